Background: an optimization exercise with open tools, aiming at a short achievable clock period and few clock cycles. Do not read the settings as production practice. In this exercise RTL edits were held to simulation tests only and were not proved equivalent to the original. Order is by start time. A run may have started before the one above it ended, and the first run may already hold edits. Some runs may be left out. An edit can pass the tests and still lose a function that they never use. Power is estimated from default activity; no workload was simulated.

==> design/flow/design.v <==
`default_nettype none
package isaPkg;
	typedef logic [15:0] word_t;
	typedef logic [3:0] regAddr_t;
	typedef logic [1:0] regPrefix_t;
	typedef enum logic [3:0] {
		opLw   = 4'b0001,
		opSw   = 4'b0010,
		opJmp  = 4'b0011,
		opBeq  = 4'b0100,
		opBnq  = 4'b0101,
		opAdd  = 4'b1000,
		opAddi = 4'b1001,
		opNand = 4'b1011,
		opSub  = 4'b1100,
		opOr   = 4'b1111
	} opcode_t;
	localparam regPrefix_t baseRegPrefix = 2'b10;
	localparam regPrefix_t dataRegPrefix = 2'b11;
	typedef struct packed {
		opcode_t opcode;
		regAddr_t rs1;
		regAddr_t rs2;
		regAddr_t rd;
		regAddr_t baseReg;
		regAddr_t memReg;
		word_t simm8;
		word_t memOffset;
		word_t jumpOffset;
	} instrFields_t;
endpackage
`default_nettype wire
`default_nettype none
package ctrlPkg;
	typedef enum logic [1:0] {
		aluAdd,
		aluSub,
		aluNand,
		aluOr
	} aluOp_t;
	typedef enum logic [1:0] {
		srcPc,
		srcRs1,
		srcRd,
		srcBase
	} srcA_t;
	typedef enum logic [2:0] {
		srcRs2,
		srcOne,
		srcSimm8,
		srcMemOffset,
		srcJumpOffset
	} srcB_t;
	typedef struct packed {
		aluOp_t aluOp;
		srcA_t srcA;
		srcB_t srcB;
		logic pcWrite;
		logic pcFromReg;
		logic branchEq;
		logic branchNe;
		logic irWrite;
		logic regWrite;
		logic regDstRd;
		logic memToReg;
		logic memRead;
		logic memWrite;
	} ctrlSig_t;
	localparam ctrlSig_t ctrlIdle = '0;
endpackage
`default_nettype wire
`timescale 1ns/100ps
`default_nettype none
module cpuTop #(
	parameter isaPkg::word_t resetPc = '0
) (
	input wire clk,
	input wire rst,
	input wire isaPkg::word_t instr,
	output isaPkg::word_t instrAddr,
	output isaPkg::word_t dataAddr,
	output isaPkg::word_t dataWrData,
	output logic dataWrite,
	output logic dataRead,
	input wire isaPkg::word_t dataRdData
);
	logic [15:0] pcF;
	logic [15:0] irD;
	logic [15:0] pcD1;
	logic vD;
	logic [15:0] regs [1:15];
	logic [15:0] rv [16];
	logic weE;
	logic [3:0] wE;
	logic lwE;
	logic [1:0] aluOpE;
	logic [15:0] opAE;
	logic [15:0] opBE;
	logic fAE;
	logic fBE;
	logic [15:0] resR;
	logic [15:0] addrE;
	logic [15:0] wdataE;
	logic rdE;
	logic wrE;
	assign instrAddr = pcF;
	assign dataAddr = addrE;
	assign dataWrData = wdataE;
	assign dataRead = rdE;
	assign dataWrite = wrE;
	logic [15:0] opA;
	logic [15:0] opB;
	logic [15:0] alu;
	logic [15:0] resE;
	assign opA = fAE ? resR : opAE;
	assign opB = fBE ? resR : opBE;
	always_comb begin
		case (aluOpE)
			2'd1: alu = opA - opB;
			2'd2: alu = ~(opA & opB);
			2'd3: alu = opA | opB;
			default: alu = opA + opB;
		endcase
	end
	assign resE = lwE ? dataRdData : alu;
	logic [3:0] opD;
	logic [3:0] rdD;
	logic [3:0] rs1D;
	logic [3:0] rs2D;
	logic [3:0] baseD;
	logic [3:0] memD;
	logic isLw, isSw, isJmp, isBeq, isBnq, isAddi, isAluR;
	logic [15:0] vRs1, vRs2, vRd, vBase, vMem;
	logic [15:0] simm8;
	logic [15:0] memOff;
	logic [15:0] jmpTgt;
	logic [15:0] brTgt;
	logic [15:0] memAddr;
	logic [15:0] memData;
	logic fwdRd;
	logic eq;
	logic stall;
	logic taken;
	logic redirect;
	logic [15:0] target;
	logic wrD;
	logic [3:0] wD;
	logic [1:0] aluOpD;
	assign opD = irD[15:12];
	assign rdD = irD[11:8];
	assign rs1D = irD[7:4];
	assign rs2D = irD[3:0];
	assign baseD = {2'b10, irD[9:8]};
	assign memD = {2'b11, irD[11:10]};
	assign isLw = (opD == 4'b0001);
	assign isSw = (opD == 4'b0010);
	assign isJmp = (opD == 4'b0011);
	assign isBeq = (opD == 4'b0100);
	assign isBnq = (opD == 4'b0101);
	assign isAddi = (opD == 4'b1001);
	assign isAluR = (opD == 4'b1000) || (opD == 4'b1011) || (opD == 4'b1100) || (opD == 4'b1111);
	always_comb begin
		rv[0] = '0;
		for (int i = 1; i < 16; i++) begin
			rv[i] = regs[i];
		end
	end
	assign vRs1 = rv[rs1D];
	assign vRs2 = rv[rs2D];
	assign vRd = rv[rdD];
	assign vBase = rv[baseD];
	assign vMem = rv[memD];
	assign simm8 = {{8{irD[7]}}, irD[7:0]};
	assign memOff = {{7{irD[7]}}, irD[7:0], 1'b0};
	assign jmpTgt = pcD1 + {{4{irD[11]}}, irD[11:0]};
	assign memAddr = vBase + memOff;
	assign fwdRd = weE && (wE == rdD);
	assign brTgt = fwdRd ? resE : vRd;
	assign memData = (weE && (wE == memD)) ? resE : vMem;
	assign eq = (vRs1 == vRs2);
	assign stall = vD && weE && (
		((isLw || isSw) && (wE == baseD)) ||
		((isBeq || isBnq) && ((wE == rs1D) || (wE == rs2D))));
	assign taken = vD && !stall && ((isBeq && eq) || (isBnq && !eq));
	assign redirect = taken || (vD && isJmp);
	assign target = taken ? brTgt : jmpTgt;
	always_comb begin
		wrD = 1'b0;
		wD = rdD;
		if (isLw) begin
			wrD = 1'b1;
			wD = memD;
		end else if ((isAluR || isAddi) && (rdD != 4'd0)) begin
			wrD = 1'b1;
		end
		case (opD)
			4'b1011: aluOpD = 2'd2;
			4'b1100: aluOpD = 2'd1;
			4'b1111: aluOpD = 2'd3;
			default: aluOpD = 2'd0;
		endcase
	end
	always_ff @(posedge clk or posedge rst) begin
		if (rst) begin
			pcF <= resetPc;
			vD <= 1'b0;
			weE <= 1'b0;
			rdE <= 1'b0;
			wrE <= 1'b0;
		end else begin
			if (!stall) begin
				if (redirect) begin
					pcF <= target;
					vD <= 1'b0;
				end else begin
					pcF <= pcF + 16'd1;
					vD <= 1'b1;
				end
			end
			weE <= vD && !stall && wrD;
			rdE <= vD && !stall && isLw;
			wrE <= vD && !stall && isSw;
		end
	end
	always_ff @(posedge clk) begin
		if (!stall) begin
			irD <= instr;
			pcD1 <= pcF + 16'd1;
		end
		wE <= wD;
		lwE <= isLw;
		aluOpE <= aluOpD;
		opAE <= isAddi ? vRd : vRs1;
		opBE <= isAddi ? simm8 : vRs2;
		fAE <= weE && (wE == (isAddi ? rdD : rs1D));
		fBE <= weE && !isAddi && (wE == rs2D);
		resR <= resE;
		addrE <= memAddr;
		wdataE <= memData;
	end
	always_ff @(posedge clk or posedge rst) begin
		if (rst) begin
			for (int i = 1; i < 16; i++) begin
				regs[i] <= '0;
			end
		end else if (weE) begin
			regs[wE] <= resE;
		end
	end
endmodule
`default_nettype wire
==> design/flow/run.sh <==
#!/bin/bash
# synth_recipe.tcl (not shown) runs the flow's synth.tcl, then flattens the netlist and writes it again
# the make line also repeats each setting of config.mk as NAME=value (left out here)
make -C /OpenROAD-flow-scripts/flow DESIGN_CONFIG=/design/flow/config.mk WORK_HOME=/design/flow/orfs CLKGATE_MAP_FILE= SYNTH_SCRIPT=/design/flow/synth_recipe.tcl finish
==> design/flow/config.mk <==
export PLATFORM = sky130hd
export DESIGN_NAME = cpuTop
export DESIGN_NICKNAME = cpuTop
export VERILOG_FILES = /design/flow/design.v
export SDC_FILE = /design/flow/constraint.sdc
export NUM_CORES = 4
export LEC_CHECK = 0
export CAP_MARGIN = 20
export CORE_MARGIN = 2
export CORE_UTILIZATION = 40
export SLEW_MARGIN = 20
==> design/flow/constraint.sdc <==
create_clock -name core_clock -period 10.0 [get_ports {clk}]
set_input_delay 2.0000 -clock core_clock [delete_from_list [all_inputs] [get_ports {clk}]]
set_output_delay 2.0000 -clock core_clock [all_outputs]
set_load 0.01 [all_outputs]
==> results by group, run 1 <==
CTS
  – Insertion delay to the later sink of the worst-skew pair: 620 ps
  – Cells resized by post-CTS repair: 0
  – Post-CTS Setup Repair Bufs: 0
  – Longest Clk Path Bufs: 3
  – Max H-tree Level: 2
  – CTS clock-pin slew for the worst setup and hold paths: roughly 60 ps
  – Hold_buf cts: 0
  – CTS tree: done
  – Clk root buf: clkbuf_16
  – Clk sinks: about 380
  – TritonCTS Buffers: 44

Power
  – Leak: ~11 nW
  – Int Pwr: 0.00485 W
  – Logic pwr share: 45.3%
  – Clock power frac: 18.6%
  – PwrDens: 332 mW/mm²
  – Final total power: approximately 0.009 W
  – Peak supply drop: 0.448 mV
  – Switching Power: a little over 0.004 W
  – Switching share of power: between 40% and 50%
  – Part of the power in registers: around 36%

Yosys
  – XOR/XNOR Fraction of Synth Area: 3.58%
  – Post-synth EDFFs: 32
  – Synthesis-stage register bit count: roughly 380
  – Area fraction in and, or, nand and nor cells after synthesis: roughly 18%
  – Yosys cell types: between 90 and 100
  – Mux contribution to synthesized area: 14.2%
  – Adder-cell share of the synthesized area: 2.78%
  – Mapped Avg Cell Area: between 9 and 10 µm²
  – Mapped cell area: roughly 0.024 mm²
  – Syn_nets: ~2.7k
  – Largest family of logic cells by synthesized area: simple AND/OR/NAND/NOR gates
  – Yosys warns: 3
  – Main synth FF type: dfrtp_1
  – Post-Syn Instances: about 2.6k
  – Compound-Gate Fraction of Synth Area: ~17%
  – Post-synth ARST share: between 60% and 70%
  – Sequential fraction of the synthesis area: about two fifths

Finish
  – Register area: around 0.009 mm²
  – Final Util: roughly 46%
  – Share of layout cells above drive strength 1: roughly an eighth
  – # nets final: 2,721
  – Filler cells: about 5.6k
  – Area grow syn2layout: 12.9%
  – Multi-input gate area: roughly 0.014 mm²

Detailed routing
  – Vias: approximately 22k
  – Drt via density: 6.52
  – Final wirelength: around 110,000 µm
  – 1st-pass router iterations: 9
  – DRC: 0
  – Iteration-0 DRC Markers: around 3.2k
  – WL/cell: slightly above 30 µm
  – Post-DRT Antenna Nets: 0

STA
  – RSZ-0062 raised after global routing: no
  – Final setup viols: 0
  – Clk_skew: 47.9 ps
  – Worst slew pin tran: ~1300 ps
  – Max-slew violations: 0
  – Fin crit period: between 5000 and 6000 ps
  – Headroom to the max-slew limit: 15.6%
  – Final Cycle Share: about half
  – Final hold viol count: 0
  – Final setup TNS: 0 ps
  – Achievable Freq: 196 MHz

Place
  – Number of I/O port buffers: 83
  – GP Congestion: approximately 1.0
  – Final HPWL DP: 71,300 µm

Min path
  – Worst Hold Class: register to register

Die
  – Core area: approximately 0.059 mm²
  – DIE AREA: between 0.06 and 0.07 mm²
  – # IOs: 84
  – DIE HEIGHT: ~250 µm
  – Die W: between 200 and 250 µm
  – Row Count: 89
  – Initial Utilization: 40.3%

Worst setup path
  – Crit-path max FO: 32
  – Worst setup SP type: register
  – Critical path arrival: 5580 ps
  – Setup CP Type: register to register
  – CP endpoint kind: register
  – Delay of the slowest critical-path stage: slightly below 900 ps
  – CP required: ~10,000 ps
  – Slowest-stage cell, CP: nand4_1
  – Most frequent cell on the critical path: a21oi_1
  – CP Cell Sequence: buf_4, mux2i_1, ha_1, nand3_1, nor4_1, and3b_1, nor2_1, xor2_1, ha_1, a21oi_1, o21bai_1, o21ai_0, a21oi_1, or4b_2, nand4_1, o21a_1, a21oi_1, a221oi_2

GRT
  – Remaining Overflow, GRT: 0
  – Initial antenna violation count: 3
  – First-pass GRT wire length: 154,000 µm
  – Largest net degree at the start of global routing: 143
  – Number of global-route vias before repair: 22.0k
  – All-Layer GR Usage: approximately a third

Run status
  – Run status: no timing/DRC/antenna violations

Flow run
  – Max_cap viols: 0
state kept, by name, indices dropped and copies added (netlist names):
name and count:
wdataE 16, aluOpE 2, resR 16, opBE 16, weE 1, irD 16
wrE 1, pcD1 16, regs 240, opAE 16, rdE 1, addrE 16
lwE 1, fBE 1, pcF 16, wE 4, fAE 1, vD 1
final cells by class:
class / instances / area share [%]
Clock buffer: 71 / 4.87
Multi-Input combinational cell: 1995 / 50.4
Timing Repair Buffer: 161 / 5.34
Sequential cell: 381 / 34.5
Antenna cell: 4 / 0.0373
Tap cell: 773 / 3.60
Clock inverter: 11 / 0.541
Inverter: 53 / 0.769
Yosys cell counts (all sizes together), types with 6 or more instances:
cell type,count,area share (%)
a211o,8,0.29
nand2,553,8.8
xnor2,56,2.1
a31oi,14,0.37
and4,6,0.22
a22o,40,1.5
nor2,176,2.8
nand2b,18,0.47
nor4,14,0.46
mux2i,141,5.9
mux4,37,3.5
dfxtp,89,7.5
nand3,62,1.3
o21ai,139,2.9
edfxtp,32,4.0
a32oi,6,0.22
nand4,21,0.55
a221o,6,0.25
or3,9,0.24
ha,48,2.5
nor2b,28,0.74
o32ai,6,0.22
a21oi,79,1.7
xor2,41,1.5
inv,52,0.82
nand3b,13,0.41
buf,85,2.3
nor3,37,0.82
dfrtp,260,27
a222oi,19,0.80
o21a,11,0.35
o221ai,16,0.62
a211oi,16,0.55
and3,13,0.34
o22ai,32,0.84
clkbuf,107,1.7
mux2,101,4.8
a22oi,81,2.6
o211ai,27,0.85
a221oi,30,1.2
power groups by stage:
stage                     Combinational, W  Sequential (W)  Clock, W
after CTS                          0.00393         0.00316   0.00167
after detailed placement           0.00391         0.00318         0
after floorplan                    0.00258         0.00286         0
final                              0.00403         0.00321   0.00166
after global placement             0.00387         0.00316         0
after global routing               0.00436         0.00326   0.00174
cell usage in the layout, fill, tap and decap left out, types with 19 or more instances in the layout:
| cell type | Yosys | routed |
|---|---|---|
| mux2i_1 | 141 | 141 |
| clkbuf_16 | 0 | 47 |
| a21oi_1 | 78 | 77 |
| a22o_1 | 40 | 40 |
| clkbuf_1 | 107 | 20 |
| o21ai_0 | 138 | 137 |
| xor2_1 | 41 | 41 |
| nor3_1 | 35 | 29 |
| a22oi_1 | 81 | 81 |
| ha_1 | 48 | 48 |
| o211ai_1 | 27 | 27 |
| mux4_2 | 37 | 37 |
| nor2_1 | 174 | 164 |
| a221oi_1 | 26 | 26 |
| dfrtp_1 | 260 | 260 |
| dfxtp_1 | 89 | 89 |
| nor2b_1 | 28 | 23 |
| nand4_1 | 21 | 21 |
| o22ai_1 | 32 | 32 |
| edfxtp_1 | 32 | 32 |
| nand2_1 | 551 | 549 |
| xnor2_1 | 56 | 56 |
| clkdlybuf4s50_1 | 0 | 83 |
| buf_4 | 9 | 76 |
| a222oi_1 | 19 | 19 |
| mux2_2 | 99 | 99 |
| nand3_1 | 62 | 59 |
| inv_1 | 50 | 49 |
worst max-delay path: cells and delay by family, from the launching register on:
family	cells	cell delay, ps
xor+xnor	1	170
fa+ha+maj	2	620
buf+inv	1	340
flops	1	310
compound gates	7	1320
simple gates	6	1790
mux	1	400
path summary, 6_finish.rpt:
path                                         start  cells past startpoint                  endpoint  slack [ps]
max                                    fBE$_DFF_P_                     18       pcF[14]$_DFFE_PP0N_        4890
min                        regs[11][0]$_DFFE_PP0P_                      2   regs[11][0]$_DFFE_PP0P_         530
max reg2reg                            fBE$_DFF_P_                     18       pcF[14]$_DFFE_PP0N_        4890
min reg2reg                regs[11][0]$_DFFE_PP0P_                      2   regs[11][0]$_DFFE_PP0P_         530
max in group asynchronous                      rst                      3    regs[9][3]$_DFFE_PP0P_        6580
min in group asynchronous                      rst                      2  regs[12][15]$_DFFE_PP0P_        2000
through the flow:
step / setup slack [ps] / hold slack, ps / instances / instance area (µm²)
after global placement: 5120 / 512 / 3361 / 25300
after detailed placement: 4990 / 515 / 3362 / 25300
after floorplan: 845 / 477 / 2621 / 23800
after global routing: 4640 / 560 / 3445 / 26800
after CTS: 4960 / 530 / 3444 / 26800
final: 4890 / 533 / 3449 / 26800
cell families after synthesis:
| kind of cell | after synthesis |
|---|---|
| AO/OA/AOI/OAI | 585 |
| XOR/XNOR | 97 |
| adder cells (fa/ha/maj) | 51 |
| buffers and inverters | 245 |
| flip-flops | 381 |
| multiplexers | 279 |
| AND/OR/NAND/NOR | 983 |
routing by layer:
metal / routed length [µm] / GRT usage (%)
met5: 24 / 0
met4: 8140 / 22.6
met3: 13000 / 12.4
met2: 44200 / 49.7
met1: 41700 / 44.1
Testbench counts, summed over its fixed seeds: cycles 108,629.
==> inputs of run 2 (changes only) <==
--- a/design/flow/config.mk
+++ b/design/flow/config.mk
@@ -6,6 +6,9 @@
 export NUM_CORES = 4
 export LEC_CHECK = 0
+export ABC_CLOCK_PERIOD_IN_PS = 2500
 export CAP_MARGIN = 20
 export CORE_MARGIN = 2
 export CORE_UTILIZATION = 40
+export SETUP_SLACK_MARGIN = 5
 export SLEW_MARGIN = 20
+export TNS_END_PERCENT = 100
==> run 2 against run 1 <==
Net effect: largest cell class unchanged; global-route usage down 0.62 points; critical endpoint is now pcF[0]$_DFFE_PP0N_; clock skew down 12 ps; synthesized cell count unchanged; first-iteration DRC count up 11%; largest power group unchanged; sequential power about the same; clock power about the same; fmax up 1.1%; flip-flop and latch count unchanged; area after synthesis unchanged; still clean on timing, DRC and antenna; sequential share of layout area up 0.055 points; clock-buffer cell count down 2.
==> results by group, run 2 <==
Run status
  – Run status: no timing/DRC/antenna violations

STA
  – Headroom to the max-slew limit: 13.7% (-1.8 points)
  – Final hold viol count: 0 (unchanged)
  – Fin crit period: 5060 ps (-53.9 ps)
  – Final setup viols: 0 (unchanged)
  – Final Cycle Share: 50.6% (-0.54 points)
  – Max-slew violations: 0 (unchanged)
  – Final setup TNS: 0 ps (unchanged)
  – Achievable Freq: 198 MHz (+1.1%)
  – Worst slew pin tran: 1280 ps (+18.2 ps)
  – Clk_skew: 35.9 ps (-12.0 ps)
  – Hold_ws: 526 ps (-6.21 ps)
  – RSZ-0062 raised after global routing: no

CTS
  – Max H-tree Level: 2 (unchanged)
  – CTS tree: done
  – Clk root buf: clkbuf_16
  – CTS clock-pin slew for the worst setup and hold paths: 60 ps (about the same)
  – Clk sinks: 381 (unchanged)
  – Longest Clk Path Bufs: 3 (unchanged)
  – Hold_buf cts: 0 (unchanged)
  – Insertion delay to the later sink of the worst-skew pair: 610 ps (about the same)
  – Post-CTS Setup Repair Bufs: 0 (unchanged)
  – TritonCTS Buffers: 45 (+2.3%)

Worst setup path
  – CP required: 10,500 ps (+30 ps)
  – Critical path arrival: 5550 ps (-30 ps)
  – CP endpoint kind: register
  – Crit-path max FO: 33 (+3.1%)
  – Setup CP Type: register to register
  – Worst setup SP type: register

GRT
  – Grt met1 use: 44.7% (+0.54 points)
  – Remaining Overflow, GRT: 0 (unchanged)
  – Grt met3 use: 10.0% (-2.4 points)
  – First-pass GRT wire length: 151,000 µm (-1.6%)
  – All-Layer GR Usage: 34.1% (-0.62 points)
  – Initial antenna violation count: 0 (-3)
  – Layer with the highest usage: met2
  – Number of global-route vias before repair: 21.8k (-1.0%)
  – Largest net degree at the start of global routing: 157 (+9.8%)
  – M2 GR Usage: 49.5% (-0.16 points)

Yosys
  – Sequential fraction of the synthesis area: 38.9% (unchanged)
  – Post-synth ARST share: 68.2% (unchanged)
  – Count leader, synth: nand2_1
  – Yosys top cell by area: dfrtp_1
  – Synth cell count leaders: 551 x nand2_1, 260 x dfrtp_1, 174 x nor2_1, 141 x mux2i_1, 138 x o21ai_0
  – Mapped Avg Cell Area: 9.06 µm² (unchanged)
  – Syn_nets: 2,706 (unchanged)
  – Top cell type's share of synthesized area: 27.4% (unchanged)
  – Post-synth EDFFs: 32 (unchanged)
  – Mapped cell area: 0.0238 mm² (unchanged)
  – Yosys warns: 3 (unchanged)
  – Main synth FF type: dfrtp_1
  – Yosys cell types: 93 (unchanged)
  – Synth top area cells: dfrtp_1 27%, nand2_1 8.7%, dfxtp_1 7.5%
  – Post-Syn Instances: 2,621 (unchanged)
  – Synthesis-stage register bit count: 381 (unchanged)

Finish
  – Area grow syn2layout: 12.8%
  – Register name with the most flops: regs
  – Commonest non-fill, non-tap cell in the layout: nand2_1
  – # nets final: 2,716 (-0.18%)
  – Commonest non-fill, non-tap cells in the layout: 548 x nand2_1, 260 x dfrtp_1, 165 x nor2_1
  – Largest register FFs: 240 (unchanged)
  – Share of layout cells above drive strength 1: 13.2% (+0.21 points)

Die
  – # IOs: 84 (unchanged)
  – Die W: 248 µm (unchanged)
  – DIE AREA: 0.0614 mm² (unchanged)
  – DIE HEIGHT: 248 µm (unchanged)
  – Initial Utilization: 40.3% (unchanged)
  – Row Count: 89 (unchanged)
  – Core area: 0.0589 mm² (unchanged)

Detailed routing
  – WL/cell: 30.5 µm (-1.8%)
  – Post-DRT Antenna Nets: 0 (unchanged)
  – DRC: 0 (unchanged)
  – Vias: 22.5k (-0.16%)
  – Final wirelength: 105,000 µm (-2.0%)
  – Drt via density: 6.52 (about the same)
  – Iteration-0 DRC Markers: 3,508 (+11%)
  – 1st-pass router iterations: 10 (+1)

Power
  – Logic pwr share: 45.4% (about the same)
  – PwrDens: 331 mW/mm² (-0.13%)
  – Clock power frac: 18.5% (about the same)
  – Switching Power: 0.00404 W (-0.14%)
  – Peak supply drop: 0.381 mV (-15%)
  – Int Pwr: 0.00484 W (-0.39%)
  – Leak: 11.3 nW (-0.13%)
  – Part of the power in registers: 36.2% (about the same)
  – Switching share of power: 45.5% (+0.061 points)

Place
  – Number of I/O port buffers: 83 (unchanged)
  – GP Congestion: 1.07 (+2.3%)
  – Final HPWL DP: 70,500 µm (-1.0%)

Min path
  – Worst Hold Class: register to register

Flow run
  – Max_cap viols: 0 (unchanged)
run 2: changes by cell type in the layout (fill, tap and decap cells not counted), sizes merged:
| cell | previous run | this run |
|---|---|---|
| clkinv | 7 | 13 |
| inv | 54 | 52 |
| bufinv | 2 | 0 |
| diode | 4 | 1 |
| clkinvlp | 1 | 3 |
| buf | 78 | 72 |
| clkbuf | 71 | 69 |
run 2: what timing repair did:
action | CTS | global route
setup endpoints to repair | 0 | 16
resized for setup | 0 | 5
hold endpoints to repair | 0 | 0
run 2: worst paths after layout:
check	start	endpoint	slack (ps)	depth (start not counted)
max in group asynchronous	rst	regs[10][4]$_DFFE_PP0P_	6620	3
min	regs[11][0]$_DFFE_PP0P_	regs[11][0]$_DFFE_PP0P_	530	2
min in group asynchronous	rst	regs[15][15]$_DFFE_PP0P_	1910	2
max reg2reg	irD[3]$_DFFE_PN_	pcF[0]$_DFFE_PP0N_	4940	12
min reg2reg	regs[11][0]$_DFFE_PP0P_	regs[11][0]$_DFFE_PP0P_	530	2
max	irD[3]$_DFFE_PN_	pcF[0]$_DFFE_PP0N_	4940	12
run 2: cells by family after synthesis:
group | count (synthesis) | synth area share (%)
xor+xnor | 97 | 3.58
fa+ha+maj | 51 | 2.78
flops | 381 | 38.9
compound gates | 585 | 17.4
mux | 279 | 14.2
buf+inv | 245 | 4.81
simple gates | 983 | 18.3
run 2: power groups by stage:
| stage | sequential, W | clock, W | combinational (W) |
|---|---|---|---|
| 3_3_place_gp | 0.00316 | 0 | 0.00385 |
| 2_1_floorplan | 0.00286 | 0 | 0.00258 |
| 3_5_place_dp | 0.00318 | 0 | 0.00389 |
| 5_1_grt | 0.00327 | 0.00172 | 0.00435 |
| 4_1_cts | 0.00316 | 0.00165 | 0.00392 |
| 6_report | 0.00321 | 0.00164 | 0.00402 |
run 2: final cells by class:
cell class	instances	area, µm²
timing repair buffer	155	1400
antenna	1	2.50
tap	773	967
inverter	53	203
clock inverter	15	104
multi-input combinational	1995	13500
sequential	381	9250
clock buffer	69	1350
fill	5684	32100
run 2: metrics by stage:
| stage | worst slack (ps) | util [%] | cell area (µm²) | instances | total power, W |
|---|---|---|---|---|---|
| 5_1_grt | 5010 | 45.5 | 26800 | 3441 | 0.00934 |
| 3_5_place_dp | 5050 | 42.9 | 25300 | 3354 | 0.00706 |
| 6_report | 4940 | 45.5 | 26800 | 3442 | 0.00887 |
| 4_1_cts | 5000 | 45.4 | 26700 | 3438 | 0.00872 |
| 2_1_floorplan | 4570 | - | 23800 | 2621 | 0.00544 |
| 3_3_place_gp | 5120 | 42.9 | 25300 | 3354 | 0.00701 |
run 2: metal layers:
layer / share of wire, % / wire (µm)
met1: 40 / 41500
met2: 42 / 43800
met3: 12 / 12400
met5: 0 / 0
met4: 6.9 / 7260
run 2: critical path: stages (launching register included):
cell and delay (ps):
edfxtp_1 320, buf_4 380, buf_4 580, nor2b_1 370, a22oi_1 250, o221ai_1 130
nor4_1 1050, xor2_1 190, nand4_1 240, nor3_2 480, and4b_1 510, nor2_4 110
a211o_1 280
==> inputs of run 3 (changes only) <==
==> design/flow/flow/run.sh (new file) <==
#!/bin/bash
set -euo pipefail
bash standard.sh SETUP_SLACK_MARGIN=7 finish > standard_flow.log 2>&1
==> design/flow/standard.sh (new file) <==
#!/bin/bash
# synth_recipe.tcl (not shown) runs the flow's synth.tcl, then flattens the netlist and writes it again
# the make line also repeats each setting of config.mk as NAME=value (left out here)
make -C /OpenROAD-flow-scripts/flow DESIGN_CONFIG=/design/flow/config.mk WORK_HOME=/design/flow/orfs CLKGATE_MAP_FILE= SYNTH_SCRIPT=/design/flow/synth_recipe.tcl "${@:-finish}"
removed: design/flow/run.sh
==> run 3 against run 2 <==
Net effect: synthesized cell count did not move; global-route usage increased by 3.1 points; critical endpoint unchanged; area after synthesis unchanged.
==> results by group, run 3 <==
Run status
  – Run status: no timing/DRC/antenna violations

Place
  – Cells after DPL: 3,365 (+0.33%)
  – GP Congestion: 1.01 (-5.7%)
  – Number of I/O port buffers: 83 (unchanged)
  – Final HPWL DP: 71,800 µm (+1.8%)

Power
  – Switching Power: 0.00495 W (+23%)
  – Int Pwr: 0.00629 W (+30%)
  – Peak supply drop: 0.322 mV (-15%)
  – PwrDens: 358 mW/mm² (+8.2%)
  – Switching share of power: 44.0% (-1.5 points)
  – Logic pwr share: 54.9% (+9.5 points)
  – Leak: 13.6 nW (+20%)
  – Clock power frac: 16.1% (-2.4 points)
  – Part of the power in registers: 29.0% (-7.2 points)

Worst setup path
  – Most frequent cell on the critical path: buf_6
  – RR Endpoint: pcF[0]$_DFFE_PP0N_
  – Critical path arrival: 4290 ps (-1260 ps)
  – CP top delay family: simple AND/OR/NAND/NOR gates
  – CP Cell Sequence: buf_6, buf_16, or3b_4, buf_4, nor2_1, a211oi_1, o211ai_1, xnor2_1, nand4_1, nor4_4, buf_6, and4b_4, nor2_4, a211o_1
  – Crit-path max FO: 24 (-27%)
  – R2R Path Start: irD[3]$_DFFE_PN_
  – Critical Path Start: irD[3]$_DFFE_PN_
  – CP endpoint: pcF[0]$_DFFE_PP0N_
  – Worst setup SP type: register
  – Slowest-stage cell, CP: a211oi_1
  – Worst R2R Path Depth: 14 (+2)
  – WP depth: 14 (+2)
  – Reg-to-reg setup timing slack: 6220 ps (+1270 ps)
  – CP endpoint kind: register
  – CP required: 10,510 ps (about the same)
  – CP bufs+invs: 4 (+2)
  – Setup CP Type: register to register
  – Delay of the slowest critical-path stage: 390 ps (-660 ps)

Yosys
  – Post-synth EDFFs: 32 (unchanged)
  – Yosys top cell by area: dfrtp_1
  – Mapped cell area: 0.0238 mm² (unchanged)
  – XOR/XNOR Fraction of Synth Area: 3.58% (unchanged)
  – Area fraction in and, or, nand and nor cells after synthesis: 18.3% (unchanged)
  – Sequential fraction of the synthesis area: 38.9% (unchanged)
  – Post-synth ARST share: 68.2% (unchanged)
  – Compound-Gate Fraction of Synth Area: 17.4% (unchanged)
  – Yosys cell types: 93 (unchanged)
  – Mapped Avg Cell Area: 9.06 µm² (unchanged)
  – Syn_nets: 2,706 (unchanged)
  – Adder-cell share of the synthesized area: 2.78% (unchanged)
  – Main synth FF type: dfrtp_1
  – Synthesis-stage register bit count: 381 (unchanged)
  – Synth top area cells: dfrtp_1 27%, nand2_1 8.7%, dfxtp_1 7.5%
  – Largest family of logic cells by synthesized area: simple AND/OR/NAND/NOR gates
  – Count leader, synth: nand2_1
  – Synth cell count leaders: 551 x nand2_1, 260 x dfrtp_1, 174 x nor2_1, 141 x mux2i_1, 138 x o21ai_0
  – Top cell type's share of synthesized area: 27.4% (unchanged)
  – Post-Syn Instances: 2,621 (unchanged)
  – Mux contribution to synthesized area: 14.2% (unchanged)
  – Yosys warns: 3 (unchanged)

Finish
  – Area grow syn2layout: 32.0%
  – Register name with the most flops: regs
  – Share of layout cells above drive strength 1: 31.4% (+18 points)
  – Commonest non-fill, non-tap cell in the layout: nand2_1
  – Filler cells: 5,311 (-6.6%)
  – Commonest non-fill, non-tap cells in the layout: 494 x nand2_1, 250 x dfrtp_1, 193 x buf_4
  – Multi-input gate area: 0.0150 mm² (+11%)
  – # nets final: 2,959 (+8.9%)
  – Largest register FFs: 240 (unchanged)
  – Fin cells: 3,685 (+7.1%)
  – Register area: 0.00930 mm² (+0.53%)

STA
  – Final hold viol count: 0 (unchanged)
  – Final setup viols: 0 (unchanged)
  – Max-slew violations: 0 (unchanged)
  – Fin crit period: 3780 ps (-1270 ps)
  – Final Cycle Share: 37.8% (-13 points)
  – Achievable Freq: 264 MHz (+34%)
  – Final setup TNS: 0 ps (unchanged)
  – Worst slew pin tran: 1420 ps (+143 ps)
  – Headroom to the max-slew limit: 4.92% (-8.8 points)
  – RSZ-0062 raised after global routing: yes
  – Clk_skew: 30.1 ps (-5.76 ps)

CTS
  – CTS clock-pin slew for the worst setup and hold paths: 60 ps (about the same)
  – Longest Clk Path Bufs: 3 (unchanged)
  – Max H-tree Level: 2 (unchanged)
  – Insertion delay to the later sink of the worst-skew pair: 640 ps (+30 ps)
  – Clk sinks: 381 (unchanged)
  – CTS tree: done
  – Hold_buf cts: 0 (unchanged)
  – Clk root buf: clkbuf_16
  – TritonCTS Buffers: 45 (unchanged)

Die
  – DIE AREA: 0.0614 mm² (unchanged)
  – Row Count: 89 (unchanged)
  – DIE HEIGHT: 248 µm (unchanged)
  – Die W: 248 µm (unchanged)
  – Initial Utilization: 40.3% (unchanged)
  – # IOs: 84 (unchanged)
  – Core area: 0.0589 mm² (unchanged)

Flow run
  – Max_cap viols: 0 (unchanged)

GRT
  – Remaining Overflow, GRT: 0 (unchanged)
  – All-Layer GR Usage: 37.2% (+3.1 points)
  – Largest net degree at the start of global routing: 79 (-50%)
  – Initial antenna violation count: 6 (+6)
  – Number of global-route vias before repair: 23.2k (+6.5%)
  – First-pass GRT wire length: 164,000 µm (+8.1%)

Detailed routing
  – Vias: 24.3k (+8.3%)
  – Drt via density: 6.60 (+1.1%)
  – Post-DRT Antenna Nets: 0 (unchanged)
  – 1st-pass router iterations: 11 (+1)
  – Final wirelength: 117,000 µm (+12%)
  – DRC: 0 (unchanged)
  – Iteration-0 DRC Markers: 3,487 (-0.60%)
  – WL/cell: 31.9 µm (+4.5%)

Min path
  – Worst Hold Class: register to register
[run 3: cell counts after synthesis]
No cell type changed its count.
[run 3: repair_timing]
action / CTS / global route
setup buffers: 131 / 81
pin swaps: 74 / 100
gates cloned: 18 / 5
resized for setup: 495 / 211
setup endpoints to repair: 610 / 383
[run 3: logic make-up (layout without fill, tap and decap cells)]
group	Yosys count	count (layout)
multiplexers	279	279
buffers and inverters	245	534
other	0	1
AO/OA/AOI/OAI	585	585
XOR/XNOR	97	97
flip-flops	381	381
adder cells (fa/ha/maj)	51	51
AND/OR/NAND/NOR	983	984
[run 3: worst reg2reg max path, cell delays in order (launching register included)]
cell	delay [ps]
edfxtp_1	380
buf_6	210
buf_16	240
or3b_4	340
buf_4	160
nor2_1	50
a211oi_1	390
o211ai_1	220
xnor2_1	250
nand4_1	180
nor4_4	310
buf_6	180
and4b_4	360
nor2_4	100
a211o_1	300
[run 3: cell type report]
cell class / count / area share, %
tap: 773 / 3.08
timing repair buffer: 396 / 13.7
antenna: 1 / 0.00798
sequential: 381 / 29.6
inverter: 53 / 0.658
multi-input combinational: 1996 / 47.7
timing repair inverter: 1 / 0.0160
clock inverter: 21 / 0.730
clock buffer: 63 / 4.47
[run 3: stage by stage]
stage                     utilization, %  power, W  worst slack [ps]  hold slack (ps)  instance area, µm²
after floorplan                        -   0.00571              4570              477               24200
after global placement              43.4   0.00719              5100              508               25600
after detailed placement            43.4   0.00725              5060              517               25600
after CTS                           50.5    0.0104              6220              533               29800
after global routing                53.2    0.0117              6100              548               31400
final                               53.2    0.0112              6220              533               31400
[run 3: power by group through the flow]
| stage | logic (W) | registers, W | clock network [W] |
|---|---|---|---|
| floorplan | 0.00284 | 0.00286 | 0 |
| global placement | 0.00402 | 0.00318 | 0 |
| detailed placement | 0.00406 | 0.00319 | 0 |
| CTS | 0.00540 | 0.00318 | 0.00181 |
| global route | 0.00648 | 0.00330 | 0.00188 |
| finish | 0.00617 | 0.00326 | 0.00181 |
[run 3: worst min path at each step]
stage          cells after the start                      from  slack (ps)                       end
5_1_grt                            2   regs[9][14]$_DFFE_PP0P_         550   regs[9][14]$_DFFE_PP0P_
6_report                           2    regs[9][5]$_DFFE_PP0P_         530    regs[9][5]$_DFFE_PP0P_
3_5_place_dp                       2   regs[9][11]$_DFFE_PP0P_         520   regs[9][11]$_DFFE_PP0P_
4_1_cts                            2   regs[9][11]$_DFFE_PP0P_         530   regs[9][11]$_DFFE_PP0P_
3_3_place_gp                       2   regs[9][13]$_DFFE_PP0P_         510   regs[9][13]$_DFFE_PP0P_
2_1_floorplan                      2  regs[10][14]$_DFFE_PP0P_         480  regs[10][14]$_DFFE_PP0P_
[run 3: routing by layer]
layer	share of wire, %	wire length, µm	global-route usage (%)
met3	13	15400	13.7
met2	42	49500	54.5
met4	7.6	8970	23.6
met1	37	43400	46.1
met5	0.13	149	0.397
==> inputs of run 4 (changes only) <==
==> design/flow/design.v (replaced) <==
`default_nettype none
package isaPkg;
	typedef logic [15:0] word_t;
	typedef logic [3:0] regAddr_t;
	typedef logic [1:0] regPrefix_t;
	typedef enum logic [3:0] {
		opLw   = 4'b0001,
		opSw   = 4'b0010,
		opJmp  = 4'b0011,
		opBeq  = 4'b0100,
		opBnq  = 4'b0101,
		opAdd  = 4'b1000,
		opAddi = 4'b1001,
		opNand = 4'b1011,
		opSub  = 4'b1100,
		opOr   = 4'b1111
	} opcode_t;
	localparam regPrefix_t baseRegPrefix = 2'b10;
	localparam regPrefix_t dataRegPrefix = 2'b11;
	typedef struct packed {
		opcode_t opcode;
		regAddr_t rs1;
		regAddr_t rs2;
		regAddr_t rd;
		regAddr_t baseReg;
		regAddr_t memReg;
		word_t simm8;
		word_t memOffset;
		word_t jumpOffset;
	} instrFields_t;
endpackage
`default_nettype wire
`default_nettype none
package ctrlPkg;
	typedef enum logic [1:0] {
		aluAdd,
		aluSub,
		aluNand,
		aluOr
	} aluOp_t;
	typedef enum logic [1:0] {
		srcPc,
		srcRs1,
		srcRd,
		srcBase
	} srcA_t;
	typedef enum logic [2:0] {
		srcRs2,
		srcOne,
		srcSimm8,
		srcMemOffset,
		srcJumpOffset
	} srcB_t;
	typedef struct packed {
		aluOp_t aluOp;
		srcA_t srcA;
		srcB_t srcB;
		logic pcWrite;
		logic pcFromReg;
		logic branchEq;
		logic branchNe;
		logic irWrite;
		logic regWrite;
		logic regDstRd;
		logic memToReg;
		logic memRead;
		logic memWrite;
	} ctrlSig_t;
	localparam ctrlSig_t ctrlIdle = '0;
endpackage
`default_nettype wire
`timescale 1ns/100ps
`default_nettype none
module cpuTop #(
	parameter isaPkg::word_t resetPc = '0
) (
	input wire clk,
	input wire rst,
	input wire isaPkg::word_t instr,
	output isaPkg::word_t instrAddr,
	output isaPkg::word_t dataAddr,
	output isaPkg::word_t dataWrData,
	output logic dataWrite,
	output logic dataRead,
	input wire isaPkg::word_t dataRdData
);
	logic [15:0] pcF;
	logic vD;
	logic pD;
	logic [15:0] irD;
	logic [15:0] pcD;
	logic [15:0] pcD1;
	logic [15:0] selAD;
	logic [15:0] selR1D;
	logic [15:0] selR2D;
	logic [3:0] selBaseD;
	logic [3:0] selMemD;
	logic [3:0] srcAD;
	logic isLwD, isSwD, isJmpD, isBrD, isBeqD, isAddiD, wrD, subD;
	logic [1:0] aluOpD;
	logic [15:0] regs [1:15];
	logic btbV [16];
	logic [11:0] btbTag [16];
	logic [15:0] btbTgt [16];
	logic weE;
	logic [3:0] wE;
	logic lwE;
	logic [1:0] aluOpE;
	logic cinE;
	logic [15:0] opAE;
	logic [15:0] opBE;
	logic chkE;
	logic [15:0] tgtE;
	logic [15:0] pcE;
	logic [15:0] addrE;
	logic [15:0] wdataE;
	logic rdE;
	logic wrE;
	assign instrAddr = pcF;
	assign dataAddr = addrE;
	assign dataWrData = wdataE;
	assign dataRead = rdE;
	assign dataWrite = wrE;
	logic [15:0] sum;
	logic [15:0] alu;
	logic [15:0] resE;
	logic redirE;
	assign sum = opAE + opBE + {15'd0, cinE};
	always_comb begin
		case (aluOpE)
			2'd2: alu = ~(opAE & opBE);
			2'd3: alu = opAE | opBE;
			default: alu = sum;
		endcase
	end
	assign resE = lwE ? dataRdData : alu;
	assign redirE = chkE && (opAE != tgtE);
	logic [3:0] idxF;
	logic hitF;
	logic [15:0] predF;
	logic [3:0] opF;
	logic useRdF;
	assign idxF = pcF[3:0];
	assign hitF = btbV[idxF] && (btbTag[idxF] == pcF[15:4]);
	assign predF = btbTgt[idxF];
	assign opF = instr[15:12];
	assign useRdF = (opF == 4'b1001) || (opF == 4'b0100) || (opF == 4'b0101);
	logic [15:0] vA, vR1, vR2, vBase, vMem;
	logic [15:0] simm8;
	logic [15:0] memOff;
	logic [15:0] jmpTgt;
	logic [15:0] valA;
	logic [15:0] valB;
	logic [15:0] memData;
	logic fwdA, fwdB, fwdM;
	logic eq;
	logic stall;
	logic brTaken;
	logic go;
	logic redirD;
	logic [15:0] tgtD;
	logic [15:0] seqF;
	logic [15:0] pcNext;
	always_comb begin
		vA = '0;
		vR1 = '0;
		vR2 = '0;
		for (int k = 1; k < 16; k++) begin
			vA = vA | ({16{selAD[k]}} & regs[k]);
			vR1 = vR1 | ({16{selR1D[k]}} & regs[k]);
			vR2 = vR2 | ({16{selR2D[k]}} & regs[k]);
		end
		vBase = '0;
		vMem = '0;
		for (int k = 0; k < 4; k++) begin
			vBase = vBase | ({16{selBaseD[k]}} & regs[8 + k]);
			vMem = vMem | ({16{selMemD[k]}} & regs[12 + k]);
		end
	end
	assign simm8 = {{8{irD[7]}}, irD[7:0]};
	assign memOff = {{7{irD[7]}}, irD[7:0], 1'b0};
	assign jmpTgt = pcD1 + {{4{irD[11]}}, irD[11:0]};
	assign fwdA = weE && (wE == srcAD);
	assign fwdB = weE && (wE == irD[3:0]);
	assign fwdM = weE && (wE == {2'b11, irD[11:10]});
	assign valA = fwdA ? resE : vA;
	assign valB = isAddiD ? simm8 : (fwdB ? resE : vR2);
	assign memData = fwdM ? resE : vMem;
	assign eq = (vR1 == vR2);
	assign stall = vD && weE && (
		((isLwD || isSwD) && (wE == {2'b10, irD[9:8]})) ||
		(isBrD && ((wE == irD[7:4]) || (wE == irD[3:0]))));
	assign go = vD && !stall && !redirE;
	assign brTaken = isBrD && (eq == isBeqD);
	assign redirD = pD ? !brTaken : (brTaken || isJmpD);
	assign tgtD = (isBrD && !pD) ? valA : (isJmpD ? jmpTgt : pcD1);
	assign seqF = hitF ? predF : pcF + 16'd1;
	always_comb begin
		if (redirE) begin
			pcNext = opAE;
		end else if (stall) begin
			pcNext = pcF;
		end else if (vD && redirD) begin
			pcNext = tgtD;
		end else begin
			pcNext = seqF;
		end
	end
	always_ff @(posedge clk or posedge rst) begin
		if (rst) begin
			pcF <= resetPc;
			vD <= 1'b0;
			weE <= 1'b0;
			rdE <= 1'b0;
			wrE <= 1'b0;
			chkE <= 1'b0;
		end else begin
			pcF <= pcNext;
			if (redirE) begin
				vD <= 1'b0;
			end else if (!stall) begin
				vD <= !(vD && redirD);
			end
			weE <= go && wrD;
			rdE <= go && isLwD;
			wrE <= go && isSwD;
			chkE <= go && pD && brTaken;
		end
	end
	always_ff @(posedge clk) begin
		if (!stall) begin
			irD <= instr;
			pD <= hitF;
			pcD <= pcF;
			pcD1 <= pcF + 16'd1;
			selAD <= 16'd1 << (useRdF ? instr[11:8] : instr[7:4]);
			srcAD <= useRdF ? instr[11:8] : instr[7:4];
			selR1D <= 16'd1 << instr[7:4];
			selR2D <= 16'd1 << instr[3:0];
			selBaseD <= 4'd1 << instr[9:8];
			selMemD <= 4'd1 << instr[11:10];
			isLwD <= (opF == 4'b0001);
			isSwD <= (opF == 4'b0010);
			isJmpD <= (opF == 4'b0011);
			isBrD <= (opF == 4'b0100) || (opF == 4'b0101);
			isBeqD <= (opF == 4'b0100);
			isAddiD <= (opF == 4'b1001);
			wrD <= (opF == 4'b0001) || ((instr[11:8] != 4'd0) && (
				(opF == 4'b1000) || (opF == 4'b1001) || (opF == 4'b1011) ||
				(opF == 4'b1100) || (opF == 4'b1111)));
			subD <= (opF == 4'b1100);
			case (opF)
				4'b1011: aluOpD <= 2'd2;
				4'b1111: aluOpD <= 2'd3;
				default: aluOpD <= 2'd0;
			endcase
		end
		wE <= isLwD ? {2'b11, irD[11:10]} : irD[11:8];
		lwE <= isLwD;
		aluOpE <= aluOpD;
		cinE <= subD;
		opAE <= valA;
		opBE <= subD ? ~valB : valB;
		tgtE <= pcF;
		pcE <= pcD;
		addrE <= vBase + memOff;
		wdataE <= memData;
	end
	logic bwEn;
	logic bwValid;
	logic [3:0] bwIdx;
	logic [11:0] bwTag;
	logic [15:0] bwTgt;
	always_ff @(posedge clk or posedge rst) begin
		if (rst) begin
			bwEn <= 1'b0;
		end else begin
			bwEn <= redirE || (vD && !stall && (isBrD || pD));
		end
	end
	always_ff @(posedge clk) begin
		if (redirE) begin
			bwValid <= 1'b1;
			bwIdx <= pcE[3:0];
			bwTag <= pcE[15:4];
			bwTgt <= opAE;
		end else begin
			bwValid <= brTaken;
			bwIdx <= pcD[3:0];
			bwTag <= pcD[15:4];
			bwTgt <= valA;
		end
	end
	always_ff @(posedge clk or posedge rst) begin
		if (rst) begin
			for (int i = 0; i < 16; i++) begin
				btbV[i] <= 1'b0;
			end
		end else if (bwEn) begin
			btbV[bwIdx] <= bwValid;
		end
	end
	always_ff @(posedge clk) begin
		if (bwEn && bwValid) begin
			btbTag[bwIdx] <= bwTag;
			btbTgt[bwIdx] <= bwTgt;
		end
	end
	always_ff @(posedge clk or posedge rst) begin
		if (rst) begin
			for (int i = 1; i < 16; i++) begin
				regs[i] <= '0;
			end
		end else if (weE) begin
			regs[wE] <= resE;
		end
	end
endmodule
`default_nettype wire
==> run 4 against run 3 <==
Net effect: clock power increased by 120%; die area increased by 83%; total power increased by 52%; global-route usage decreased by 9.0 points; synthesized cell count increased by 31%; clock-buffer cell count increased by 80; non-clock buffer count decreased by 20; critical endpoint is now pcF[13]$_DFFE_PP0P_; largest cell class is now sequential cells; largest power group is now registers; highest routed layer unchanged.
==> results by group, run 4 <==
Die
  – # IOs: 84 (unchanged)
  – Core area: 0.109 mm² (+85%)
  – Row Count: 121 (+36%)
  – DIE AREA: 0.112 mm² (+83%)
  – DIE HEIGHT: 335 µm (+35%)
  – Initial Utilization: 40.3% (-0.055 points)
  – Die W: 335 µm (+35%)

Detailed routing
  – Final wirelength: 160,000 µm (+36%)
  – 1st-pass router iterations: 11 (unchanged)
  – Post-DRT Antenna Nets: 0 (unchanged)
  – Iteration-0 DRC Markers: 5,076 (+46%)
  – Vias: 32.7k (+34%)
  – DRC: 0 (unchanged)
  – Drt via density: 6.30 (-4.5%)
  – WL/cell: 30.8 µm (-3.2%)

GRT
  – Largest net degree at the start of global routing: 87 (+10%)
  – First-pass GRT wire length: 229,000 µm (+40%)
  – Remaining Overflow, GRT: 0 (unchanged)
  – All-Layer GR Usage: 28.2% (-9.0 points)
  – Number of global-route vias before repair: 31.8k (+37%)
  – Initial antenna violation count: 8 (+2)

Worst setup path
  – Setup CP Type: register to register
  – Worst setup SP type: register
  – CP endpoint kind: register
  – Crit-path max FO: 7 (-71%)
  – CP required: 10,580 ps (+70 ps)
  – Critical path arrival: 4330 ps (+40 ps)

STA
  – Clk_skew: 29.5 ps (-0.631 ps)
  – Max-slew violations: 0 (unchanged)
  – Hold_ws: 341 ps (-192 ps)
  – Achievable Freq: 267 MHz (+1.1%)
  – Fin crit period: 3740 ps (-41.4 ps)
  – Final Cycle Share: 37.4% (-0.41 points)
  – Headroom to the max-slew limit: 7.88% (+3.0 points)
  – RSZ-0062 raised after global routing: yes
  – Final setup viols: 0 (unchanged)
  – Final hold viol count: 0 (unchanged)
  – PnR worst setup slack: 6260 ps (+41.4 ps)
  – Worst slew pin tran: 1380 ps (-42.9 ps)
  – Final setup TNS: 0 ps (unchanged)

Place
  – Cells after DPL: 4,794 (+42%)
  – Number of I/O port buffers: 83 (unchanged)
  – Final HPWL DP: 91,200 µm (+27%)
  – GP Congestion: 0.963 (-4.7%)
  – Post-DP Area: 0.0465 mm² (+82%)
  – Place WS: 5200 ps (+140 ps)

Yosys
  – Synth cell count leaders: 560 x edfxtp_1, 373 x nand2_1, 301 x o21ai_0, 286 x a22oi_1, 278 x dfrtp_1
  – Syn_nets: 3,546 (+31%)
  – Count leader, synth: edfxtp_1
  – Mapped cell area: 0.0438 mm² (+85%)
  – Top cell type's share of synthesized area: 38.4% (+11 points)
  – Mapped Avg Cell Area: 12.7 µm² (+40%)
  – Main synth FF type: edfxtp_1
  – Yosys top cell by area: edfxtp_1
  – Post-synth ARST share: 28.5% (-40 points)
  – Yosys warns: 3 (unchanged)
  – Yosys cell types: 74 (-20%)
  – Post-synth EDFFs: 560 (+1700%)
  – Synth top area cells: edfxtp_1 38%, dfrtp_1 16%, dfxtp_1 6.3%
  – Sequential fraction of the synthesis area: 60.5% (+22 points)
  – Synthesis-stage register bit count: 975 (+160%)
  – Post-Syn Instances: 3,443 (+31%)

CTS
  – Clk root buf: clkbuf_16
  – CTS clock-pin slew for the worst setup and hold paths: 60 ps (about the same)
  – Max H-tree Level: 3 (+1)
  – TritonCTS Buffers: 103 (+130%)
  – Clk sinks: 975 (+160%)
  – CTS tree: done
  – Insertion delay to the later sink of the worst-skew pair: 710 ps (+70 ps)
  – Longest Clk Path Bufs: 3 (unchanged)

Finish
  – Fin cells: 5,183 (+41%)
  – Share of layout cells above drive strength 1: 25.7% (-5.8 points)
  – Commonest non-fill, non-tap cells in the layout: 560 x edfxtp_1, 356 x nand2_1, 277 x a22oi_1
  – Largest registers: btbTgt: 256 flops, regs: 240 flops, btbTag: 192 flops
  – # nets final: 3,780 (+28%)
  – Final instance area: 0.0536 mm² (+71%)
  – Commonest non-fill, non-tap cell in the layout: edfxtp_1
  – Area grow syn2layout: 22.3%
  – Largest register FFs: 256 (+6.7%)
  – Register name with the most flops: btbTgt
  – Filler cells: 9,348 (+76%)

Flow run
  – Max_cap viols: 0 (unchanged)

Power
  – Peak supply drop: 0.177 mV (-45%)
  – PwrDens: 319 mW/mm² (-11%)
  – Leak: 20.5 nW (+51%)

Run status
  – Run status: no timing/DRC/antenna violations

Min path
  – Worst Hold Class: register to register
run 4: changes by cell type after synthesis, sizes merged, moves of 40 or more:
cell | before | now
a22oi | 81 | 286
mux2 | 101 | 58
edfxtp | 32 | 560
buf | 85 | 37
mux4 | 37 | 128
o21ai | 139 | 315
nand2 | 553 | 373
clkbuf | 107 | 210
dfxtp | 89 | 137
mux2i | 141 | 101
nor2 | 176 | 131
run 4: per-layer routing:
layer	vias up	track usage, %	part of all wire, %
met4	12	14.8	6.4
met2	2045	43.0	44
met1	16300	36.9	39
met3	691	7.21	10
li1	13600	-	-
met5	-	1.35	0.16
run 4: worst max-delay path, stage by stage, from the launching register on:
cell and delay [ps]:
edfxtp_1 540, buf_6 220, buf_4 140, a222oi_1 270, nand3_1 130, nor2_2 180
xnor2_1 140, nand4_1 210, nor4_4 500, mux2i_2 360, mux2_4 390, a211o_1 240
a221o_1 280
run 4: final timing paths:
path	cells after the start	end	slack, ps	from
max in group asynchronous	4	regs[10][11]$_DFFE_PP0P_	7150	rst
worst max register to register	12	pcF[13]$_DFFE_PP0P_	6260	selR2D[1]$_SDFFCE_PP0N_
min in group asynchronous	3	regs[15][5]$_DFFE_PP0P_	1820	rst
worst max-delay path	12	pcF[13]$_DFFE_PP0P_	6260	selR2D[1]$_SDFFCE_PP0N_
worst min-delay path	0	aluOpE[1]$_DFF_P_	340	aluOpD[1]$_SDFFCE_PN0N_
worst min register to register	0	aluOpE[1]$_DFF_P_	340	aluOpD[1]$_SDFFCE_PN0N_
run 4: area by class of cell:
type | count | area, µm² | share of cell area (%)
clock inverters | 52 | 612 | 1.14
multi-input cells | 2155 | 17400 | 32.4
well taps | 1414 | 1770 | 3.30
clock buffers | 143 | 3010 | 5.61
flip-flops and latches | 975 | 26600 | 49.6
inverters | 66 | 268 | 0.499
diodes | 2 | 5.00 | 0.00933
repair buffers | 376 | 4030 | 7.51
run 4: where the power goes:
group,internal [W],switching [W]
logic,0.00297,0.00341
registers,0.00541,0.00128
clock network,0.00237,0.00167
total,0.0107,0.00637
run 4: cell families after synthesis:
group	Yosys count	share of synthesized area (%)
flip-flops	975	60.5
AO/OA/AOI/OAI	892	13.7
XOR/XNOR	123	2.47
buffers and inverters	313	2.81
AND/OR/NAND/NOR	784	8.04
multiplexers	287	10.4
adder cells (fa/ha/maj)	69	2.04
run 4: metrics by stage:
step	utilization, %	total power [W]
global placement	42.7	0.0114
global route	49.3	0.0178
CTS	48.3	0.0164
floorplan	-	0.00940
detailed placement	42.7	0.0114
finish	49.3	0.0171
run 4: repair_timing:
action                                  4_1_cts  5_1_grt
hold buffers                                  0        0
endpoints found under the setup margin      572      398
gates resized for setup                     509      185
gates cloned                                  9        2
setup buffers                               131       50
pin swaps                                    66       60
Testbench counts for the RTL of run 4, summed over its fixed seeds: cycles 104,403.
==> inputs of run 5 (changes only) <==
--- a/design/flow/design.v
+++ b/design/flow/design.v
@@ -72,4 +72,63 @@
 `timescale 1ns/100ps
 `default_nettype none
+module ksAdd16 (
+	input wire [15:0] a,
+	input wire [15:0] b,
+	input wire cin,
+	output logic [15:0] s
+);
+	logic [15:0] p0;
+	logic [15:0] g0, g1, g2, g3, g4;
+	logic [15:0] q0, q1, q2, q3;
+	assign p0 = a ^ b;
+	assign q0 = p0;
+	assign g0 = (a & b) | {15'd0, p0[0] & cin};
+	always_comb begin
+		g1 = g0;
+		q1 = q0;
+		for (int i = 1; i < 16; i++) begin
+			g1[i] = g0[i] | (q0[i] & g0[i - 1]);
+			q1[i] = q0[i] & q0[i - 1];
+		end
+		g2 = g1;
+		q2 = q1;
+		for (int i = 2; i < 16; i++) begin
+			g2[i] = g1[i] | (q1[i] & g1[i - 2]);
+			q2[i] = q1[i] & q1[i - 2];
+		end
+		g3 = g2;
+		q3 = q2;
+		for (int i = 4; i < 16; i++) begin
+			g3[i] = g2[i] | (q2[i] & g2[i - 4]);
+			q3[i] = q2[i] & q2[i - 4];
+		end
+		g4 = g3;
+		for (int i = 8; i < 16; i++) begin
+			g4[i] = g3[i] | (q3[i] & g3[i - 8]);
+		end
+	end
+	assign s = p0 ^ {g4[14:0], cin};
+endmodule
+`default_nettype wire
+`default_nettype none
+module incDec #(
+	parameter int W = 16
+) (
+	input wire [W-1:0] x,
+	output logic [W-1:0] inc,
+	output logic [W-1:0] dec
+);
+	always_comb begin
+		inc[0] = ~x[0];
+		dec[0] = ~x[0];
+		for (int i = 1; i < W; i++) begin
+			inc[i] = x[i] ^ (&(x | ~((W'(1) << i) - W'(1))));
+			dec[i] = x[i] ^ ~(|(x & ((W'(1) << i) - W'(1))));
+		end
+	end
+endmodule
+`default_nettype wire
+`timescale 1ns/100ps
+`default_nettype none
 module cpuTop #(
 	parameter isaPkg::word_t resetPc = '0
@@ -86,4 +145,6 @@
 );
 	logic [15:0] pcF;
+	logic [15:0] pcFn;
+	logic [15:0] pcI;
 	logic vD;
 	logic pD;
@@ -110,7 +171,9 @@
 	logic [15:0] opAE;
 	logic [15:0] opBE;
-	logic chkE;
+	logic brE;
+	logic tkE;
+	logic pE;
 	logic [15:0] tgtE;
-	logic [15:0] pcE;
+	logic [15:0] pc1E;
 	logic [15:0] addrE;
 	logic [15:0] wdataE;
@@ -118,4 +181,5 @@
 	logic wrE;
 	assign instrAddr = pcF;
+	assign pcI = ~pcFn;
 	assign dataAddr = addrE;
 	assign dataWrData = wdataE;
@@ -126,5 +190,10 @@
 	logic [15:0] resE;
 	logic redirE;
-	assign sum = opAE + opBE + {15'd0, cinE};
+	ksAdd16 aluAdd_i (
+		.a(opAE),
+		.b(opBE),
+		.cin(cinE),
+		.s(sum)
+	);
 	always_comb begin
 		case (aluOpE)
@@ -135,18 +204,23 @@
 	end
 	assign resE = lwE ? dataRdData : alu;
-	assign redirE = chkE && (opAE != tgtE);
+	assign redirE = brE && (tkE ? (!pE || (opAE != tgtE)) : pE);
 	logic [3:0] idxF;
+	logic lkHit;
+	logic [15:0] lkTgt;
+	logic prV;
+	logic [15:0] prT;
 	logic hitF;
 	logic [15:0] predF;
 	logic [3:0] opF;
 	logic useRdF;
-	assign idxF = pcF[3:0];
-	assign hitF = btbV[idxF] && (btbTag[idxF] == pcF[15:4]);
-	assign predF = btbTgt[idxF];
+	assign idxF = pcI[3:0];
+	assign lkHit = btbV[idxF] && (btbTag[idxF] == pcI[15:4]);
+	assign lkTgt = btbTgt[idxF];
+	assign hitF = prV;
+	assign predF = prT;
 	assign opF = instr[15:12];
 	assign useRdF = (opF == 4'b1001) || (opF == 4'b0100) || (opF == 4'b0101);
 	logic [15:0] vA, vR1, vR2, vBase, vMem;
 	logic [15:0] simm8;
-	logic [15:0] memOff;
 	logic [15:0] jmpTgt;
 	logic [15:0] valA;
@@ -159,5 +233,4 @@
 	logic go;
 	logic redirD;
-	logic [15:0] tgtD;
 	logic [15:0] seqF;
 	logic [15:0] pcNext;
@@ -179,6 +252,34 @@
 	end
 	assign simm8 = {{8{irD[7]}}, irD[7:0]};
-	assign memOff = {{7{irD[7]}}, irD[7:0], 1'b0};
-	assign jmpTgt = pcD1 + {{4{irD[11]}}, irD[11:0]};
+	logic [15:0] memAddr;
+	ksAdd16 jmpAdd_i (
+		.a(pcD1),
+		.b({{4{irD[11]}}, irD[11:0]}),
+		.cin(1'b0),
+		.s(jmpTgt)
+	);
+	logic [15:0] memLo;
+	logic [6:0] memHi;
+	logic [6:0] memHiP;
+	logic [6:0] memHiM;
+	ksAdd16 memAdd_i (
+		.a({8'd0, vBase[8:1]}),
+		.b({8'd0, irD[7:0]}),
+		.cin(1'b0),
+		.s(memLo)
+	);
+	incDec #(.W(7)) memHi_i (
+		.x(vBase[15:9]),
+		.inc(memHiP),
+		.dec(memHiM)
+	);
+	always_comb begin
+		case ({irD[7], memLo[8]})
+			2'b01: memHi = memHiP;
+			2'b10: memHi = memHiM;
+			default: memHi = vBase[15:9];
+		endcase
+	end
+	assign memAddr = {memHi, memLo[7:0], vBase[0]};
 	assign fwdA = weE && (wE == srcAD);
 	assign fwdB = weE && (wE == irD[3:0]);
@@ -193,28 +294,42 @@
 	assign go = vD && !stall && !redirE;
 	assign brTaken = isBrD && (eq == isBeqD);
-	assign redirD = pD ? !brTaken : (brTaken || isJmpD);
-	assign tgtD = (isBrD && !pD) ? valA : (isJmpD ? jmpTgt : pcD1);
-	assign seqF = hitF ? predF : pcF + 16'd1;
+	assign redirD = isJmpD || (pD && !isBrD);
+	logic [15:0] pcInc;
+	logic [15:0] pcDec;
+	incDec #(.W(16)) pcInc_i (
+		.x(pcI),
+		.inc(pcInc),
+		.dec(pcDec)
+	);
+	assign seqF = hitF ? predF : pcInc;
 	always_comb begin
 		if (redirE) begin
-			pcNext = opAE;
+			pcNext = tkE ? opAE : pc1E;
 		end else if (stall) begin
-			pcNext = pcF;
+			pcNext = pcI;
 		end else if (vD && redirD) begin
-			pcNext = tgtD;
+			pcNext = isJmpD ? jmpTgt : pcD1;
 		end else begin
 			pcNext = seqF;
 		end
 	end
+	logic seqNext;
+	assign seqNext = !redirE && !stall && !hitF && !(vD && redirD);
 	always_ff @(posedge clk or posedge rst) begin
 		if (rst) begin
 			pcF <= resetPc;
+			pcFn <= ~resetPc;
+			prV <= 1'b0;
 			vD <= 1'b0;
 			weE <= 1'b0;
 			rdE <= 1'b0;
 			wrE <= 1'b0;
-			chkE <= 1'b0;
+			brE <= 1'b0;
 		end else begin
 			pcF <= pcNext;
+			pcFn <= ~pcNext;
+			if (redirE || !stall) begin
+				prV <= lkHit && seqNext;
+			end
 			if (redirE) begin
 				vD <= 1'b0;
@@ -225,5 +340,5 @@
 			rdE <= go && isLwD;
 			wrE <= go && isSwD;
-			chkE <= go && pD && brTaken;
+			brE <= go && isBrD;
 		end
 	end
@@ -232,6 +347,6 @@
 			irD <= instr;
 			pD <= hitF;
-			pcD <= pcF;
-			pcD1 <= pcF + 16'd1;
+			pcD <= pcI;
+			pcD1 <= pcInc;
 			selAD <= 16'd1 << (useRdF ? instr[11:8] : instr[7:4]);
 			srcAD <= useRdF ? instr[11:8] : instr[7:4];
@@ -262,7 +377,12 @@
 		opAE <= valA;
 		opBE <= subD ? ~valB : valB;
-		tgtE <= pcF;
-		pcE <= pcD;
-		addrE <= vBase + memOff;
+		tgtE <= pcI;
+		tkE <= brTaken;
+		pE <= pD;
+		pc1E <= pcD1;
+		if (redirE || !stall) begin
+			prT <= lkTgt;
+		end
+		addrE <= memAddr;
 		wdataE <= memData;
 	end
@@ -276,19 +396,19 @@
 			bwEn <= 1'b0;
 		end else begin
-			bwEn <= redirE || (vD && !stall && (isBrD || pD));
+			bwEn <= vD && !stall && (isBrD || pD);
 		end
 	end
+	logic [15:0] keyD;
+	logic [15:0] pcDInc;
+	incDec #(.W(16)) keyD_i (
+		.x(pcD),
+		.inc(pcDInc),
+		.dec(keyD)
+	);
 	always_ff @(posedge clk) begin
-		if (redirE) begin
-			bwValid <= 1'b1;
-			bwIdx <= pcE[3:0];
-			bwTag <= pcE[15:4];
-			bwTgt <= opAE;
-		end else begin
-			bwValid <= brTaken;
-			bwIdx <= pcD[3:0];
-			bwTag <= pcD[15:4];
-			bwTgt <= valA;
-		end
+		bwValid <= brTaken;
+		bwIdx <= keyD[3:0];
+		bwTag <= keyD[15:4];
+		bwTgt <= valA;
 	end
 	always_ff @(posedge clk or posedge rst) begin
==> design/flow/flow/run.sh (replaced) <==
#!/bin/bash
# The standard ORFS layout, with these changes to how it is made:
# - adders are left to ABC (no full/half adder cell extraction, which builds
#   ripple chains); registers are mapped exactly as in the standard synthesis;
# - ports are still each given a buffer, but a plain buf_4 rather than the
#   delay-cell buffer buffer_ports picks by default.
set -euo pipefail
export BUFFER_PORTS_ARGS="-buffer_cell sky130_fd_sc_hd__buf_4"
bash standard.sh SETUP_SLACK_MARGIN=7 ADDER_MAP_FILE= finish > standard_flow.log 2>&1
==> run 5 against run 4 <==
Net effect: final area is 3.1% lower; total power fell by 4.0%; worst setup slack gained 440 ps; flip-flop and latch count grew 18; highest routed layer unchanged.
==> results by group, run 5 <==
Yosys
  – Top cell type's share of synthesized area: 39.6% (+1.3 points)
  – Synth top area cells: edfxtp_1 40%, dfrtp_1 16%, mux4_2 7.3%
  – Synthesis-stage register bit count: 993 (+1.8%)
  – Count leader, synth: edfxtp_1
  – Synth cell count leaders: 576 x edfxtp_1, 350 x nand2_1, 279 x dfrtp_1, 260 x o21ai_0, 258 x a22oi_1
  – Sequential fraction of the synthesis area: 62.2% (+1.7 points)
  – Post-synth ARST share: 29.7% (+1.2 points)
  – Post-Syn Instances: 3,370 (-2.1%)
  – Mapped Avg Cell Area: 12.9 µm² (+1.7%)
  – Yosys cell types: 88 (+19%)
  – Mapped cell area: 0.0436 mm² (-0.47%)
  – Main synth FF type: edfxtp_1
  – Syn_nets: 3,404 (-4.0%)
  – Post-synth EDFFs: 576 (+2.9%)
  – Yosys top cell by area: edfxtp_1
  – Yosys warns: 6 (+3)

CTS
  – CTS tree: done
  – Clk root buf: clkbuf_16
  – Longest Clk Path Bufs: 3 (unchanged)
  – TritonCTS Buffers: 102 (-0.97%)
  – Clk sinks: 993 (+1.8%)
  – Insertion delay to the later sink of the worst-skew pair: 720 ps (about the same)
  – Max H-tree Level: 3 (unchanged)
  – CTS clock-pin slew for the worst setup and hold paths: 60 ps (about the same)

Finish
  – Largest register FFs: 256 (unchanged)
  – Final instance area: 0.0520 mm² (-3.1%)
  – Register name with the most flops: btbTgt
  – Commonest non-fill, non-tap cells in the layout: 576 x edfxtp_1, 336 x nand2_1, 277 x dfrtp_1
  – Commonest non-fill, non-tap cell in the layout: edfxtp_1
  – Share of layout cells above drive strength 1: 25.1% (-0.61 points)
  – Final Util: 47.9% (-1.4 points)
  – # nets final: 3,570 (-5.6%)
  – Area grow syn2layout: 19.1%
  – Largest registers: btbTgt: 256 flops, regs: 240 flops, btbTag: 192 flops

Min path
  – Hold Path Depth: 0 (unchanged)
  – Hold Path End: aluOpE[0]$_DFF_P_
  – Worst Hold Class: register to register
  – Min-delay src: aluOpD[0]$_SDFFCE_PN0N_

Detailed routing
  – Final wirelength: 159,000 µm (-0.29%)
  – 1st-pass router iterations: 12 (+1)
  – WL/cell: 31.6 µm (+2.6%)
  – Post-DRT Antenna Nets: 0 (unchanged)
  – Iteration-0 DRC Markers: 5,830 (+15%)
  – Drt via density: 6.41 (+1.8%)
  – Vias: 32.3k (-1.1%)
  – DRC: 0 (unchanged)

STA
  – Final setup TNS: 0 ps (unchanged)
  – RSZ-0062 raised after global routing: yes
  – Worst slew pin tran: 1300 ps (-80.9 ps)
  – Final Cycle Share: 33.0% (-4.4 points)
  – Final setup viols: 0 (unchanged)
  – Achievable Freq: 303 MHz (+13%)
  – Clk_skew: 58.7 ps (+29.2 ps)
  – Hold_ws: 347 ps (+5.42 ps)
  – Headroom to the max-slew limit: 12.1% (+4.3 points)
  – Max-slew violations: 0 (unchanged)
  – PnR worst setup slack: 6700 ps (+444 ps)
  – Fin crit period: 3300 ps (-444 ps)
  – Final hold viol count: 0 (unchanged)

Worst setup path
  – Critical path arrival: 1300 ps (-3030 ps)
  – CP Cell Sequence: buf_6
  – Setup CP Type: register to primary output
  – R2R Path Start: selBaseD[1]$_SDFFCE_PP0N_
  – Crit-path max FO: 1 (-6)
  – RR Endpoint: addrE[13]$_DFF_P_
  – Reg-to-reg setup timing slack: 6760 ps (+500 ps)
  – Delay of the slowest critical-path stage: 440 ps (-100 ps)
  – CP bufs+invs: 1 (-1)
  – Slowest-stage cell, CP: dfrtp_1
  – Critical Path Start: pcF[3]$_DFF_PP0_
  – Worst R2R Path Depth: 11 (-1)
  – Worst setup SP type: register
  – WP depth: 1 (-11)
  – CP required: 8000 ps (-2580 ps)
  – CP endpoint kind: primary output
  – CP top delay family: flip-flops

Power
  – PwrDens: 316 mW/mm² (-0.97%)
  – Peak supply drop: 0.148 mV (-16%)
  – Leak: 19.0 nW (-7.5%)

Place
  – Final HPWL DP: 90,600 µm (-0.61%)
  – Post-DP Area: 0.0462 mm² (-0.64%)
  – Number of I/O port buffers: 83 (unchanged)
  – GP Congestion: 0.922 (-4.3%)
  – Place WS: 5610 ps (+407 ps)

Run status
  – Run status: no timing/DRC/antenna violations

GRT
  – Largest net degree at the start of global routing: 78 (-10%)
  – Initial antenna violation count: 2 (-6)
  – Remaining Overflow, GRT: 0 (unchanged)
  – First-pass GRT wire length: 224,000 µm (-2.2%)
  – All-Layer GR Usage: 27.9% (-0.28 points)
  – Number of global-route vias before repair: 30.9k (-2.8%)

Die
  – Core area: 0.109 mm² (-0.28%)
  – DIE HEIGHT: 334 µm (-0.23%)
  – Initial Utilization: 40.2% (-0.076 points)
  – # IOs: 84 (unchanged)
  – DIE AREA: 0.112 mm² (-0.46%)
  – Row Count: 121 (unchanged)
  – Die W: 334 µm (-0.23%)

Flow run
  – Max_cap viols: 0 (unchanged)
-- run 5: cell types whose count changed in the layout (fill, tap and decap cells not counted), moves of 21 or more --
cell / before / now
ha_1: 55 / 0
mux2i_1: 81 / 38
xnor2_1: 71 / 112
dfxtp_1: 110 / 79
clkdlybuf4s50_1: 28 / 0
nand3_1: 84 / 58
nor2_1: 105 / 129
a22oi_1: 277 / 255
inv_1: 59 / 38
-- run 5: routing by layer --
metal  GRT usage [%]  vias to the layer above  part of all wire, %  routed length (µm)
met5           0.478                        -                0.080                 127
met4            15.4                        6                  6.6               10500
li1                -                    13300                    -                   -
met3            10.5                      657                   13               21400
met2            40.6                     2318                   43               68100
met1            35.8                    16000                   37               59300
-- run 5: worst max-delay path by stage --
stage / slack [ps] / endpoint
2_1_floorplan: 4100 / brE$_DFF_PP0_
4_1_cts: 6650 / instrAddr[3]
3_3_place_gp: 5660 / regs[12][6]$_DFFE_PP0P_
6_report: 6700 / instrAddr[3]
3_5_place_dp: 5610 / regs[6][0]$_DFFE_PP0P_
5_1_grt: 6670 / instrAddr[3]
-- run 5: area by class of cell --
class	count	area, µm²
repair buffers	319	3080
clock inverters	44	453
repair inverters	1	5.00
flip-flops and latches	993	27200
inverters	44	186
clock buffers	147	2930
multi-input cells	2075	16300
fillers	9415	56600
diodes	2	5.00
well taps	1414	1770
-- run 5: repair_timing --
item,CTS,global route
gates resized for setup,191,131
cloned,7,5
setup buffers,77,32
hold buffers,0,0
pin swaps,48,69
endpoints found under the setup margin,492,383
-- run 5: power breakdown --
group	switching (W)	internal [W]	leakage (nW)
clock network	0.00166	0.00218	1.67
registers	0.00128	0.00558	9.89
logic	0.00325	0.00247	7.42
-- run 5: through the flow --
step	power [W]	instances
floorplan	0.00942	3370
global placement	0.0114	4723
finish	0.0164	5039
CTS	0.0159	4999
detailed placement	0.0114	4724
global route	0.0170	5038
-- run 5: kinds of logic (layout without fill, tap and decap cells) --
family / Yosys count / after routing / synth area share, %
buf+inv: 304 / 555 / 2.68
fa+ha+maj: 8 / 8 / 0.189
compound gates: 868 / 868 / 13.8
mux: 227 / 227 / 9.41
flops: 993 / 993 / 62.2
simple gates: 806 / 808 / 8.43
other cells: 0 / 2 / 0
xor+xnor: 164 / 164 / 3.29
Testbench counts for the RTL of run 5, summed over its fixed seeds: cycles 107,722.
==> inputs of run 6 (changes only) <==
--- a/design/flow/design.v
+++ b/design/flow/design.v
@@ -172,5 +172,8 @@
 	logic [15:0] opBE;
 	logic brE;
+	logic beqE;
 	logic tkE;
+	logic [15:0] opCE;
+	logic [15:0] keyE;
 	logic pE;
 	logic [15:0] tgtE;
@@ -204,4 +207,5 @@
 	end
 	assign resE = lwE ? dataRdData : alu;
+	assign tkE = (opCE == opBE) == beqE;
 	assign redirE = brE && (tkE ? (!pE || (opAE != tgtE)) : pE);
 	logic [3:0] idxF;
@@ -228,7 +232,5 @@
 	logic [15:0] memData;
 	logic fwdA, fwdB, fwdM;
-	logic eq;
 	logic stall;
-	logic brTaken;
 	logic go;
 	logic redirD;
@@ -288,10 +290,10 @@
 	assign valB = isAddiD ? simm8 : (fwdB ? resE : vR2);
 	assign memData = fwdM ? resE : vMem;
-	assign eq = (vR1 == vR2);
-	assign stall = vD && weE && (
-		((isLwD || isSwD) && (wE == {2'b10, irD[9:8]})) ||
-		(isBrD && ((wE == irD[7:4]) || (wE == irD[3:0]))));
+	logic [15:0] valC;
+	logic fwdC;
+	assign fwdC = weE && (wE == irD[7:4]);
+	assign valC = fwdC ? resE : vR1;
+	assign stall = vD && weE && (isLwD || isSwD) && (wE == {2'b10, irD[9:8]});
 	assign go = vD && !stall && !redirE;
-	assign brTaken = isBrD && (eq == isBeqD);
 	assign redirD = isJmpD || (pD && !isBrD);
 	logic [15:0] pcInc;
@@ -378,5 +380,7 @@
 		opBE <= subD ? ~valB : valB;
 		tgtE <= pcI;
-		tkE <= brTaken;
+		beqE <= isBeqD;
+		opCE <= valC;
+		keyE <= keyD;
 		pE <= pD;
 		pc1E <= pcD1;
@@ -396,5 +400,5 @@
 			bwEn <= 1'b0;
 		end else begin
-			bwEn <= vD && !stall && (isBrD || pD);
+			bwEn <= brE || (go && pD && !isBrD);
 		end
 	end
@@ -407,8 +411,8 @@
 	);
 	always_ff @(posedge clk) begin
-		bwValid <= brTaken;
-		bwIdx <= keyD[3:0];
-		bwTag <= keyD[15:4];
-		bwTgt <= valA;
+		bwValid <= brE && tkE;
+		bwIdx <= brE ? keyE[3:0] : keyD[3:0];
+		bwTag <= brE ? keyE[15:4] : keyD[15:4];
+		bwTgt <= opAE;
 	end
 	always_ff @(posedge clk or posedge rst) begin
==> run 6 against run 5 <==
Net effect: highest routed layer unchanged; worst setup slack worse by 83 ps; largest cell class unchanged; final cell count is 2.6% higher; clock skew shrank 22 ps.
==> results by group, run 6 <==
Yosys
  – Post-Syn Instances: 3,464 (+2.8%)
  – Yosys cell types: 94 (+6.8%)
  – Synth top area cells: edfxtp_1 38%, dfrtp_1 15%, dfxtp_1 7.6%
  – Count leader, synth: edfxtp_1
  – Mapped Avg Cell Area: 13.0 µm² (+0.54%)
  – Mapped cell area: 0.0451 mm² (+3.3%)
  – Yosys warns: 6 (unchanged)
  – Synthesis-stage register bit count: 1,042 (+4.9%)
  – Post-synth EDFFs: 576 (unchanged)
  – Post-synth ARST share: 28.3% (-1.4 points)
  – Syn_nets: 3,498 (+2.8%)
  – Top cell type's share of synthesized area: 38.4% (-1.3 points)
  – Sequential fraction of the synthesis area: 62.4% (+0.16 points)
  – Synth cell count leaders: 576 x edfxtp_1, 355 x nand2_1, 279 x dfrtp_1, 266 x o21ai_0, 235 x a22oi_1
  – Main synth FF type: edfxtp_1
  – Yosys top cell by area: edfxtp_1

Worst setup path
  – CP endpoint kind: primary output
  – Slowest-stage cell, CP: dfrtp_2
  – CP required: 8000 ps (about the same)
  – CP bufs+invs: 1 (unchanged)
  – Crit-path max FO: 1 (unchanged)
  – Delay of the slowest critical-path stage: 490 ps (+50 ps)
  – CP Cell Sequence: buf_6
  – Critical path arrival: 1380 ps (+80 ps)
  – CP top delay family: flip-flops
  – Worst setup SP type: register
  – Setup CP Type: register to primary output

Power
  – Part of the power in registers: 44.4% (+2.6 points)
  – Int Pwr: 0.0105 W (+2.4%)
  – Switching Power: 0.00594 W (-4.1%)
  – Leak: 19.5 nW (+2.9%)
  – Logic pwr share: 30.5% (-4.4 points)
  – Switching share of power: 36.2% (-1.5 points)
  – Final total power: 0.0164 W (about the same)
  – Peak supply drop: 0.153 mV (+3.7%)
  – PwrDens: 309 mW/mm² (-2.3%)
  – Clock power frac: 25.1% (+1.7 points)

Die
  – Die W: 340 µm (+1.6%)
  – Row Count: 123 (+1.7%)
  – DIE AREA: 0.115 mm² (+3.3%)
  – DIE HEIGHT: 340 µm (+1.6%)
  – Initial Utilization: 40.2% (about the same)
  – Core area: 0.112 mm² (+3.4%)
  – # IOs: 84 (unchanged)

STA
  – Achievable Freq: 296 MHz (-2.5%)
  – Fin crit period: 3380 ps (+83.3 ps)
  – Final Cycle Share: 33.8% (+0.83 points)
  – Hold_ws: 328 ps (-18.2 ps)
  – Max-slew violations: 0 (unchanged)
  – Final setup viols: 0 (unchanged)
  – Worst slew pin tran: 1430 ps (+126 ps)
  – Clk_skew: 36.5 ps (-22.2 ps)
  – Final hold viol count: 0 (unchanged)
  – Final setup TNS: 0 ps (unchanged)
  – RSZ-0062 raised after global routing: yes
  – Headroom to the max-slew limit: 4.85% (-7.3 points)

Detailed routing
  – Iteration-0 DRC Markers: 5,329 (-8.6%)
  – Post-DRT Antenna Nets: 0 (unchanged)
  – Drt via density: 6.31 (-1.6%)
  – Vias: 32.6k (+0.94%)
  – DRC: 0 (unchanged)
  – Final wirelength: 162,000 µm (+1.8%)
  – 1st-pass router iterations: 13 (+1)
  – WL/cell: 31.4 µm (-0.75%)

Place
  – Final HPWL DP: 94,300 µm (+4.0%)
  – Number of I/O port buffers: 83 (unchanged)
  – GP Congestion: 0.955 (+3.6%)
  – Cells after DPL: 4,873 (+3.2%)

CTS
  – Insertion delay to the later sink of the worst-skew pair: 740 ps (+20 ps)
  – Longest Clk Path Bufs: 3 (unchanged)
  – CTS tree: done
  – Max H-tree Level: 3 (unchanged)
  – Hold_buf cts: 0 (unchanged)
  – TritonCTS Buffers: 108 (+5.9%)
  – Clk root buf: clkbuf_16
  – Clk sinks: 1,042 (+4.9%)
  – CTS clock-pin slew for the worst setup and hold paths: 60 ps (about the same)

GRT
  – Largest net degree at the start of global routing: 88 (+13%)
  – Number of global-route vias before repair: 30.9k (-0.22%)
  – Initial antenna violation count: 9 (+7)
  – First-pass GRT wire length: 229,000 µm (+2.3%)
  – Remaining Overflow, GRT: 0 (unchanged)
  – All-Layer GR Usage: 27.5% (-0.36 points)

Min path
  – Worst Hold Class: register to register

Finish
  – Largest register FFs: 256 (unchanged)
  – Final Util: 47.4% (-0.49 points)
  – # nets final: 3,606 (+1.0%)
  – Area grow syn2layout: 17.9%
  – Register name with the most flops: btbTgt
  – Share of layout cells above drive strength 1: 23.7% (-1.3 points)
  – Largest registers: btbTgt: 256 flops, regs: 240 flops, btbTag: 192 flops
  – Commonest non-fill, non-tap cells in the layout: 576 x edfxtp_1, 345 x nand2_1, 274 x dfrtp_1
  – Fin cells: 5,170 (+2.6%)
  – Commonest non-fill, non-tap cell in the layout: edfxtp_1

Flow run
  – Max_cap viols: 0 (unchanged)

Run status
  – Run status: no timing/DRC/antenna violations
==> run 6: area by class of cell <==
class                   count  area, µm²
fillers                  9745      59000
repair buffers            275       2730
flip-flops and latches   1042      28200
multi-input cells        2106      16500
inverters                  39        155
clock inverters            44        527
well taps                1500       1880
diodes                      3       7.51
clock buffers             161       3120
==> run 6: layer usage <==
layer / share of wire (%) / vias to the layer above / GRT usage (%)
li1: - / 13500 / -
met1: 39 / 16300 / 37.7
met2: 42 / 2205 / 39.4
met3: 12 / 630 / 7.64
met4: 7.3 / 6 / 15.4
met5: 0.025 / - / 0.123
==> run 6: path summary, 6_finish.rpt <==
| kind | startpoint | endpoint | slack, ps | cells past startpoint |
|---|---|---|---|---|
| setup / recovery | pcF[1]$_DFF_PP0_ | instrAddr[1] | 6620 | 1 |
| max in group asynchronous | rst | pcFn[4]$_DFF_PP1_ | 7280 | 4 |
| setup reg to reg | selBaseD[0]$_SDFFCE_PP0N_ | addrE[13]$_DFF_P_ | 6910 | 11 |
| hold / removal | aluOpD[0]$_SDFFCE_PN0N_ | aluOpE[0]$_DFF_P_ | 330 | 0 |
| hold reg to reg | aluOpD[0]$_SDFFCE_PN0N_ | aluOpE[0]$_DFF_P_ | 330 | 0 |
| min in group asynchronous | rst | regs[15][0]$_DFFE_PP0P_ | 1470 | 3 |
==> run 6: cell families after synthesis <==
| logic type | count (synthesis) | share of synthesized area, % |
|---|---|---|
| mux | 246 | 9.55 |
| buf+inv | 319 | 2.76 |
| flops | 1042 | 62.4 |
| compound gates | 864 | 13.3 |
| simple gates | 812 | 8.47 |
| fa+ha+maj | 13 | 0.311 |
| xor+xnor | 168 | 3.30 |
==> run 6: repair_timing <==
action,4_1_cts,5_1_grt
endpoints found under the setup margin,455,329
hold endpoints to repair,0,0
gates cloned,6,3
pin swaps,26,45
setup buffers,44,34
gates resized for setup,181,95
==> run 6: power groups by stage <==
| stage | registers, W | clock network, W | logic [W] |
|---|---|---|---|
| floorplan | 0.00663 | 0 | 0.00291 |
| global placement | 0.00733 | 0 | 0.00404 |
| detailed placement | 0.00733 | 0 | 0.00408 |
| CTS | 0.00723 | 0.00416 | 0.00460 |
| global route | 0.00741 | 0.00433 | 0.00531 |
| finish | 0.00730 | 0.00412 | 0.00501 |
==> run 6: stage by stage <==
step	setup WS, ps	cell area, µm²
after floorplan	4100	45200
after detailed placement	5820	47600
final	6620	53200
after CTS	6600	52400
after global routing	6600	53200
after global placement	5800	47500
Testbench counts for the RTL of run 6, summed over its fixed seeds: cycles 107,086.
==> inputs of run 7 (changes only) <==
--- a/design/flow/design.v
+++ b/design/flow/design.v
@@ -172,8 +172,5 @@
 	logic [15:0] opBE;
 	logic brE;
-	logic beqE;
 	logic tkE;
-	logic [15:0] opCE;
-	logic [15:0] keyE;
 	logic pE;
 	logic [15:0] tgtE;
@@ -207,5 +204,4 @@
 	end
 	assign resE = lwE ? dataRdData : alu;
-	assign tkE = (opCE == opBE) == beqE;
 	assign redirE = brE && (tkE ? (!pE || (opAE != tgtE)) : pE);
 	logic [3:0] idxF;
@@ -232,5 +228,7 @@
 	logic [15:0] memData;
 	logic fwdA, fwdB, fwdM;
+	logic eq;
 	logic stall;
+	logic brTaken;
 	logic go;
 	logic redirD;
@@ -290,10 +288,10 @@
 	assign valB = isAddiD ? simm8 : (fwdB ? resE : vR2);
 	assign memData = fwdM ? resE : vMem;
-	logic [15:0] valC;
-	logic fwdC;
-	assign fwdC = weE && (wE == irD[7:4]);
-	assign valC = fwdC ? resE : vR1;
-	assign stall = vD && weE && (isLwD || isSwD) && (wE == {2'b10, irD[9:8]});
+	assign eq = (vR1 == vR2);
+	assign stall = vD && weE && (
+		((isLwD || isSwD) && (wE == {2'b10, irD[9:8]})) ||
+		(isBrD && ((wE == irD[7:4]) || (wE == irD[3:0]))));
 	assign go = vD && !stall && !redirE;
+	assign brTaken = isBrD && (eq == isBeqD);
 	assign redirD = isJmpD || (pD && !isBrD);
 	logic [15:0] pcInc;
@@ -380,7 +378,5 @@
 		opBE <= subD ? ~valB : valB;
 		tgtE <= pcI;
-		beqE <= isBeqD;
-		opCE <= valC;
-		keyE <= keyD;
+		tkE <= brTaken;
 		pE <= pD;
 		pc1E <= pcD1;
@@ -400,5 +396,5 @@
 			bwEn <= 1'b0;
 		end else begin
-			bwEn <= brE || (go && pD && !isBrD);
+			bwEn <= vD && !stall && (isBrD || pD);
 		end
 	end
@@ -411,8 +407,8 @@
 	);
 	always_ff @(posedge clk) begin
-		bwValid <= brE && tkE;
-		bwIdx <= brE ? keyE[3:0] : keyD[3:0];
-		bwTag <= brE ? keyE[15:4] : keyD[15:4];
-		bwTgt <= opAE;
+		bwValid <= brTaken;
+		bwIdx <= keyD[3:0];
+		bwTag <= keyD[15:4];
+		bwTgt <= valA;
 	end
 	always_ff @(posedge clk or posedge rst) begin
--- a/design/flow/config.mk
+++ b/design/flow/config.mk
@@ -9,5 +9,5 @@
 export CAP_MARGIN = 20
 export CORE_MARGIN = 2
-export CORE_UTILIZATION = 40
+export CORE_UTILIZATION = 55
 export SETUP_SLACK_MARGIN = 5
 export SLEW_MARGIN = 20
==> run 7 against run 6 <==
Net effect: largest power group unchanged; clock skew up 19 ps; still clean; core utilization grew 19 points; highest routed layer unchanged; sequential share of layout area is 0.60 points lower.
==> results by group, run 7 <==
Run status
  – Run status: no timing/DRC/antenna violations

Yosys
  – Yosys warns: 6 (unchanged)
  – Mapped cell area: 0.0436 mm² (-3.2%)
  – Post-synth ARST share: 29.7% (+1.4 points)
  – Post-synth EDFFs: 576 (unchanged)
  – Yosys top cell by area: edfxtp_1
  – Mapped Avg Cell Area: 12.9 µm² (-0.54%)
  – Main synth FF type: edfxtp_1
  – Synth top area cells: edfxtp_1 40%, dfrtp_1 16%, mux4_2 7.3%
  – Syn_nets: 3,404 (-2.7%)
  – Top cell type's share of synthesized area: 39.6% (+1.3 points)
  – Count leader, synth: edfxtp_1
  – Yosys cell types: 88 (-6.4%)
  – Sequential fraction of the synthesis area: 62.2% (-0.16 points)
  – Synth cell count leaders: 576 x edfxtp_1, 350 x nand2_1, 279 x dfrtp_1, 260 x o21ai_0, 258 x a22oi_1
  – Synthesis-stage register bit count: 993 (-4.7%)
  – Post-Syn Instances: 3,370 (-2.7%)

Detailed routing
  – Post-DRT Antenna Nets: 0 (unchanged)
  – Final wirelength: 166,000 µm (+2.4%)
  – WL/cell: 35.7 µm (+14%)
  – Iteration-0 DRC Markers: 6,629 (+24%)
  – DRC: 0 (unchanged)
  – 1st-pass router iterations: 14 (+1)
  – Vias: 33.3k (+2.0%)
  – Drt via density: 7.14 (+13%)

Finish
  – Share of layout cells above drive strength 1: 25.6% (+1.9 points)
  – Filler cells: 5,704 (-41%)
  – Commonest non-fill, non-tap cell in the layout: edfxtp_1
  – Largest register FFs: 256 (unchanged)
  – Final Util: 65.9% (+19 points)
  – Register area: 0.0272 mm² (-3.5%)
  – # nets final: 3,552 (-1.5%)
  – Register name with the most flops: btbTgt
  – Multi-input gate area: 0.0166 mm² (+0.30%)
  – Commonest non-fill, non-tap cells in the layout: 576 x edfxtp_1, 336 x nand2_1, 277 x dfrtp_1
  – Largest registers: btbTgt: 256 flops, regs: 240 flops, btbTag: 192 flops
  – Area grow syn2layout: 18.9%

CTS
  – Clk sinks: 993 (-4.7%)
  – TritonCTS Buffers: 102 (-5.6%)
  – CTS tree: done
  – Longest Clk Path Bufs: 3 (unchanged)
  – Insertion delay to the later sink of the worst-skew pair: 710 ps (-30 ps)
  – Max H-tree Level: 3 (unchanged)
  – CTS clock-pin slew for the worst setup and hold paths: 60 ps (about the same)
  – Hold_buf cts: 0 (unchanged)
  – Clk root buf: clkbuf_16

STA
  – Final setup TNS: 0 ps (unchanged)
  – Achievable Freq: 307 MHz (+4.0%)
  – Final setup viols: 0 (unchanged)
  – Final hold viol count: 0 (unchanged)
  – Clk_skew: 55.1 ps (+18.5 ps)
  – Max-slew violations: 0 (unchanged)
  – Fin crit period: 3250 ps (-130 ps)
  – Worst slew pin tran: 1300 ps (-128 ps)
  – Headroom to the max-slew limit: 13.4% (+8.5 points)
  – RSZ-0062 raised after global routing: yes
  – Final Cycle Share: 32.5% (-1.3 points)

Power
  – Leak: 19.0 nW (-2.6%)
  – Peak supply drop: 0.237 mV (+55%)
  – Logic pwr share: 35.4% (+4.9 points)
  – Int Pwr: 0.0105 W (-0.32%)
  – Part of the power in registers: 41.2% (-3.2 points)
  – PwrDens: 326 mW/mm² (+5.5%)
  – Clock power frac: 23.3% (-1.8 points)
  – Switching Power: 0.00647 W (+8.9%)
  – Switching share of power: 38.2% (+2.1 points)

Worst setup path
  – Crit-path max FO: 1 (unchanged)
  – CP Cell Sequence: buf_6
  – CP endpoint kind: primary output
  – Critical path arrival: 1250 ps (-130 ps)
  – CP required: 8000 ps (about the same)
  – Slowest-stage cell, CP: dfrtp_2
  – Setup CP Type: register to primary output
  – Delay of the slowest critical-path stage: 450 ps (-40 ps)
  – Worst setup SP type: register
  – CP bufs+invs: 1 (unchanged)
  – CP top delay family: flip-flops

GRT
  – Largest net degree at the start of global routing: 76 (-14%)
  – Number of global-route vias before repair: 31.8k (+3.0%)
  – All-Layer GR Usage: 40.1% (+13 points)
  – First-pass GRT wire length: 232,000 µm (+1.4%)
  – Initial antenna violation count: 9 (unchanged)
  – Remaining Overflow, GRT: 0 (unchanged)

Place
  – Final HPWL DP: 95,300 µm (+1.1%)
  – GP Congestion: 0.980 (+2.6%)
  – Number of I/O port buffers: 83 (unchanged)

Die
  – Row Count: 103 (-16%)
  – DIE AREA: 0.0816 mm² (-29%)
  – # IOs: 84 (unchanged)
  – DIE HEIGHT: 286 µm (-16%)
  – Core area: 0.0787 mm² (-30%)
  – Initial Utilization: 55.4% (+15 points)
  – Die W: 286 µm (-16%)

Flow run
  – Max_cap viols: 0 (unchanged)

Min path
  – Worst Hold Class: register to register
## run 7: cell type report
type / count / area share (%)
well taps: 1050 / 2.53
clock inverters: 52 / 1.23
inverters: 44 / 0.359
multi-input cells: 2078 / 32.0
repair inverters: 3 / 0.0337
diodes: 2 / 0.00964
clock buffers: 141 / 5.55
repair buffers: 296 / 5.86
flip-flops and latches: 993 / 52.5
## run 7: kinds of logic after synthesis
logic type               share of synthesized area (%)
AO/OA/AOI/OAI                                     13.8
XOR/XNOR                                          3.29
adder cells (fa/ha/maj)                          0.189
AND/OR/NAND/NOR                                   8.43
flip-flops                                        62.2
buffers and inverters                             2.68
multiplexers                                      9.41
## run 7: final timing paths
check / from / end / slack [ps] / depth (start not counted)
min reg2reg: aluOpD[1]$_SDFFCE_PN0N_ / aluOpE[1]$_DFF_P_ / 350 / 0
min in group asynchronous: rst / regs[14][4]$_DFFE_PP0P_ / 1340 / 2
max: pcF[9]$_DFF_PP0_ / instrAddr[9] / 6750 / 1
max in group asynchronous: rst / regs[2][7]$_DFFE_PP0P_ / 7210 / 4
min: aluOpD[1]$_SDFFCE_PN0N_ / aluOpE[1]$_DFF_P_ / 350 / 0
max reg2reg: selR2D[9]$_SDFFCE_PN0N_ / bwValid$_DFF_P_ / 6780 / 9
## run 7: power groups by stage
stage	sequential, W	combinational [W]	clock [W]
2_1_floorplan	0.00641	0.00301	0
3_3_place_gp	0.00694	0.00443	0
3_5_place_dp	0.00697	0.00451	0
4_1_cts	0.00687	0.00523	0.00398
5_1_grt	0.00704	0.00628	0.00415
6_report	0.00697	0.00600	0.00395
## run 7: metrics by stage
stage	setup slack, ps	cell area, µm²	cells	hold slack [ps]	total power (W)
after floorplan	4100	43800	3370	323	0.00942
after global placement	5320	45700	4349	331	0.0114
after detailed placement	5140	45700	4352	344	0.0115
after CTS	6740	51000	4624	364	0.0161
after global routing	6710	51900	4658	376	0.0175
final	6750	51900	4659	355	0.0169
## run 7: timing repair
item                                    in CTS  in global routing
cloned                                       7                  8
endpoints found under the setup margin     574                419
setup buffers                               72                 25
pin swaps                                   51                 74
gates resized for setup                    241                191
## run 7: layer usage
metal,up-vias,GRT usage [%],part of all wire (%)
met5,-,0.0581,0.041
met4,8,16.0,5.2
met3,661,15.7,15
met2,2692,56.9,42
met1,16600,55.9,38
li1,13300,-,-
Testbench counts for the RTL of run 7, summed over its fixed seeds: cycles 107,722.
==> inputs of run 8 (changes only) <==
--- a/design/flow/design.v
+++ b/design/flow/design.v
@@ -172,5 +172,8 @@
 	logic [15:0] opBE;
 	logic brE;
+	logic beqE;
 	logic tkE;
+	logic [15:0] opCE;
+	logic [15:0] keyE;
 	logic pE;
 	logic [15:0] tgtE;
@@ -204,4 +207,5 @@
 	end
 	assign resE = lwE ? dataRdData : alu;
+	assign tkE = (opCE == opBE) == beqE;
 	assign redirE = brE && (tkE ? (!pE || (opAE != tgtE)) : pE);
 	logic [3:0] idxF;
@@ -228,7 +232,5 @@
 	logic [15:0] memData;
 	logic fwdA, fwdB, fwdM;
-	logic eq;
 	logic stall;
-	logic brTaken;
 	logic go;
 	logic redirD;
@@ -288,10 +290,10 @@
 	assign valB = isAddiD ? simm8 : (fwdB ? resE : vR2);
 	assign memData = fwdM ? resE : vMem;
-	assign eq = (vR1 == vR2);
-	assign stall = vD && weE && (
-		((isLwD || isSwD) && (wE == {2'b10, irD[9:8]})) ||
-		(isBrD && ((wE == irD[7:4]) || (wE == irD[3:0]))));
+	logic [15:0] valC;
+	logic fwdC;
+	assign fwdC = weE && (wE == irD[7:4]);
+	assign valC = fwdC ? resE : vR1;
+	assign stall = vD && weE && (isLwD || isSwD) && (wE == {2'b10, irD[9:8]});
 	assign go = vD && !stall && !redirE;
-	assign brTaken = isBrD && (eq == isBeqD);
 	assign redirD = isJmpD || (pD && !isBrD);
 	logic [15:0] pcInc;
@@ -378,5 +380,7 @@
 		opBE <= subD ? ~valB : valB;
 		tgtE <= pcI;
-		tkE <= brTaken;
+		beqE <= isBeqD;
+		opCE <= valC;
+		keyE <= keyD;
 		pE <= pD;
 		pc1E <= pcD1;
@@ -396,5 +400,5 @@
 			bwEn <= 1'b0;
 		end else begin
-			bwEn <= vD && !stall && (isBrD || pD);
+			bwEn <= brE || (go && pD && !isBrD);
 		end
 	end
@@ -407,8 +411,8 @@
 	);
 	always_ff @(posedge clk) begin
-		bwValid <= brTaken;
-		bwIdx <= keyD[3:0];
-		bwTag <= keyD[15:4];
-		bwTgt <= valA;
+		bwValid <= brE && tkE;
+		bwIdx <= brE ? keyE[3:0] : keyD[3:0];
+		bwTag <= brE ? keyE[15:4] : keyD[15:4];
+		bwTgt <= opAE;
 	end
 	always_ff @(posedge clk or posedge rst) begin
--- a/design/flow/config.mk
+++ b/design/flow/config.mk
@@ -9,5 +9,5 @@
 export CAP_MARGIN = 20
 export CORE_MARGIN = 2
-export CORE_UTILIZATION = 55
+export CORE_UTILIZATION = 60
 export SETUP_SLACK_MARGIN = 5
 export SLEW_MARGIN = 20
==> run 8 against run 7 <==
Net effect: first-iteration DRC count fell by 1.5%; sequential share of layout area is 1.3 points higher; now fails the layout checks on capacitance limit, slew limit; largest power group unchanged; critical path depth stayed put; highest routed layer unchanged.
==> results by group, run 8 <==
GRT
  – Largest net degree at the start of global routing: 173 (+130%)
  – Number of global-route vias before repair: 33.1k (+4.0%)
  – Initial antenna violation count: 10 (+1)
  – All-Layer GR Usage: 41.9% (+1.7 points)
  – First-pass GRT wire length: 231,000 µm (-0.53%)
  – Remaining Overflow, GRT: 0 (unchanged)

CTS
  – Max H-tree Level: 3 (unchanged)
  – CTS tree: done
  – TritonCTS Buffers: 107 (+4.9%)
  – Clk root buf: clkbuf_16
  – Longest Clk Path Bufs: 3 (unchanged)
  – CTS clock-pin slew for the worst setup and hold paths: 60 ps (about the same)
  – Hold_buf cts: 0 (unchanged)
  – Insertion delay to the later sink of the worst-skew pair: 710 ps (about the same)
  – Clk sinks: 1,042 (+4.9%)

Finish
  – Register area: 0.0282 mm² (+3.6%)
  – Commonest non-fill, non-tap cells in the layout: 576 x edfxtp_1, 345 x nand2_1, 277 x dfrtp_1
  – Final Util: 70.5% (+4.6 points)
  – Largest register FFs: 256 (unchanged)
  – Filler cells: 5,044 (-12%)
  – Register name with the most flops: btbTgt
  – Multi-input gate area: 0.0167 mm² (+0.53%)
  – Share of layout cells above drive strength 1: 23.9% (-1.8 points)
  – Area grow syn2layout: 16.4%
  – Largest registers: btbTgt: 256 flops, regs: 240 flops, btbTag: 192 flops
  – Commonest non-fill, non-tap cell in the layout: edfxtp_1
  – # nets final: 3,603 (+1.4%)

STA
  – Worst slew pin tran: 1520 ps (+216 ps)
  – Final Cycle Share: 33.0% (+0.45 points)
  – Headroom to the max-slew limit: -1.00% (-14 points)
  – RSZ-0062 raised after global routing: yes
  – Hold_ws: 342 ps (-13.4 ps)
  – Clk_skew: 44.7 ps (-10.4 ps)
  – Fin crit period: 3300 ps (+45.2 ps)
  – Final setup viols: 0 (unchanged)
  – PnR worst setup slack: 6700 ps (-45.2 ps)
  – Max-slew violations: 17 (+17)
  – Final hold viol count: 0 (unchanged)
  – Achievable Freq: 303 MHz (-1.4%)
  – Final setup TNS: 0 ps (unchanged)

Worst setup path
  – Delay of the slowest critical-path stage: 450 ps (about the same)
  – CP endpoint kind: primary output
  – CP bufs+invs: 1 (unchanged)
  – CP top delay family: flip-flops
  – CP required: 8000 ps (about the same)
  – Worst setup SP type: register
  – Slowest-stage cell, CP: dfrtp_1
  – Critical path arrival: 1300 ps (+50 ps)
  – Setup CP Type: register to primary output
  – Crit-path max FO: 1 (unchanged)
  – CP Cell Sequence: buf_6

Yosys
  – Synth cell count leaders: 576 x edfxtp_1, 355 x nand2_1, 279 x dfrtp_1, 266 x o21ai_0, 235 x a22oi_1
  – Count leader, synth: edfxtp_1
  – Synthesis-stage register bit count: 1,042 (+4.9%)
  – Yosys top cell by area: edfxtp_1
  – Synth top area cells: edfxtp_1 38%, dfrtp_1 15%, dfxtp_1 7.6%
  – Main synth FF type: edfxtp_1
  – Sequential fraction of the synthesis area: 62.4% (+0.16 points)
  – Top cell type's share of synthesized area: 38.4% (-1.3 points)
  – Yosys cell types: 94 (+6.8%)
  – Post-Syn Instances: 3,464 (+2.8%)
  – Mapped Avg Cell Area: 13.0 µm² (+0.54%)
  – Post-synth EDFFs: 576 (unchanged)
  – Mapped cell area: 0.0451 mm² (+3.3%)
  – Yosys warns: 6 (unchanged)
  – Post-synth ARST share: 28.3% (-1.4 points)
  – Syn_nets: 3,498 (+2.8%)

Die
  – DIE HEIGHT: 278 µm (-2.6%)
  – Initial Utilization: 60.6% (+5.2 points)
  – # IOs: 84 (unchanged)
  – Die W: 278 µm (-2.6%)
  – Row Count: 100 (-2.9%)
  – Core area: 0.0744 mm² (-5.5%)
  – DIE AREA: 0.0774 mm² (-5.2%)

Min path
  – Worst Hold Class: register to register

Detailed routing
  – Final wirelength: 161,000 µm (-3.2%)
  – Post-DRT Antenna Nets: 0 (unchanged)
  – WL/cell: 34.7 µm (-2.8%)
  – 1st-pass router iterations: 21 (+7)
  – Vias: 33.5k (+0.56%)
  – DRC: 0 (unchanged)
  – Drt via density: 7.22 (+1.0%)
  – Iteration-0 DRC Markers: 6,527 (-1.5%)

Place
  – Final HPWL DP: 91,400 µm (-4.1%)
  – Number of I/O port buffers: 83 (unchanged)
  – Place WS: 5970 ps (+823 ps)
  – GP Congestion: 0.994 (+1.4%)

Power
  – Peak supply drop: 0.178 mV (-25%)
  – PwrDens: 311 mW/mm² (-4.5%)
  – Leak: 19.4 nW (+2.2%)

Run status
  – Run status: failed layout checks
  – Failing Checks: capacitance limit, slew limit

Flow run
  – Max_cap viols: 1 (+1)
## run 8: per-layer routing
metal	vias to the layer above	track usage [%]	part of all wire, %
li1	13500	-	-
met1	16400	51.1	34
met4	8	28.7	9.2
met2	2623	63.4	45
met3	877	14.0	12
met5	-	0.500	0.057
## run 8: layout make-up
class | instances | share of cell area (%)
diodes | 4 | 0.0191
inverters | 39 | 0.296
clock inverters | 50 | 1.03
flip-flops and latches | 1042 | 53.7
clock buffers | 154 | 5.71
repair buffers | 270 | 5.11
well taps | 969 | 2.31
multi-input cells | 2109 | 31.8
## run 8: path summary, 6_finish.rpt
check	from	slack (ps)	cells after the start	to
max in group asynchronous	rst	7300	4	regs[15][15]$_DFFE_PP0P_
max reg2reg	selR2D[1]$_SDFFCE_PP0N_	6760	7	opBE[14]$_DFF_P_
max	pcF[2]$_DFF_PP0_	6700	1	instrAddr[2]
min	isBeqD$_DFFE_PN_	340	0	beqE$_DFF_P_
min reg2reg	isBeqD$_DFFE_PN_	340	0	beqE$_DFF_P_
min in group asynchronous	rst	1390	3	regs[5][8]$_DFFE_PP0P_
## run 8: cell families (layout without fill, tap and decap cells)
group	Yosys count	count (layout)	share of synthesized area [%]
AND/OR/NAND/NOR	812	812	8.47
AO/OA/AOI/OAI	864	870	13.3
other	0	4	0
multiplexers	246	246	9.55
adder cells (fa/ha/maj)	13	13	0.311
flip-flops	1042	1042	62.4
buffers and inverters	319	513	2.76
XOR/XNOR	168	168	3.30
## run 8: report_power, final
part	internal, W	switching (W)	total [W]
Combinational	0.00228	0.00282	0.00510
Sequential	0.00582	0.00142	0.00724
Clock	0.00228	0.00172	0.00400
## run 8: stage by stage
stage / instance area (µm²) / instances / power (W)
5_1_grt: 52500 / 4633 / 0.0169
4_1_cts: 51600 / 4598 / 0.0158
6_report: 52500 / 4637 / 0.0163
3_3_place_gp: 46900 / 4342 / 0.0112
2_1_floorplan: 45200 / 3464 / 0.00954
3_5_place_dp: 46900 / 4342 / 0.0114
## run 8: timing repair
action,CTS,global route
endpoints found under the setup margin,306,158
cloned,6,2
pin swaps,25,56
gates resized for setup,166,138
setup buffers,46,23
Testbench counts for the RTL of run 8, summed over its fixed seeds: cycles 107,086.
==> inputs of run 9 (changes only) <==
--- a/design/flow/config.mk
+++ b/design/flow/config.mk
@@ -9,5 +9,5 @@
 export CAP_MARGIN = 20
 export CORE_MARGIN = 2
-export CORE_UTILIZATION = 60
+export CORE_UTILIZATION = 70
 export SETUP_SLACK_MARGIN = 5
 export SLEW_MARGIN = 20
==> run 9 against run 8 <==
Net effect: the flow now stops in global routing (5_1_grt); synthesized cell count unchanged; area after synthesis did not move.
==> results by group, run 9 <==
Yosys
  – Synth cell count leaders: 576 x edfxtp_1, 355 x nand2_1, 279 x dfrtp_1, 266 x o21ai_0, 235 x a22oi_1
  – Post-Syn Instances: 3,464 (unchanged)
  – Main synth FF type: edfxtp_1
  – Post-synth EDFFs: 576 (unchanged)
  – Synth top area cells: edfxtp_1 38%, dfrtp_1 15%, dfxtp_1 7.6%
  – Yosys cell types: 94 (unchanged)
  – Post-synth ARST share: 28.3% (unchanged)
  – Count leader, synth: edfxtp_1
  – Mapped cell area: 0.0451 mm² (unchanged)
  – Top cell type's share of synthesized area: 38.4% (unchanged)
  – Yosys top cell by area: edfxtp_1
  – Syn_nets: 3,498 (unchanged)
  – Synthesis-stage register bit count: 1,042 (unchanged)
  – Mapped Avg Cell Area: 13.0 µm² (unchanged)
  – Sequential fraction of the synthesis area: 62.4% (unchanged)
  – Yosys warns: 6 (unchanged)

CTS
  – Hold_buf cts: 0 (unchanged)
  – TritonCTS Buffers: 102 (-4.7%)
  – Max H-tree Level: 3 (unchanged)
  – Clk root buf: clkbuf_16
  – Longest Clk Path Bufs: 3 (unchanged)
  – Clk sinks: 1,042 (unchanged)

STA
  – Worst endpoint type: register data pin
  – Worst_ep grt: prV$_DFFE_PP0P_/D

GRT
  – Largest net degree at the start of global routing: about 190
  – Remaining Overflow, GRT: 48
  – Initial antenna violation count: 42
  – All-Layer GR Usage: 75.4%

Die
  – Row Count: 93 (-7.0%)
  – Initial Utilization: 70.3% (+9.8 points)
  – # IOs: 84 (unchanged)
  – Die W: 258 µm (-7.3%)
  – DIE HEIGHT: 258 µm (-7.3%)

Place
  – Number of I/O port buffers: 83 (unchanged)
  – Final HPWL DP: 94,700 µm (+3.6%)
  – GP Congestion: 1.02 (+3.1%)
  – Cells after DPL: 4,226 (-2.7%)

Run status
  – Halt Stage: global routing (5_1_grt)
  – Run status: stopped before the end
  – Log Error: [ERROR GRT-0232] Routing congestion too high. Check the congestion heatmap in the GUI.
## run 9: what timing repair did
action,CTS
gates cloned,8
setup buffers,51
pin swaps,41
endpoints found under the setup margin,268
hold endpoints to repair,0
gates resized for setup,191
## run 9: cells by family after synthesis
| logic type | after synthesis | synth area share [%] |
|---|---|---|
| compound gates | 864 | 13.3 |
| xor+xnor | 168 | 3.30 |
| fa+ha+maj | 13 | 0.311 |
| buf+inv | 319 | 2.76 |
| flops | 1042 | 62.4 |
| mux | 246 | 9.55 |
| simple gates | 812 | 8.47 |
## run 9: through the flow
step / hold slack [ps] / instance area, µm² / power (W) / worst slack (ps) / utilization, %
3_3_place_gp: 326 / 46700 / 0.0111 / 5700 / 72.9
4_1_cts: 347 / 51700 / 0.0161 / 6720 / 80.6
2_1_floorplan: 323 / 45200 / 0.00954 / 4100 / -
3_5_place_dp: 338 / 46700 / 0.0114 / 5480 / 72.9
## run 9: power by group through the flow
stage	registers, W	logic [W]	clock network, W
4_1_cts	0.00725	0.00481	0.00407
3_5_place_dp	0.00730	0.00408	0
3_3_place_gp	0.00723	0.00391	0
2_1_floorplan	0.00663	0.00291	0
## run 9: worst max path at each step
stage	to	slack [ps]
after detailed placement	prV$_DFFE_PP0P_	5480
after global placement	prV$_DFFE_PP0P_	5700
after floorplan	brE$_DFF_PP0_	4100
after CTS	instrAddr[6]	6720
## run 9: routing by layer
metal  global-route usage [%]  GRT overflow
met1                     76.5             1
met2                     89.6            24
met3                     62.4             1
met4                     71.9            22
met5                     37.7             0
==> inputs of run 10 (changes only) <==
--- a/design/flow/config.mk
+++ b/design/flow/config.mk
@@ -9,5 +9,5 @@
 export CAP_MARGIN = 20
 export CORE_MARGIN = 2
-export CORE_UTILIZATION = 70
+export CORE_UTILIZATION = 50
 export SETUP_SLACK_MARGIN = 5
 export SLEW_MARGIN = 20
==> run 10 against run 9 <==
Net effect: now clean on timing, DRC and antenna; synthesized cell count did not move; area after synthesis did not move.
==> results by group, run 10 <==
CTS
  – Clk sinks: 1,042 (unchanged)
  – Insertion delay to the later sink of the worst-skew pair: 710 ps
  – Max H-tree Level: 3 (unchanged)
  – CTS tree: done
  – Longest Clk Path Bufs: 3 (unchanged)
  – Clk root buf: clkbuf_16
  – Hold_buf cts: 0 (unchanged)
  – TritonCTS Buffers: 106 (+3.9%)
  – CTS clock-pin slew for the worst setup and hold paths: roughly 60 ps

Worst setup path
  – Reg-to-reg setup timing slack: ~6700 ps
  – Setup CP Type: register to primary output
  – Crit-path max FO: 1
  – Critical path arrival: roughly 1300 ps
  – CP endpoint kind: primary output
  – Worst setup SP type: register
  – Delay of the slowest critical-path stage: between 400 and 500 ps
  – Critical Path Start: pcF[3]$_DFF_PP0_
  – Worst R2R Path Depth: 13
  – R2R Path Start: selBaseD[2]$_SDFFCE_PN0N_
  – CP Cell Sequence: buf_6
  – RR Endpoint: addrE[11]$_DFF_P_
  – CP bufs+invs: 1
  – Slowest-stage cell, CP: dfrtp_2
  – CP required: 8000 ps
  – CP top delay family: flip-flops
  – CP endpoint: instrAddr[3]
  – WP depth: 1

GRT
  – Largest net degree at the start of global routing: 167
  – Number of global-route vias before repair: 32.5k
  – All-Layer GR Usage: 35.4%
  – Remaining Overflow, GRT: 0
  – First-pass GRT wire length: around 230,000 µm
  – Initial antenna violation count: 9

Yosys
  – Synth cell count leaders: 576 x edfxtp_1, 355 x nand2_1, 279 x dfrtp_1, 266 x o21ai_0, 235 x a22oi_1
  – Mapped Avg Cell Area: 13.0 µm² (unchanged)
  – Mapped cell area: 0.0451 mm² (unchanged)
  – Main synth FF type: edfxtp_1
  – Syn_nets: 3,498 (unchanged)
  – Count leader, synth: edfxtp_1
  – Sequential fraction of the synthesis area: 62.4% (unchanged)
  – Synth top area cells: edfxtp_1 38%, dfrtp_1 15%, dfxtp_1 7.6%
  – Post-synth ARST share: 28.3% (unchanged)
  – Synthesis-stage register bit count: 1,042 (unchanged)
  – Yosys top cell by area: edfxtp_1
  – Yosys warns: 6 (unchanged)
  – Yosys cell types: 94 (unchanged)
  – Post-Syn Instances: 3,464 (unchanged)
  – Top cell type's share of synthesized area: 38.4% (unchanged)
  – Post-synth EDFFs: 576 (unchanged)

Die
  – DIE HEIGHT: 304 µm (+18%)
  – Row Count: 110 (+18%)
  – Die W: 304 µm (+18%)
  – Initial Utilization: 50.3% (-20 points)
  – DIE AREA: between 0.09 and 0.1 mm²
  – Core area: 0.0897 mm²
  – # IOs: 84 (unchanged)

Detailed routing
  – Post-DRT Antenna Nets: 0
  – Routed wl met3: ~18,000 µm
  – Iteration-0 DRC Markers: around 5.1k
  – Vias: ~33k
  – DR top layer: met5
  – WL/cell: ~34 µm
  – Met2 Wirelength: 76,600 µm
  – DRT met1 WL: between 50,000 and 60,000 µm
  – 1st-pass router iterations: 17
  – Final wirelength: 167,000 µm
  – DRC: 0
  – Drt via density: between 6 and 7

Finish
  – Register area: between 0.02 and 0.03 mm²
  – Share of layout cells above drive strength 1: roughly 25%
  – Register name with the most flops: btbTgt
  – Filler cells: just under 7k
  – Area grow syn2layout: 18.1%
  – Largest registers: btbTgt: 256 flops, regs: 240 flops, btbTag: 192 flops
  – Final instance area: approximately 0.053 mm²
  – Largest register FFs: around 260
  – Fin cells: between 4k and 5k
  – Commonest non-fill, non-tap cells in the layout: 576 x edfxtp_1, 343 x nand2_1, 274 x dfrtp_1
  – # nets final: between 3k and 4k
  – Multi-input gate area: between 0.015 and 0.02 mm²
  – Commonest non-fill, non-tap cell in the layout: edfxtp_1

Place
  – Number of I/O port buffers: 83 (unchanged)
  – Post-DP Area: 0.0472 mm² (+0.99%)
  – Cells after DPL: 4,554 (+7.8%)
  – Place WS: 5760 ps (+278 ps)
  – Final HPWL DP: 96,500 µm (+1.9%)
  – GP Congestion: 0.999 (-2.5%)

STA
  – Final hold viol count: 0
  – Worst slew pin tran: 1430 ps
  – Final setup TNS: 0 ps
  – Final Cycle Share: roughly 33%
  – Headroom to the max-slew limit: roughly 4.3%
  – RSZ-0062 raised after global routing: yes
  – Max-slew violations: 0
  – Hold_ws: roughly 350 ps
  – Fin crit period: between 3000 and 4000 ps
  – Achievable Freq: 301 MHz
  – Clk_skew: between 20 and 30 ps
  – Final setup viols: 0
  – PnR worst setup slack: around 6700 ps

Power
  – Leak: 19.7 nW
  – PwrDens: between 300 and 400 mW/mm²
  – Peak supply drop: ~0.25 mV

Flow run
  – Max_cap viols: 0

Min path
  – Worst Hold Class: register to register

Run status
  – Run status: no timing/DRC/antenna violations
==> run 10: cell type report <==
cell class,count,area share (%)
Clock inverter,50,1.20
Sequential cell,1042,53.0
Clock buffer,152,5.63
Antenna cell,7,0.0329
Tap cell,1176,2.76
Timing Repair Buffer,306,5.60
Inverter,39,0.287
Multi-Input combinational cell,2109,31.5
==> run 10: logic make-up after synthesis <==
logic type	after synthesis	synth area share (%)
buffers and inverters	319	2.76
adders and majority gates	13	0.311
muxes	246	9.55
xor gates and xnor gates	168	3.30
AOI/OAI and AO/OA	864	13.3
DFF	1042	62.4
and+or+nand+nor	812	8.47
==> run 10: metal layers <==
metal | global-route usage (%) | vias up
li1 | - | 13600
met1 | 42.7 | 16500
met2 | 56.0 | 2323
met3 | 10.7 | 763
met4 | 21.6 | 10
met5 | 0.672 | -
==> run 10: timing repair <==
item                       4_1_cts  5_1_grt
pin swaps                       29       51
setup buffers                   51       53
gates cloned                     4        7
resized for setup              185      153
setup endpoints to repair      424      226
==> run 10: worst min path at each step <==
| stage | startpoint | to | slack [ps] | cells past startpoint |
|---|---|---|---|---|
| finish | isBeqD$_DFFE_PN_ | beqE$_DFF_P_ | 350 | 0 |
| global route | isBeqD$_DFFE_PN_ | beqE$_DFF_P_ | 360 | 0 |
| CTS | isBeqD$_DFFE_PN_ | beqE$_DFF_P_ | 350 | 0 |
| detailed placement | isBeqD$_DFFE_PN_ | beqE$_DFF_P_ | 340 | 0 |
| global placement | aluOpD[1]$_SDFFCE_PN0N_ | aluOpE[1]$_DFF_P_ | 330 | 0 |
| floorplan | aluOpD[0]$_SDFFCE_PN0N_ | aluOpE[0]$_DFF_P_ | 320 | 0 |
==> run 10: through the flow <==
stage / util [%] / total power, W
final: 59.4 / 0.0167
after global routing: 59.3 / 0.0173
after CTS: 58.0 / 0.0160
after detailed placement: 52.6 / 0.0114
after global placement: 52.6 / 0.0113
after floorplan: - / 0.00954
==> run 10: power breakdown <==
part           total [W]  internal [W]  switching [W]  leakage (nW)
Sequential       0.00729       0.00582        0.00147          10.3
Clock            0.00411       0.00238        0.00173          1.76
Combinational    0.00531       0.00243        0.00288          7.70
Total             0.0167        0.0106        0.00608          19.7

==> separate check: timing with driven ports <==
Ports are ideal in the flow. The routed layouts listed here were re-timed in OpenROAD. Step 1 sets driving cells, clkbuf_16 on the clock port and buf_2 on the other inputs (assumed; they add their load-dependent delay and slew). Step 2 adds t to the input delays and takes it off the output delays; t is the mean of the earliest and latest rising clock arrival at the registers after step 1. Input paths then give back, and output paths get back, about the clock's delay inside the block. Slacks: ideal ports / drivers / drivers and shift; pairs: ideal ports / drivers.
run	t (ns)	slack for setup (ns)	hold slack, ns	clock arrival spread, ns
run 1	0.654	4.891 / 4.891 / 4.891	0.533 / 0.533 / 0.533	0.048 / 0.048
run 2	0.665	4.945 / 4.945 / 4.945	0.526 / 0.526 / 0.526	0.036 / 0.036
run 3	0.679	6.215 / 6.215 / 6.080	0.533 / 0.533 / 0.533	0.039 / 0.039
run 4	0.773	6.257 / 6.257 / 6.098	0.341 / 0.341 / 0.341	0.030 / 0.030
run 5	0.768	6.701 / 6.622 / 6.408	0.347 / 0.347 / 0.347	0.060 / 0.061
run 6	0.791	6.617 / 6.548 / 6.293	0.328 / 0.328 / 0.328	0.043 / 0.043
run 7	0.758	6.747 / 6.672 / 6.162	0.355 / 0.355 / 0.355	0.061 / 0.061
run 8	0.761	6.702 / 6.630 / 6.385	0.342 / 0.342 / 0.342	0.046 / 0.046
run 10	0.766	6.683 / 6.612 / 6.342	0.347 / 0.347 / 0.347	0.036 / 0.036
The setup slack of run 7, which loses most, moves by -0.075 ns with the drivers and by -0.585 ns with both steps.
